Background: an optimization exercise with open tools, aiming at a short achievable clock period and few clock cycles per item. Do not read the settings as production practice. At most, simulation tests tie the RTL to the original design; equivalence was not proved. Order is by start time. A run may have started before the one above it ended, and the first run may already hold edits. Not every run is shown, and edits may drop behaviour that the tests do not exercise. Function not checked in runs 2 and 4: the RTL went through the layout flow alone. No activity file was given, so power comes from the tool's default toggle rates.

==> flow/config.mk <==
export PLATFORM = sky130hd
export DESIGN_NAME = ex_stage
export DESIGN_NICKNAME = ex_stage
export VERILOG_FILES = /design/flow/design.v
export SDC_FILE = /design/flow/constraint.sdc
export NUM_CORES = 4
export LEC_CHECK = 0
export CAP_MARGIN = 20
export CORE_MARGIN = 2
export CORE_UTILIZATION = 30
export SLEW_MARGIN = 20
==> flow/constraint.sdc <==
create_clock -name core_clock -period 7.5 [get_ports {CLK}]
set_input_delay 1.5000 -clock core_clock [delete_from_list [all_inputs] [get_ports {CLK}]]
set_output_delay 1.5000 -clock core_clock [all_outputs]
set_load 0.01 [all_outputs]
==> flow/design.v <==
package ex_pkg;
    typedef logic [64-1:0] xword_t;
    typedef enum logic [3:0]
    {
        alu_idle,
        alu_add,
        alu_sub,
        alu_sll,
        alu_srl,
        alu_sra,
        alu_and,
        alu_or,
        alu_xor,
        alu_slt,
        alu_sltu,
        alu_pass
    } alu_op_t;
    typedef enum logic [3:0]
    {
        br_none,
        br_jal,
        br_jalr,
        br_eq,
        br_ne,
        br_lt,
        br_ge,
        br_ltu,
        br_geu
    } br_kind_t;
endpackage
module int_alu
(
    input  ex_pkg::alu_op_t op,
    input  logic            word,
    input  ex_pkg::xword_t  rs1,
    input  ex_pkg::xword_t  rs2,
    output ex_pkg::xword_t  result
);
    localparam int SH_W  = $clog2(64);
    localparam int WSH_W = $clog2(32);
    logic [SH_W-1:0]        shamt;
    logic [32-1:0]  a_w;
    logic [32-1:0]  b_w;
    logic [32-1:0]  add_w;
    logic [32-1:0]  sub_w;
    logic [32-1:0]  sll_w;
    logic [32-1:0]  srl_w;
    logic [32-1:0]  sra_w;
    ex_pkg::xword_t                 sra_x;
    function automatic [64-1:0] sext_word(input logic [32-1:0] v);
        sext_word = {{(64-32){v[32-1]}}, v};
    endfunction
    assign shamt = word ? SH_W'(rs2[WSH_W-1:0]) : rs2[SH_W-1:0];
    assign a_w   = rs1[32-1:0];
    assign b_w   = rs2[32-1:0];
    assign add_w = a_w + b_w;
    assign sub_w = a_w - b_w;
    assign sll_w = a_w << shamt[WSH_W-1:0];
    assign srl_w = a_w >> shamt[WSH_W-1:0];
    assign sra_w = $signed(a_w) >>> shamt[WSH_W-1:0];
    assign sra_x = $signed(rs1) >>> shamt;
    always_comb
    begin
        case (op)
            ex_pkg::alu_idle:
                result = '0;
            ex_pkg::alu_add:
                result = word ? sext_word(add_w) : rs1 + rs2;
            ex_pkg::alu_sub:
                result = word ? sext_word(sub_w) : rs1 - rs2;
            ex_pkg::alu_sll:
                result = word ? sext_word(sll_w) : rs1 << shamt;
            ex_pkg::alu_srl:
                result = word ? sext_word(srl_w) : rs1 >> shamt;
            ex_pkg::alu_sra:
                result = word ? sext_word(sra_w) : sra_x;
            ex_pkg::alu_and:
                result = rs1 & rs2;
            ex_pkg::alu_or:
                result = rs1 | rs2;
            ex_pkg::alu_xor:
                result = rs1 ^ rs2;
            ex_pkg::alu_slt:
                result = ex_pkg::xword_t'($signed(rs1) < $signed(rs2));
            ex_pkg::alu_sltu:
                result = ex_pkg::xword_t'(rs1 < rs2);
            ex_pkg::alu_pass:
                result = rs2;
            default:
                result = '0;
        endcase
    end
endmodule
module branch_resolver
(
    input  ex_pkg::br_kind_t br_kind,
    input  ex_pkg::xword_t   rs1,
    input  ex_pkg::xword_t   rs2,
    input  ex_pkg::xword_t   pc,
    input  ex_pkg::xword_t   imm,
    output logic             res_taken,
    output ex_pkg::xword_t   res_target,
    output ex_pkg::xword_t   res_link,
    output logic             res_misaligned
);
    localparam int ALIGN_W = $clog2(4);
    logic       eq;
    logic       lt;
    logic       ltu;
    logic       taken;
    ex_pkg::xword_t     base;
    ex_pkg::xword_t     target;
    assign eq  = rs1 == rs2;
    assign lt  = $signed(rs1) < $signed(rs2);
    assign ltu = rs1 < rs2;
    always_comb
    begin
        case (br_kind)
            ex_pkg::br_none:
                taken = 1'b0;
            ex_pkg::br_jal, ex_pkg::br_jalr:
                taken = 1'b1;
            ex_pkg::br_eq:
                taken = eq;
            ex_pkg::br_ne:
                taken = !eq;
            ex_pkg::br_lt:
                taken = lt;
            ex_pkg::br_ge:
                taken = !lt;
            ex_pkg::br_ltu:
                taken = ltu;
            ex_pkg::br_geu:
                taken = !ltu;
            default:
                taken = 1'b0;
        endcase
    end
    assign base   = (br_kind == ex_pkg::br_jalr) ? rs1 : pc;
    assign target = base + imm;
    assign res_taken      = taken;
    assign res_target     = target;
    assign res_link       = pc + ex_pkg::xword_t'(4);
    assign res_misaligned = taken && (|target[ALIGN_W-1:0]);
endmodule
module ex_result_reg
(
    input  logic             CLK,
    input  logic             RST,
    input  ex_pkg::br_kind_t br_kind,
    input  ex_pkg::xword_t   alu_result,
    input  logic             br_taken,
    input  ex_pkg::xword_t   br_target,
    input  ex_pkg::xword_t   br_link,
    input  logic             br_misaligned,
    input  logic             in_valid,
    output logic             in_ready,
    output logic             out_valid,
    input  logic             out_ready,
    output ex_pkg::xword_t   result,
    output logic             redirect,
    output ex_pkg::xword_t   redirect_pc,
    output logic             target_misaligned
);
    logic       accept;
    logic       is_jump;
    logic       redirect_d;
    ex_pkg::xword_t     result_d;
    assign is_jump    = (br_kind == ex_pkg::br_jal) || (br_kind == ex_pkg::br_jalr);
    assign result_d   = is_jump ? br_link : alu_result;
    assign redirect_d = br_taken && !br_misaligned;
    assign in_ready = !out_valid || out_ready;
    assign accept   = in_valid && in_ready;
    always_ff @(posedge CLK)
    begin
        if (RST)
        begin
            out_valid         <= 1'b0;
            redirect          <= 1'b0;
            target_misaligned <= 1'b0;
        end
        else if (in_ready)
        begin
            out_valid <= in_valid;
            if (accept)
            begin
                redirect          <= redirect_d;
                target_misaligned <= br_misaligned;
            end
        end
    end
    always_ff @(posedge CLK)
    begin
        if (accept)
        begin
            result      <= result_d;
            redirect_pc <= br_target;
        end
    end
endmodule
module ex_stage
(
    input  logic                CLK,
    input  logic                RST,
    input  logic                in_valid,
    output logic                in_ready,
    input  logic [3:0]          op,
    input  logic                word,
    input  logic [3:0]          br_kind,
    input  logic [63:0]         rs1,
    input  logic [63:0]         rs2,
    input  logic [63:0]         pc,
    input  logic [63:0]         imm,
    output logic                out_valid,
    input  logic                out_ready,
    output logic [63:0]         result,
    output logic                redirect,
    output logic [63:0]         redirect_pc,
    output logic                target_misaligned
);
    ex_pkg::alu_op_t    op_e;
    ex_pkg::br_kind_t   br_kind_e;
    ex_pkg::xword_t     alu_result;
    logic               br_taken;
    ex_pkg::xword_t     br_target;
    ex_pkg::xword_t     br_link;
    logic               br_misaligned;
    assign op_e      = ex_pkg::alu_op_t'(op);
    assign br_kind_e = ex_pkg::br_kind_t'(br_kind);
    int_alu u_alu
    (
        .op     (op_e),
        .word   (word),
        .rs1    (rs1),
        .rs2    (rs2),
        .result (alu_result)
    );
    branch_resolver u_branch
    (
        .br_kind        (br_kind_e),
        .rs1            (rs1),
        .rs2            (rs2),
        .pc             (pc),
        .imm            (imm),
        .res_taken      (br_taken),
        .res_target     (br_target),
        .res_link       (br_link),
        .res_misaligned (br_misaligned)
    );
    ex_result_reg u_result
    (
        .CLK               (CLK),
        .RST               (RST),
        .br_kind           (br_kind_e),
        .alu_result        (alu_result),
        .br_taken          (br_taken),
        .br_target         (br_target),
        .br_link           (br_link),
        .br_misaligned     (br_misaligned),
        .in_valid          (in_valid),
        .in_ready          (in_ready),
        .out_valid         (out_valid),
        .out_ready         (out_ready),
        .result            (result),
        .redirect          (redirect),
        .redirect_pc       (redirect_pc),
        .target_misaligned (target_misaligned)
    );
endmodule
==> flow/run.sh <==
#!/bin/bash
# synth_recipe.tcl (not shown) runs the flow's synth.tcl, then flattens the netlist and writes it again
# the make line also repeats each setting of config.mk as NAME=value (left out here)
make -C /OpenROAD-flow-scripts/flow DESIGN_CONFIG=/design/flow/config.mk WORK_HOME=/design/flow/orfs CLKGATE_MAP_FILE= SYNTH_SCRIPT=/design/flow/synth_recipe.tcl finish
==> summary.md, run 1 <==
| Metric | Value |
|---|---|
| Die area | 112000 um^2 |
| Overflow after GRT | 0 |
| GP Congestion | 1.08 |
| Final count of pins violating max slew | 0 |
| Leakage | 15.4 nW |
| Post-detail-place hpwl | 169000 um |
| Post-layout net count | 5284 |
| Compound-cell area share of the yosys netlist | 31.4% |
| Dpl cell area | 39300 um^2 |
| Total CTS buffers | 17 |
| VDD IR-drop max | 0.190 mV |
| # rows | 121 |
| Worst hold margin | 0.506 ns |
| Total negative slack | 0 ns |
| WL/cell | 34.8 um |
| Netlist cell types | 88 |
| Crit Path Category | in -> reg |
| Layout Cells excl Fill | 6168 |
| Filler Cells Inserted | 11500 |
| Clk pin slew, worst setup/hold paths | 0.07 ns |
| PD cells | 132 nW/um^2 |
| Remaining DRCs | 0 |
| Async SR Flop Fraction | 0% |
| Clock Latency Late Sink | 0.51 ns |
| Syn nets | 4946 |
| Initial antenna violation count | 22 |
| Crit Path Max Fanout | 29 |
| Hold_buf cts | 0 |
| ANT nets after route | 0 |
| Final period util | 93.7% |
| Post-synth top flop | edfxtp_1 |
| Pre-Repair DR Iteration Count | 14 |
| Placed cell count | 6123 |
| Startpoint Class | primary input |
| Hold Violations, Final | 0 |
| CTS tree | done |
| Design area | 39900 um^2 |
| Clk buf depth | 2 |
| Largest family of logic cells by synthesized area | compound AO/OA/AOI/OAI gates |
| DR vias/cell | 6.67 |
| I/O pins | 401 |
| Setup violations, final | 0 |
| RSZ-0062 raised after global routing | false |
| Area share of fa/ha/maj cells after synthesis | 11.0% |
| Buffers on Ports | 400 |
| Skew final | 0.0227 ns |
| Total number of vias | 41100 |
| Outcome | complete, no violations |
| FMAX | 142 MHz |
| Simple-Gate Fraction of Synth Area | 18.8% |
| Tmin final | 7.03 ns |
| Chip Height | 335 um |
| Layout area overhead | 21.6% |
| Final wirelength | 214000 um |
| Slew of the pin with the lowest slew margin | 1.25 ns |
| Max transition margin | 15.9% |
| Vias in the first global route | 38500 |
| Post-CTS Setup Inserts | 0 |
| Largest net degree at the start of global routing | 133 |
| Area leader, netlist | edfxtp_1 |
| Starting density of the core | 30.2% |
| Dominant cells by area after synthesis | edfxtp_1 (12%), ha_1 (11%), mux4_2 (9.3%), a21oi_1 (6.6%), o21ai_0 (5.0%) |
| Top-area cell type share of the netlist area | 11.7% |
| Initial drt markers | 6763 |
| Synthesized area | 32800 um^2 |
| Required time of the worst setup path | 7.74 ns |
| Root Driver | clkbuf_16 |
| Crit path DAT | 7.27 ns |
| Global Route Usage Sum | 36.7% |
| Synth Area per Inst | 7.48 um^2 |
| XOR/XNOR Fraction of Synth Area | 4.08% |
| Depth of the CTS H-tree | 4 |
| #FFs+latches synth | 131 |
| Core area | 109000 um^2 |
| HP Class | reg -> reg |
| Die W | 335 um |
| CP Capture Type | register |
| Max-cap violations | 0 |
| Mux cell area share after synthesis | 16.2% |
| Sequential-to-total area share from yosys stat | 11.9% |
| Post_cts resized | 0 |
| Clk sinks | 131 |
| Global-route wire length before repair | 297000 um |
| Post-Synthesis Cells | 4391 |
| Post-synth EDFFs | 128 |
| Layout cell share with drive strength beyond 1 | 12.6% |
| Ys Warns | 3 |
==> sequential cells by signal, summed over array words and instances (netlist names) <==
name	cells
u_result.redirect_pc	64
u_result.redirect	1
u_result.result	64
u_result.target_misaligned	1
u_result.out_valid	1
==> area by class of cell <==
type / instances / area [um^2] / area share [%]
Tap cell: 1414 / 1770 / 4.43
Inverter: 228 / 865 / 2.17
Timing Repair Buffer: 641 / 5920 / 14.8
Clock inverter: 10 / 159 / 0.398
Clock buffer: 22 / 444 / 1.11
Multi-Input combinational cell: 3710 / 26800 / 67.2
Sequential cell: 131 / 3900 / 9.78
Antenna cell: 12 / 30.0 / 0.0752
==> synth_stat cells, types with 45 or more instances <==
| cell type | instances |
|---|---|
| clkbuf_1 | 229 |
| a21o_1 | 66 |
| mux2i_1 | 96 |
| nand3_1 | 93 |
| o21bai_1 | 66 |
| nand4_1 | 53 |
| nor2_1 | 432 |
| o221ai_1 | 46 |
| a21oi_1 | 435 |
| ha_1 | 283 |
| o22ai_1 | 54 |
| mux4_2 | 135 |
| nand2_1 | 426 |
| a221oi_1 | 57 |
| o21ai_0 | 325 |
| inv_1 | 223 |
| buf_1 | 45 |
| xnor2_1 | 98 |
| a211oi_1 | 67 |
| edfxtp_1 | 128 |
| xor2_1 | 55 |
| a22oi_1 | 53 |
| o211ai_1 | 72 |
| nor3_1 | 77 |
| mux2_2 | 117 |
==> cells in the final DEF, fill, tap and decap left out, types with 66 or more instances in the layout <==
cell,synthesis,layout
nor2_1,432,426
a211oi_1,67,66
a21o_1,66,66
mux4_2,135,135
nand2_1,426,423
nand3_1,93,92
mux2_2,117,117
o211ai_1,72,72
edfxtp_1,128,128
inv_1,223,220
a21oi_1,435,435
o21bai_1,66,66
mux2i_1,96,96
buf_4,14,234
clkdlybuf4s50_1,0,394
xnor2_1,98,98
nor3_1,77,73
ha_1,283,283
o21ai_0,325,325
==> through the flow <==
step	total power [mW]	utilization (%)	worst slack (ns)
2_1_floorplan	2.69	-	1.45
3_3_place_gp	4.18	36.1	0.135
3_5_place_dp	4.15	36.1	0.131
4_1_cts	5.14	36.7	0.655
5_1_grt	5.40	36.7	0.376
6_report	5.26	36.7	0.472
==> final timing paths <==
| check | from | to | slack [ns] | cells after the start |
|---|---|---|---|---|
| max | br_kind[1] | u_result.redirect_pc[58]$_DFFE_PP_ | 0.47 | 17 |
| min | u_result.target_misaligned$_SDFFE_PP0P_ | u_result.target_misaligned$_SDFFE_PP0P_ | 0.51 | 2 |
| max reg2reg | u_result.out_valid$_SDFFE_PP0N_ | u_result.result[44]$_DFFE_PP_ | 5.17 | 4 |
| min reg2reg | u_result.target_misaligned$_SDFFE_PP0P_ | u_result.target_misaligned$_SDFFE_PP0P_ | 0.51 | 2 |
==> metal layers <==
layer	up-vias	track usage (%)	share of wire, %
li1	17300	-	-
met1	20100	49.4	40
met2	3134	53.9	42
met3	549	10.9	13
met4	16	15.6	4.9
met5	-	0	0.048
==> power breakdown <==
group	total [mW]	internal [mW]	switching, mW
Combinational	3.34	1.20	2.14
Sequential	0.972	0.934	0.0381
Clock	0.950	0.554	0.396
Total	5.26	2.69	2.57
==> worst max-delay path: stages <==
cell             delay (ns)
clkdlybuf4s50_1        0.55
inv_1                  0.11
nor4_2                 0.38
buf_12                 0.25
mux2_2                 0.37
ha_1                   0.23
fa_1                   0.44
a21oi_1                0.22
o21ai_0                0.28
nand3_1                0.32
a31oi_1                0.24
o21ai_0                0.68
a21oi_1                0.27
nor3_1                 0.52
nor3_1                 0.21
or4b_1                 0.49
o211a_1                0.14
==> cells by family (layout without fill, tap and decap cells) <==
| group | count (synthesis) | count (layout) |
|---|---|---|
| other | 0 | 12 |
| DFF | 131 | 131 |
| xor gates and xnor gates | 153 | 153 |
| muxes | 348 | 348 |
| adders and majority gates | 286 | 286 |
| AOI/OAI and AO/OA | 1578 | 1578 |
| buffers and inverters | 550 | 901 |
| and+or+nand+nor | 1345 | 1345 |
Testbench counts, summed over its fixed seeds: cycles 32,008, items 32,000.
==> inputs of run 2 (changes only) <==
--- a/flow/design.v
+++ b/flow/design.v
@@ -220,50 +220,230 @@
 );
-    ex_pkg::alu_op_t    op_e;
-    ex_pkg::br_kind_t   br_kind_e;
-    ex_pkg::xword_t     alu_result;
-    logic               br_taken;
-    ex_pkg::xword_t     br_target;
-    ex_pkg::xword_t     br_link;
-    logic               br_misaligned;
-    assign op_e      = ex_pkg::alu_op_t'(op);
-    assign br_kind_e = ex_pkg::br_kind_t'(br_kind);
-    int_alu u_alu
-    (
-        .op     (op_e),
-        .word   (word),
-        .rs1    (rs1),
-        .rs2    (rs2),
-        .result (alu_result)
-    );
-    branch_resolver u_branch
-    (
-        .br_kind        (br_kind_e),
-        .rs1            (rs1),
-        .rs2            (rs2),
-        .pc             (pc),
-        .imm            (imm),
-        .res_taken      (br_taken),
-        .res_target     (br_target),
-        .res_link       (br_link),
-        .res_misaligned (br_misaligned)
-    );
-    ex_result_reg u_result
-    (
-        .CLK               (CLK),
-        .RST               (RST),
-        .br_kind           (br_kind_e),
-        .alu_result        (alu_result),
-        .br_taken          (br_taken),
-        .br_target         (br_target),
-        .br_link           (br_link),
-        .br_misaligned     (br_misaligned),
-        .in_valid          (in_valid),
-        .in_ready          (in_ready),
-        .out_valid         (out_valid),
-        .out_ready         (out_ready),
-        .result            (result),
-        .redirect          (redirect),
-        .redirect_pc       (redirect_pc),
-        .target_misaligned (target_misaligned)
-    );
+    localparam int QD  = 2;            
+    localparam int CAP = QD + 1;       
+    localparam int CW  = 2;            
+    logic          accept;
+    logic          take;
+    logic [CW-1:0] occ;
+    logic [CW-1:0] occ_d;
+    assign accept = in_valid && in_ready;
+    assign take   = out_valid && out_ready;
+    assign occ_d  = occ + CW'(accept) - CW'(take);
+    always_ff @(posedge CLK)
+    begin
+        if (RST)
+        begin
+            occ      <= '0;
+            in_ready <= 1'b0;
+        end
+        else
+        begin
+            occ      <= occ_d;
+            in_ready <= (occ_d < CW'(CAP));
+        end
+    end
+    logic d_add, d_sub, d_sll, d_srl, d_sra, d_and, d_or, d_xor, d_slt, d_sltu, d_pass;
+    logic d_jump, d_jalr;
+    assign d_add  = (op == 4'd1);
+    assign d_sub  = (op == 4'd2);
+    assign d_sll  = (op == 4'd3);
+    assign d_srl  = (op == 4'd4);
+    assign d_sra  = (op == 4'd5);
+    assign d_and  = (op == 4'd6);
+    assign d_or   = (op == 4'd7);
+    assign d_xor  = (op == 4'd8);
+    assign d_slt  = (op == 4'd9);
+    assign d_sltu = (op == 4'd10);
+    assign d_pass = (op == 4'd11);
+    assign d_jump = (br_kind == 4'd1) || (br_kind == 4'd2);
+    assign d_jalr = (br_kind == 4'd2);
+    logic [63:0] link_a;
+    assign link_a = {pc[63:2] + 62'd1, pc[1:0]};
+    logic [63:0] other_a;
+    assign other_a = d_jump ? link_a
+                   : ({64{d_and}}  & (rs1 & rs2))
+                   | ({64{d_or}}   & (rs1 | rs2))
+                   | ({64{d_xor}}  & (rs1 ^ rs2))
+                   | ({64{d_pass}} & rs2);
+    logic [5:0]  shamt_a;
+    logic        fill_a;
+    logic [63:0] shx_a;
+    logic [63:0] shs_a;
+    assign shamt_a = word ? {1'b0, rs2[4:0]} : rs2[5:0];
+    assign fill_a  = d_sra && (word ? rs1[31] : rs1[63]);
+    always_comb
+    begin
+        if (d_sll)
+        begin
+            for (int i = 0; i < 64; i++)
+                shx_a[i] = rs1[63-i];
+        end
+        else if (word)
+            shx_a = {{32{fill_a}}, rs1[31:0]};
+        else
+            shx_a = rs1;
+    end
+    always_comb
+    begin
+        shs_a = shx_a;
+        if (shamt_a[5]) shs_a = {{32{fill_a}}, shs_a[63:32]};
+        if (shamt_a[4]) shs_a = {{16{fill_a}}, shs_a[63:16]};
+        if (shamt_a[3]) shs_a = {{8{fill_a}},  shs_a[63:8]};
+    end
+    logic        v2;
+    logic [31:0] add_lo2, add_h02, add_h12;
+    logic        add_c2;
+    logic [31:0] sub_lo2, sub_h02, sub_h12;
+    logic        sub_c2, sub_co02, sub_co12;
+    logic        eq_lo2, eq_hi2;
+    logic        sgn_a2, sgn_b2;
+    logic [31:0] tp_lo2, tp_h02, tp_h12;       
+    logic        tp_c2;
+    logic [31:0] tr_lo2, tr_h02, tr_h12;       
+    logic        tr_c2;
+    logic [63:0] other2;
+    logic [63:0] sh2;
+    logic [2:0]  shamt2;
+    logic        shl2, shfill2;
+    logic        word2, add2, sub2, shift2, slt2, sltu2, jump2, jalr2;
+    logic [5:0]  cond2;                         
+    always_ff @(posedge CLK)
+    begin
+        if (RST)
+            v2 <= 1'b0;
+        else
+            v2 <= accept;
+    end
+    always_ff @(posedge CLK)
+    begin
+        {add_c2, add_lo2} <= {1'b0, rs1[31:0]} + {1'b0, rs2[31:0]};
+        add_h02           <= rs1[63:32] + rs2[63:32];
+        add_h12           <= rs1[63:32] + rs2[63:32] + 32'd1;
+        {sub_c2, sub_lo2}   <= {1'b0, rs1[31:0]} + {1'b0, ~rs2[31:0]} + 33'd1;
+        {sub_co02, sub_h02} <= {1'b0, rs1[63:32]} + {1'b0, ~rs2[63:32]};
+        {sub_co12, sub_h12} <= {1'b0, rs1[63:32]} + {1'b0, ~rs2[63:32]} + 33'd1;
+        eq_lo2              <= (rs1[31:0] == rs2[31:0]);
+        eq_hi2              <= (rs1[63:32] == rs2[63:32]);
+        sgn_a2              <= rs1[63];
+        sgn_b2              <= rs2[63];
+        {tp_c2, tp_lo2} <= {1'b0, pc[31:0]} + {1'b0, imm[31:0]};
+        tp_h02          <= pc[63:32] + imm[63:32];
+        tp_h12          <= pc[63:32] + imm[63:32] + 32'd1;
+        {tr_c2, tr_lo2} <= {1'b0, rs1[31:0]} + {1'b0, imm[31:0]};
+        tr_h02          <= rs1[63:32] + imm[63:32];
+        tr_h12          <= rs1[63:32] + imm[63:32] + 32'd1;
+        other2  <= other_a;
+        sh2     <= shs_a;
+        shamt2  <= shamt_a[2:0];
+        shl2    <= d_sll;
+        shfill2 <= fill_a;
+        word2  <= word;
+        add2   <= d_add;
+        sub2   <= d_sub;
+        shift2 <= d_sll || d_srl || d_sra;
+        slt2   <= d_slt;
+        sltu2  <= d_sltu;
+        jump2  <= d_jump;
+        jalr2  <= d_jalr;
+        cond2  <= {br_kind == 4'd8, br_kind == 4'd7, br_kind == 4'd6,
+                   br_kind == 4'd5, br_kind == 4'd4, br_kind == 4'd3};
+    end
+    logic [63:0] add_b, sub_b, tgt_b, shr_b, sh_b, res_b;
+    logic        ltu_b, lt_b, eq_b, taken_b, mis_b;
+    assign add_b = {add_c2 ? add_h12 : add_h02, add_lo2};
+    assign sub_b = {sub_c2 ? sub_h12 : sub_h02, sub_lo2};
+    assign tgt_b = jalr2 ? {tr_c2 ? tr_h12 : tr_h02, tr_lo2}
+                         : {tp_c2 ? tp_h12 : tp_h02, tp_lo2};
+    assign ltu_b = !(sub_c2 ? sub_co12 : sub_co02);
+    assign lt_b  = (sgn_a2 != sgn_b2) ? sgn_a2 : ltu_b;
+    assign eq_b  = eq_lo2 && eq_hi2;
+    assign taken_b = jump2
+                  || (cond2[0] &&  eq_b)
+                  || (cond2[1] && !eq_b)
+                  || (cond2[2] &&  lt_b)
+                  || (cond2[3] && !lt_b)
+                  || (cond2[4] &&  ltu_b)
+                  || (cond2[5] && !ltu_b);
+    assign mis_b = taken_b && (tgt_b[1:0] != 2'b00);
+    always_comb
+    begin
+        shr_b = sh2;
+        if (shamt2[2]) shr_b = {{4{shfill2}}, shr_b[63:4]};
+        if (shamt2[1]) shr_b = {{2{shfill2}}, shr_b[63:2]};
+        if (shamt2[0]) shr_b = {{1{shfill2}}, shr_b[63:1]};
+        if (shl2)
+        begin
+            for (int i = 0; i < 64; i++)
+                sh_b[i] = shr_b[63-i];
+        end
+        else
+            sh_b = shr_b;
+    end
+    function automatic [63:0] wsel(input logic w, input logic [63:0] v);
+        wsel = w ? {{32{v[31]}}, v[31:0]} : v;
+    endfunction
+    assign res_b = ({64{add2   && !jump2}} & wsel(word2, add_b))
+                 | ({64{sub2   && !jump2}} & wsel(word2, sub_b))
+                 | ({64{shift2 && !jump2}} & wsel(word2, sh_b))
+                 | other2
+                 | {63'd0, !jump2 && ((slt2 && lt_b) || (sltu2 && ltu_b))};
+    localparam int EW = 130;
+    logic [EW-1:0] ent_b;
+    logic [EW-1:0] q [QD];
+    logic [QD-1:0] wptr, rptr;            
+    logic          qempty;
+    logic [EW-1:0] qhead;
+    logic [EW-1:0] outr;
+    logic          ld;
+    logic          bypass, push, pop;
+    assign ent_b = {res_b, tgt_b, taken_b && !mis_b, mis_b};
+    always_comb
+    begin
+        qhead = '0;
+        for (int i = 0; i < QD; i++)
+            qhead = qhead | ({EW{rptr[i]}} & q[i]);
+    end
+    assign ld     = !out_valid || out_ready;
+    assign bypass = qempty && ld;
+    assign push   = v2 && !bypass;
+    assign pop    = ld && !qempty;
+    always_ff @(posedge CLK)
+    begin
+        for (int i = 0; i < QD; i++)
+            if (v2 && wptr[i])
+                q[i] <= ent_b;
+    end
+    always_ff @(posedge CLK)
+    begin
+        if (RST)
+        begin
+            wptr      <= QD'(1);
+            rptr      <= QD'(1);
+            qempty    <= 1'b1;
+            out_valid <= 1'b0;
+        end
+        else
+        begin
+            if (push)
+                wptr <= {wptr[QD-2:0], wptr[QD-1]};
+            if (pop)
+                rptr <= {rptr[QD-2:0], rptr[QD-1]};
+            if (push && !pop)
+                qempty <= 1'b0;
+            else if (pop && !push)
+                qempty <= ({rptr[QD-2:0], rptr[QD-1]} == wptr);
+            if (ld)
+                out_valid <= !qempty || v2;
+        end
+    end
+    always_ff @(posedge CLK)
+    begin
+        if (bypass)
+            outr <= ent_b;
+        else if (ld)
+            outr <= qhead;
+    end
+    assign result            = outr[129:66];
+    assign redirect_pc       = outr[65:2];
+    assign redirect          = outr[1];
+    assign target_misaligned = outr[0];
 endmodule
--- a/flow/config.mk
+++ b/flow/config.mk
@@ -7,5 +7,7 @@
 export LEC_CHECK = 0
+export ABC_CLOCK_PERIOD_IN_PS = 1500
 export CAP_MARGIN = 20
 export CORE_MARGIN = 2
-export CORE_UTILIZATION = 30
+export CORE_UTILIZATION = 50
+export SETUP_SLACK_MARGIN = 5
 export SLEW_MARGIN = 20
==> run 2 against run 1 <==
Against the previous run:
- hold slack improved by 0.012 ns
- still clean on timing, DRC and antenna
- clock-buffer cell count increased by 110
- via count rose by 29%
- sequential power rose to 7.0 times the previous value
- setup slack improved by 2.8 ns
- largest power group unchanged
- die area fell by 0.95%
- largest cell class unchanged
- power rose to 3.6 times the previous value
- utilization rose by 41 points
- non-clock buffer count is 675 higher
==> summary.md, run 2 <==
| Metric | Value |
|---|---|
| Outcome | complete, no violations |
| Max-cap violations | 0 |
| Final count of pins violating max slew | 0 |
| Commonest non-fill, non-tap cell in the layout | dfxtp_1 |
| Final setup margin | 3.24 ns |
| Total number of vias | 53000 |
| XOR/XNOR Fraction of Synth Area | 6.39% |
| Clk sinks | 938 |
| Count leader, synth | nor2_1 |
| Synth Area per Inst | 9.36 um^2 |
| Crit path DAT | 4.91 ns |
| Max transition margin | 13.8% |
| Depth of the CTS H-tree | 3 |
| CP Capture Type | register |
| Clock Latency Late Sink | 0.72 ns |
| Commonest cells post-synth | nor2_1 (617), dfxtp_1 (548), a21oi_1 (469) |
| Dominant cells by area after synthesis | edfxtp_1 (22%), dfxtp_1 (20%), ha_1 (7.5%), xnor2_1 (4.5%), a21oi_1 (4.3%) |
| Reg2reg start | shamt2[2]$_DFF_P_ |
| Die W | 333 um |
| Layout area overhead | 53.5% |
| Crit Path Category | in -> reg |
| GP Congestion | 0.991 |
| Starting density of the core | 50.5% |
| Setup violations, final | 0 |
| Vias in the first global route | 49000 |
| Worst Hold End | wptr[1]$_SDFFE_PP0P_ |
| Largest net degree at the start of global routing | 97 |
| Global-route wire length before repair | 322000 um |
| FMAX | 235 MHz |
| Chip Height | 333 um |
| Post-detail-place hpwl | 152000 um |
| R2r worst-path depth | 9 |
| Largest Register | q |
| I/O pins | 401 |
| Total CTS buffers | 100 |
| Worst path cell trace | buf_6 -> buf_6 -> clkinvlp_4 -> buf_4 -> fa_2 -> o21bai_4 -> and2_4 -> nor3_4 -> o41ai_4 -> buf_4 -> xnor2_4 -> or3_4 -> nor3b_4 -> nand4b_4 -> nor4b_4 -> xor2_1 |
| ANT nets after route | 0 |
| Die area | 111000 um^2 |
| Final period util | 56.8% |
| Mux cell area share after synthesis | 5.57% |
| Initial antenna violation count | 14 |
| Leakage | 33.0 nW |
| Async SR Flop Fraction | 0% |
| Post-synth EDFFs | 390 |
| Skew final | 0.0478 ns |
| RSZ-0062 raised after global routing | true |
| Netlist cell types | 117 |
| DR vias/cell | 6.31 |
| Slowest-stage cell, CP | fa_2 |
| Overflow after GRT | 0 |
| Remaining DRCs | 0 |
| Area leader, netlist | edfxtp_1 |
| Initial drt markers | 6058 |
| Total negative slack | 0 ns |
| Finished Core Util | 77.6% |
| Max reg flops | 260 |
| Simple-Gate Fraction of Synth Area | 13.9% |
| Root Driver | clkbuf_16 |
| Hold Violations, Final | 0 |
| Slew of the pin with the lowest slew margin | 1.29 ns |
| Top-area cell type share of the netlist area | 21.6% |
| Hold path cells | 2 |
| Tmin final | 4.26 ns |
| Hold_buf cts | 0 |
| Clk pin slew, worst setup/hold paths | 0.06 ns |
| VDD IR-drop max | 0.185 mV |
| Startpoint Class | primary input |
| Global Route Usage Sum | 38.9% |
| Final wirelength | 235000 um |
| Syn nets | 6391 |
| R2R Setup Slk | 4.28 ns |
| Required time of the worst setup path | 8.15 ns |
| Pre-Repair DR Iteration Count | 6 |
| Buffers on Ports | 400 |
| HP Class | reg -> reg |
| Post-layout net count | 7506 |
| Biggest regs | q x260, outr x130 |
| Clk buf depth | 3 |
| Ys Warns | 2 |
| PD cells | 231 nW/um^2 |
| Post-Synthesis Cells | 5788 |
| CTS tree | done |
| WL/cell | 28.0 um |
| Layout cell share with drive strength beyond 1 | 47.2% |
| Post-synth top flop | dfxtp_1 |
| Crit Path Max Fanout | 3 |
| CP peak stage delay | 0.39 ns |
| # rows | 120 |
| Worst hold margin | 0.517 ns |
| Compound-cell area share of the yosys netlist | 20.1% |
| Synthesized area | 54200 um^2 |
| Commonest non-fill, non-tap cells in the layout | dfxtp_1 (534), buf_4 (532), nor2_1 (425) |
| Tot Pwr | 19.2 mW |
| Area share of fa/ha/maj cells after synthesis | 7.84% |
| R2r endpoint | outr[66]$_DFFE_PP_ |
| Sequential-to-total area share from yosys stat | 41.9% |
| #FFs+latches synth | 938 |
| Worst hold start | wptr[0]$_SDFFE_PP1P_ |
| Largest family of logic cells by synthesized area | compound AO/OA/AOI/OAI gates |
| DP Worst Slack | 1.60 ns |
| Core area | 107000 um^2 |
## run 2: cell count changes in the layout (fill, tap and decap cells not counted), sizes merged, moves of 107 or more
| cell | delta |
|---|---|
| mux4 | -107 |
| clkbuf | +128 |
| nor2 | +186 |
| xnor2 | +184 |
| buf | +903 |
| dfxtp | +545 |
| edfxtp | +262 |
| clkdlybuf4s50 | -354 |
## run 2: area by class of cell
class / instances / area [um^2]
clock inverter: 56 / 798
clock buffer: 132 / 2800
antenna: 8 / 20.0
fill: 6872 / 24000
tap: 1403 / 1760
timing repair buffer: 1316 / 12400
timing repair inverter: 3 / 50.0
multi-input combinational: 4252 / 41300
sequential: 938 / 22700
inverter: 292 / 1300
## run 2: metal layers
layer  routed length [um]  global-route usage, %  part of all wire [%]  vias up
met3                25600                   8.11                    11      601
met2               102000                   57.6                    44     3031
met4                12200                   17.2                   5.2        6
met5                   34                      0                 0.014        -
li1                     -                      -                     -    23300
met1                94700                   54.6                    40    26100
## run 2: how the worst max path moves through the flow
stage | endpoint | startpoint | slack [ns] | cells past startpoint
6_report | sub_h12[31]$_DFF_P_ | rs1[33] | 3.24 | 16
5_1_grt | sub_h12[31]$_DFF_P_ | rs1[33] | 3.19 | 18
4_1_cts | sub_h12[31]$_DFF_P_ | rs1[33] | 3.39 | 15
3_5_place_dp | sub_lo2[30]$_DFF_P_ | rs1[1] | 1.60 | 14
3_3_place_gp | add_h12[27]$_DFF_P_ | rs1[34] | 1.64 | 13
2_1_floorplan | sub_lo2[30]$_DFF_P_ | rs2[4] | 2.94 | 16
## run 2: cell families (layout without fill, tap and decap cells)
family / Yosys count / count (layout)
AO/OA/AOI/OAI: 1651 / 1654
AND/OR/NAND/NOR: 1605 / 1618
flip-flops: 938 / 938
buffers and inverters: 614 / 1799
XOR/XNOR: 390 / 390
adder cells (fa/ha/maj): 335 / 335
multiplexers: 255 / 255
other: 0 / 8
## run 2: critical path, delay by kind of cell
family,cells,cell delay (ns)
simple gates,6,1.49
buf+inv,5,0.73
compound gates,2,0.52
fa+ha+maj,1,0.39
xor+xnor,2,0.26
## run 2: repair_timing
item                                    in CTS  in global routing
gates resized for setup                   2845                792
endpoints found under the setup margin    1100                781
setup buffers                              586                261
gates cloned                                32                  2
pin swaps                                  648                506
## run 2: report_power, final
group	switching (mW)	internal, mW	total [mW]
clock network	2.23	3.17	5.40
logic	4.06	2.96	7.02
registers	0.376	6.39	6.76
total	6.67	12.5	19.2
## run 2: metrics by stage
stage,area (um^2),std cells
2_1_floorplan,58800,5788
3_3_place_gp,62900,7322
3_5_place_dp,62900,7323
4_1_cts,77900,8129
5_1_grt,83200,8393
6_report,83200,8400
==> inputs of run 3 (changes only) <==
--- a/flow/design.v
+++ b/flow/design.v
@@ -30,63 +30,92 @@
 endpackage
-module int_alu
+module ks_add
+#(
+    parameter int W = 32
+)
 (
-    input  ex_pkg::alu_op_t op,
-    input  logic            word,
-    input  ex_pkg::xword_t  rs1,
-    input  ex_pkg::xword_t  rs2,
-    output ex_pkg::xword_t  result
+    input  logic [W-1:0] a,
+    input  logic [W-1:0] b,
+    output logic [W-1:0] s0,       
+    output logic [W-1:0] s1,       
+    output logic         c0,       
+    output logic         c1        
 );
-    localparam int SH_W  = $clog2(64);
-    localparam int WSH_W = $clog2(32);
-    logic [SH_W-1:0]        shamt;
-    logic [32-1:0]  a_w;
-    logic [32-1:0]  b_w;
-    logic [32-1:0]  add_w;
-    logic [32-1:0]  sub_w;
-    logic [32-1:0]  sll_w;
-    logic [32-1:0]  srl_w;
-    logic [32-1:0]  sra_w;
-    ex_pkg::xword_t                 sra_x;
-    function automatic [64-1:0] sext_word(input logic [32-1:0] v);
-        sext_word = {{(64-32){v[32-1]}}, v};
-    endfunction
-    assign shamt = word ? SH_W'(rs2[WSH_W-1:0]) : rs2[SH_W-1:0];
-    assign a_w   = rs1[32-1:0];
-    assign b_w   = rs2[32-1:0];
-    assign add_w = a_w + b_w;
-    assign sub_w = a_w - b_w;
-    assign sll_w = a_w << shamt[WSH_W-1:0];
-    assign srl_w = a_w >> shamt[WSH_W-1:0];
-    assign sra_w = $signed(a_w) >>> shamt[WSH_W-1:0];
-    assign sra_x = $signed(rs1) >>> shamt;
-    always_comb
-    begin
-        case (op)
-            ex_pkg::alu_idle:
-                result = '0;
-            ex_pkg::alu_add:
-                result = word ? sext_word(add_w) : rs1 + rs2;
-            ex_pkg::alu_sub:
-                result = word ? sext_word(sub_w) : rs1 - rs2;
-            ex_pkg::alu_sll:
-                result = word ? sext_word(sll_w) : rs1 << shamt;
-            ex_pkg::alu_srl:
-                result = word ? sext_word(srl_w) : rs1 >> shamt;
-            ex_pkg::alu_sra:
-                result = word ? sext_word(sra_w) : sra_x;
-            ex_pkg::alu_and:
-                result = rs1 & rs2;
-            ex_pkg::alu_or:
-                result = rs1 | rs2;
-            ex_pkg::alu_xor:
-                result = rs1 ^ rs2;
-            ex_pkg::alu_slt:
-                result = ex_pkg::xword_t'($signed(rs1) < $signed(rs2));
-            ex_pkg::alu_sltu:
-                result = ex_pkg::xword_t'(rs1 < rs2);
-            ex_pkg::alu_pass:
-                result = rs2;
-            default:
-                result = '0;
-        endcase
+    localparam int L = $clog2(W);
+    logic [W-1:0] g [L+1];
+    logic [W-1:0] p [L+1];
+    assign g[0] = a & b;
+    assign p[0] = a ^ b;
+    for (genvar k = 0; k < L; k++)
+    begin : g_lvl
+        for (genvar i = 0; i < W; i++)
+        begin : g_bit
+            if (i >= (1 << k))
+            begin : g_merge
+                assign g[k+1][i] = g[k][i] | (p[k][i] & g[k][i-(1<<k)]);
+                assign p[k+1][i] = p[k][i] & p[k][i-(1<<k)];
+            end
+            else
+            begin : g_pass
+                assign g[k+1][i] = g[k][i];
+                assign p[k+1][i] = p[k][i];
+            end
+        end
+    end
+    assign s0 = p[0] ^ {g[L][W-2:0], 1'b0};
+    assign s1 = p[0] ^ {g[L][W-2:0] | p[L][W-2:0], 1'b1};
+    assign c0 = g[L][W-1];
+    assign c1 = g[L][W-1] | p[L][W-1];
+endmodule
+module block_add
+#(
+    parameter logic CIN = 1'b0
+)
+(
+    input  logic [63:0] a,
+    input  logic [63:0] b,
+    output logic [63:0] s0,        
+    output logic [63:0] s1,        
+    output logic [3:0]  c0,        
+    output logic [3:0]  c1         
+);
+    logic [15:0] x0, x1;
+    logic        y0, y1;
+    ks_add #(.W(16)) u_b0 (.a(a[15:0]), .b(b[15:0]), .s0(x0), .s1(x1), .c0(y0), .c1(y1));
+    assign s0[15:0] = CIN ? x1 : x0;
+    assign s1[15:0] = CIN ? x1 : x0;
+    assign c0[0]    = CIN ? y1 : y0;
+    assign c1[0]    = CIN ? y1 : y0;
+    for (genvar k = 1; k < 4; k++)
+    begin : g_blk
+        ks_add #(.W(16)) u_b
+        (
+            .a(a[16*k +: 16]), .b(b[16*k +: 16]),
+            .s0(s0[16*k +: 16]), .s1(s1[16*k +: 16]), .c0(c0[k]), .c1(c1[k])
+        );
+    end
+endmodule
+module block_carry
+(
+    input  logic [3:0] c0,
+    input  logic [3:0] c1,
+    output logic [3:0] cin,        
+    output logic       cout
+);
+    assign cin[0] = 1'b0;
+    assign cin[1] = c0[0];
+    assign cin[2] = c0[1] | (c1[1] & c0[0]);
+    assign cin[3] = c0[2] | (c1[2] & c0[1]) | (c1[2] & c1[1] & c0[0]);
+    assign cout   = c0[3] | (c1[3] & c0[2]) | (c1[3] & c1[2] & c0[1]) | (c1[3] & c1[2] & c1[1] & c0[0]);
+endmodule
+module block_sel
+(
+    input  logic [63:0] s0,
+    input  logic [63:0] s1,
+    input  logic [3:0]  cin,
+    output logic [63:0] s
+);
+    assign s[15:0] = s0[15:0];
+    for (genvar k = 1; k < 4; k++)
+    begin : g_blk
+        assign s[16*k +: 16] = cin[k] ? s1[16*k +: 16] : s0[16*k +: 16];
     end
@@ -258,4 +287,28 @@
     assign d_jalr = (br_kind == 4'd2);
+    logic [63:0] add_s0_a, add_s1_a, sub_s0_a, sub_s1_a;
+    logic [63:0] tp_s0_a, tp_s1_a, tr_s0_a, tr_s1_a;
+    logic [3:0]  add_c0_a, add_c1_a, sub_c0_a, sub_c1_a;
+    logic [3:0]  tp_c0_a, tp_c1_a, tr_c0_a, tr_c1_a;
+    block_add #(.CIN(1'b0)) u_add (.a(rs1), .b(rs2),  .s0(add_s0_a), .s1(add_s1_a), .c0(add_c0_a), .c1(add_c1_a));
+    block_add #(.CIN(1'b1)) u_sub (.a(rs1), .b(~rs2), .s0(sub_s0_a), .s1(sub_s1_a), .c0(sub_c0_a), .c1(sub_c1_a));
+    block_add #(.CIN(1'b0)) u_tp  (.a(pc),  .b(imm),  .s0(tp_s0_a),  .s1(tp_s1_a),  .c0(tp_c0_a),  .c1(tp_c1_a));
+    block_add #(.CIN(1'b0)) u_tr  (.a(rs1), .b(imm),  .s0(tr_s0_a),  .s1(tr_s1_a),  .c0(tr_c0_a),  .c1(tr_c1_a));
     logic [63:0] link_a;
-    assign link_a = {pc[63:2] + 62'd1, pc[1:0]};
+    logic [61:0] lk_t [7];
+    assign lk_t[0] = pc[63:2];
+    for (genvar k = 0; k < 6; k++)
+    begin : g_lk
+        for (genvar i = 0; i < 62; i++)
+        begin : g_lk_bit
+            if (i >= (1 << k))
+            begin : g_m
+                assign lk_t[k+1][i] = lk_t[k][i] & lk_t[k][i-(1<<k)];
+            end
+            else
+            begin : g_p
+                assign lk_t[k+1][i] = lk_t[k][i];
+            end
+        end
+    end
+    assign link_a = {pc[63:2] ^ {lk_t[6][60:0], 1'b1}, pc[1:0]};
     logic [63:0] other_a;
@@ -266,8 +319,8 @@
                    | ({64{d_pass}} & rs2);
-    logic [5:0]  shamt_a;
     logic        fill_a;
     logic [63:0] shx_a;
-    logic [63:0] shs_a;
-    assign shamt_a = word ? {1'b0, rs2[4:0]} : rs2[5:0];
-    assign fill_a  = d_sra && (word ? rs1[31] : rs1[63]);
+    logic [63:0] shf_a;
+    logic [2:0]  shc_a;
+    assign fill_a = d_sra && (word ? rs1[31] : rs1[63]);
+    assign shc_a  = {rs2[5] && !word, rs2[4:3]};
     always_comb
@@ -286,24 +339,25 @@
     begin
-        shs_a = shx_a;
-        if (shamt_a[5]) shs_a = {{32{fill_a}}, shs_a[63:32]};
-        if (shamt_a[4]) shs_a = {{16{fill_a}}, shs_a[63:16]};
-        if (shamt_a[3]) shs_a = {{8{fill_a}},  shs_a[63:8]};
+        shf_a = shx_a;
+        if (rs2[0]) shf_a = {{1{fill_a}}, shf_a[63:1]};
+        if (rs2[1]) shf_a = {{2{fill_a}}, shf_a[63:2]};
+        if (rs2[2]) shf_a = {{4{fill_a}}, shf_a[63:4]};
     end
     logic        v2;
-    logic [31:0] add_lo2, add_h02, add_h12;
-    logic        add_c2;
-    logic [31:0] sub_lo2, sub_h02, sub_h12;
-    logic        sub_c2, sub_co02, sub_co12;
+    logic [63:0] add_s02, sub_s02, tp_s02, tr_s02;
+    logic [63:16] add_s12, sub_s12, tp_s12, tr_s12;
+    logic [3:0]  add_c02, add_c12, sub_c02, sub_c12;
+    logic [3:0]  tp_c02, tp_c12, tr_c02, tr_c12;
     logic        eq_lo2, eq_hi2;
     logic        sgn_a2, sgn_b2;
-    logic [31:0] tp_lo2, tp_h02, tp_h12;       
-    logic        tp_c2;
-    logic [31:0] tr_lo2, tr_h02, tr_h12;       
-    logic        tr_c2;
     logic [63:0] other2;
-    logic [63:0] sh2;
-    logic [2:0]  shamt2;
-    logic        shl2, shfill2;
-    logic        word2, add2, sub2, shift2, slt2, sltu2, jump2, jalr2;
-    logic [5:0]  cond2;                         
+    logic [63:0] shf2;
+    logic [7:0]  shc2;                  
+    logic        fill2;
+    logic        s_add2, s_add64_2, s_addw2;
+    logic        s_sub2, s_sub64_2, s_subw2;
+    logic        s_shr2, s_shr64_2, s_shrw2;
+    logic        s_shl2, s_shl64_2, s_shlw2;
+    logic        s_slt2, s_sltu2;
+    logic        jump2, jalr2;
+    logic [5:0]  cond2;                 
     always_ff @(posedge CLK)
@@ -317,41 +371,61 @@
     begin
-        {add_c2, add_lo2} <= {1'b0, rs1[31:0]} + {1'b0, rs2[31:0]};
-        add_h02           <= rs1[63:32] + rs2[63:32];
-        add_h12           <= rs1[63:32] + rs2[63:32] + 32'd1;
-        {sub_c2, sub_lo2}   <= {1'b0, rs1[31:0]} + {1'b0, ~rs2[31:0]} + 33'd1;
-        {sub_co02, sub_h02} <= {1'b0, rs1[63:32]} + {1'b0, ~rs2[63:32]};
-        {sub_co12, sub_h12} <= {1'b0, rs1[63:32]} + {1'b0, ~rs2[63:32]} + 33'd1;
-        eq_lo2              <= (rs1[31:0] == rs2[31:0]);
-        eq_hi2              <= (rs1[63:32] == rs2[63:32]);
-        sgn_a2              <= rs1[63];
-        sgn_b2              <= rs2[63];
-        {tp_c2, tp_lo2} <= {1'b0, pc[31:0]} + {1'b0, imm[31:0]};
-        tp_h02          <= pc[63:32] + imm[63:32];
-        tp_h12          <= pc[63:32] + imm[63:32] + 32'd1;
-        {tr_c2, tr_lo2} <= {1'b0, rs1[31:0]} + {1'b0, imm[31:0]};
-        tr_h02          <= rs1[63:32] + imm[63:32];
-        tr_h12          <= rs1[63:32] + imm[63:32] + 32'd1;
-        other2  <= other_a;
-        sh2     <= shs_a;
-        shamt2  <= shamt_a[2:0];
-        shl2    <= d_sll;
-        shfill2 <= fill_a;
-        word2  <= word;
-        add2   <= d_add;
-        sub2   <= d_sub;
-        shift2 <= d_sll || d_srl || d_sra;
-        slt2   <= d_slt;
-        sltu2  <= d_sltu;
-        jump2  <= d_jump;
-        jalr2  <= d_jalr;
-        cond2  <= {br_kind == 4'd8, br_kind == 4'd7, br_kind == 4'd6,
-                   br_kind == 4'd5, br_kind == 4'd4, br_kind == 4'd3};
-    end
-    logic [63:0] add_b, sub_b, tgt_b, shr_b, sh_b, res_b;
+        add_s02 <= add_s0_a;
+        add_s12 <= add_s1_a[63:16];
+        add_c02 <= add_c0_a;
+        add_c12 <= add_c1_a;
+        sub_s02 <= sub_s0_a;
+        sub_s12 <= sub_s1_a[63:16];
+        sub_c02 <= sub_c0_a;
+        sub_c12 <= sub_c1_a;
+        tp_s02  <= tp_s0_a;
+        tp_s12  <= tp_s1_a[63:16];
+        tp_c02  <= tp_c0_a;
+        tp_c12  <= tp_c1_a;
+        tr_s02  <= tr_s0_a;
+        tr_s12  <= tr_s1_a[63:16];
+        tr_c02  <= tr_c0_a;
+        tr_c12  <= tr_c1_a;
+        eq_lo2  <= (rs1[31:0] == rs2[31:0]);
+        eq_hi2  <= (rs1[63:32] == rs2[63:32]);
+        sgn_a2  <= rs1[63];
+        sgn_b2  <= rs2[63];
+        other2 <= other_a;
+        shf2   <= shf_a;
+        for (int k = 0; k < 8; k++)
+            shc2[k] <= (shc_a == 3'(k));
+        fill2  <= fill_a;
+        s_add2    <= d_add && !d_jump;
+        s_add64_2 <= d_add && !d_jump && !word;
+        s_addw2   <= d_add && !d_jump && word;
+        s_sub2    <= d_sub && !d_jump;
+        s_sub64_2 <= d_sub && !d_jump && !word;
+        s_subw2   <= d_sub && !d_jump && word;
+        s_shr2    <= (d_srl || d_sra) && !d_jump;
+        s_shr64_2 <= (d_srl || d_sra) && !d_jump && !word;
+        s_shrw2   <= (d_srl || d_sra) && !d_jump && word;
+        s_shl2    <= d_sll && !d_jump;
+        s_shl64_2 <= d_sll && !d_jump && !word;
+        s_shlw2   <= d_sll && !d_jump && word;
+        s_slt2    <= d_slt && !d_jump;
+        s_sltu2   <= d_sltu && !d_jump;
+        jump2     <= d_jump;
+        jalr2     <= d_jalr;
+        cond2     <= {br_kind == 4'd8, br_kind == 4'd7, br_kind == 4'd6,
+                      br_kind == 4'd5, br_kind == 4'd4, br_kind == 4'd3};
+    end
+    logic [63:0] add_b, sub_b, tp_b, tr_b;
+    logic [3:0]  add_ci_b, sub_ci_b, tp_ci_b, tr_ci_b;
+    logic        sub_co_b;
+    logic [63:0] tgt_b, shy_b, res_b;
     logic        ltu_b, lt_b, eq_b, taken_b, mis_b;
-    assign add_b = {add_c2 ? add_h12 : add_h02, add_lo2};
-    assign sub_b = {sub_c2 ? sub_h12 : sub_h02, sub_lo2};
-    assign tgt_b = jalr2 ? {tr_c2 ? tr_h12 : tr_h02, tr_lo2}
-                         : {tp_c2 ? tp_h12 : tp_h02, tp_lo2};
-    assign ltu_b = !(sub_c2 ? sub_co12 : sub_co02);
+    block_carry u_add_c (.c0(add_c02), .c1(add_c12), .cin(add_ci_b), .cout());
+    block_carry u_sub_c (.c0(sub_c02), .c1(sub_c12), .cin(sub_ci_b), .cout(sub_co_b));
+    block_carry u_tp_c  (.c0(tp_c02),  .c1(tp_c12),  .cin(tp_ci_b),  .cout());
+    block_carry u_tr_c  (.c0(tr_c02),  .c1(tr_c12),  .cin(tr_ci_b),  .cout());
+    block_sel u_add_s (.s0(add_s02), .s1({add_s12, 16'd0}), .cin(add_ci_b), .s(add_b));
+    block_sel u_sub_s (.s0(sub_s02), .s1({sub_s12, 16'd0}), .cin(sub_ci_b), .s(sub_b));
+    block_sel u_tp_s  (.s0(tp_s02),  .s1({tp_s12, 16'd0}),  .cin(tp_ci_b),  .s(tp_b));
+    block_sel u_tr_s  (.s0(tr_s02),  .s1({tr_s12, 16'd0}),  .cin(tr_ci_b),  .s(tr_b));
+    assign tgt_b = jalr2 ? tr_b : tp_b;
+    assign ltu_b = !sub_co_b;
     assign lt_b  = (sgn_a2 != sgn_b2) ? sgn_a2 : ltu_b;
@@ -368,22 +442,30 @@
     begin
-        shr_b = sh2;
-        if (shamt2[2]) shr_b = {{4{shfill2}}, shr_b[63:4]};
-        if (shamt2[1]) shr_b = {{2{shfill2}}, shr_b[63:2]};
-        if (shamt2[0]) shr_b = {{1{shfill2}}, shr_b[63:1]};
-        if (shl2)
+        for (int i = 0; i < 64; i++)
         begin
-            for (int i = 0; i < 64; i++)
-                sh_b[i] = shr_b[63-i];
+            shy_b[i] = 1'b0;
+            for (int k = 0; k < 8; k++)
+                shy_b[i] = shy_b[i] | (shc2[k] & ((i + 8*k < 64) ? shf2[(i + 8*k) % 64] : fill2));
         end
-        else
-            sh_b = shr_b;
     end
-    function automatic [63:0] wsel(input logic w, input logic [63:0] v);
-        wsel = w ? {{32{v[31]}}, v[31:0]} : v;
-    endfunction
-    assign res_b = ({64{add2   && !jump2}} & wsel(word2, add_b))
-                 | ({64{sub2   && !jump2}} & wsel(word2, sub_b))
-                 | ({64{shift2 && !jump2}} & wsel(word2, sh_b))
-                 | other2
-                 | {63'd0, !jump2 && ((slt2 && lt_b) || (sltu2 && ltu_b))};
+    always_comb
+    begin
+        for (int i = 0; i < 32; i++)
+        begin
+            res_b[i] = (s_add2 & add_b[i])
+                     | (s_sub2 & sub_b[i])
+                     | (s_shr2 & shy_b[i])
+                     | (s_shl2 & shy_b[63-i])
+                     | other2[i];
+            res_b[32+i] = (s_add64_2 & add_b[32+i])
+                        | (s_addw2   & add_b[31])
+                        | (s_sub64_2 & sub_b[32+i])
+                        | (s_subw2   & sub_b[31])
+                        | (s_shr64_2 & shy_b[32+i])
+                        | (s_shrw2   & shy_b[31])
+                        | (s_shl64_2 & shy_b[31-i])
+                        | (s_shlw2   & shy_b[32])
+                        | other2[32+i];
+        end
+        res_b[0] = res_b[0] | (s_slt2 & lt_b) | (s_sltu2 & ltu_b);
+    end
     localparam int EW = 130;
@@ -396,3 +478,3 @@
     logic          ld;
-    logic          bypass, push, pop;
+    logic          bypass, push, pop, hold;
     assign ent_b = {res_b, tgt_b, taken_b && !mis_b, mis_b};
@@ -406,4 +488,5 @@
     assign bypass = qempty && ld;
-    assign push   = v2 && !bypass;
     assign pop    = ld && !qempty;
+    assign hold   = !ld;
+    assign push   = v2 && !bypass;
     always_ff @(posedge CLK)
@@ -439,6 +522,5 @@
     begin
-        if (bypass)
-            outr <= ent_b;
-        else if (ld)
-            outr <= qhead;
+        outr <= ({EW{bypass}} & ent_b)
+              | ({EW{pop}}    & qhead)
+              | ({EW{hold}}   & outr);
     end
--- a/flow/config.mk
+++ b/flow/config.mk
@@ -10,3 +10,3 @@
 export CORE_MARGIN = 2
-export CORE_UTILIZATION = 50
+export CORE_UTILIZATION = 55
 export SETUP_SLACK_MARGIN = 5
==> run 3 against run 2 <==
Against the previous run:
- sequential share of layout area up 0.63 points
- clock-buffer cell count up 15
- design area rose by 0.49%
- clock skew down 0.0074 ns
- critical path depth down 9
- highest routed layer unchanged
- utilization is 6.0 points higher
- routed wire length up 9.7%
- non-clock buffer count is 75 higher
- synthesized area up 2.3%
- register-to-register slack gained 0.38 ns
- synthesized cell count increased by 1.9%
- clock power increased by 7.2%
==> summary.md, run 3 <==
| Metric | Value |
|---|---|
| Setup violations, final | 0 |
| FMAX | 322 MHz |
| Total CTS buffers | 107 |
| Startpoint Class | primary input |
| Largest Register | q |
| Skew final | 0.0405 ns |
| Ys Warns | 6 |
| Count leader, synth | dfxtp_1 |
| # rows | 116 |
| Commonest non-fill, non-tap cells in the layout | buf_4 (680), nand2_1 (647), dfxtp_1 (624) |
| Synthesized area | 55500 um^2 |
| R2r worst-path depth | 11 |
| Remaining DRCs | 0 |
| #FFs+latches synth | 1026 |
| DR vias/cell | 6.70 |
| Worst hold start | q[0][104]$_DFFE_PP_ |
| Netlist cell types | 89 |
| Core area | 100000 um^2 |
| Clk sinks | 1026 |
| WL/cell | 30.5 um |
| Layout area overhead | 50.7% |
| Initial drt markers | 7682 |
| Post-synth top flop | dfxtp_1 |
| RSZ-0062 raised after global routing | true |
| Starting density of the core | 55.5% |
| CP Capture Type | register |
| Mux cell area share after synthesis | 5.21% |
| Layout cell share with drive strength beyond 1 | 43.1% |
| Global Route Usage Sum | 45.0% |
| Reg2reg start | add_c12[0]$_DFF_P_ |
| Biggest regs | q x260, outr x130 |
| Commonest non-fill, non-tap cell in the layout | buf_4 |
| Root Driver | clkbuf_16 |
| Required time of the worst setup path | 8.10 ns |
| Final period util | 41.4% |
| Vias in the first global route | 53300 |
| Max-cap violations | 0 |
| Clk buf depth | 3 |
| Depth of the CTS H-tree | 3 |
| Area leader, netlist | dfxtp_1 |
| Crit Path Category | in -> reg |
| Hold_buf cts | 0 |
| HP Class | reg -> reg |
| Syn nets | 6518 |
| Worst hold margin | 0.461 ns |
| XOR/XNOR Fraction of Synth Area | 7.23% |
| Simple-Gate Fraction of Synth Area | 12.4% |
| Total number of vias | 56600 |
| GP Congestion | 1.02 |
| Synth Area per Inst | 9.40 um^2 |
| Buffers on Ports | 400 |
| Post-detail-place hpwl | 151000 um |
| Final count of pins violating max slew | 0 |
| PD cells | 239 nW/um^2 |
| Pre-Repair DR Iteration Count | 12 |
| Largest family of logic cells by synthesized area | compound AO/OA/AOI/OAI gates |
| Outcome | complete, no violations |
| Final wirelength | 258000 um |
| Initial antenna violation count | 24 |
| Slew of the pin with the lowest slew margin | 1.01 ns |
| Hold Violations, Final | 0 |
| Max transition margin | 32.7% |
| Global-route wire length before repair | 346000 um |
| Die area | 103000 um^2 |
| ANT nets after route | 0 |
| Die W | 322 um |
| CTS tree | done |
| Post-Synthesis Cells | 5899 |
| Hold path cells | 1 |
| Post-synth EDFFs | 260 |
| Post-layout net count | 7654 |
| Max reg flops | 260 |
| Total negative slack | 0 ns |
| Tot Pwr | 20.0 mW |
| Overflow after GRT | 0 |
| Largest net degree at the start of global routing | 73 |
| Async SR Flop Fraction | 0% |
| Clk pin slew, worst setup/hold paths | 0.06 ns |
| Crit path DAT | 3.71 ns |
| Crit Path Max Fanout | 4 |
| I/O pins | 401 |
| Compound-cell area share of the yosys netlist | 20.7% |
| Leakage | 34.4 nW |
| Tmin final | 3.10 ns |
| VDD IR-drop max | 0.223 mV |
| Commonest cells post-synth | dfxtp_1 (766), nand2_1 (713), a21oi_1 (398) |
| Chip Height | 322 um |
| Critical path origin | pc[27] |
| Area share of fa/ha/maj cells after synthesis | 8.12% |
| Clock Latency Late Sink | 0.75 ns |
| Dominant cells by area after synthesis | dfxtp_1 (28%), edfxtp_1 (14%), ha_1 (7.6%), xnor2_1 (5.3%), nand2_1 (4.8%) |
| Top-area cell type share of the netlist area | 27.7% |
| Sequential-to-total area share from yosys stat | 41.7% |
==> run 3: cell type report <==
class / instances / area [um^2]
Clock inverter: 56 / 738
Fill cell: 5342 / 16400
Antenna cell: 16 / 40.0
Inverter: 284 / 1440
Timing Repair Buffer: 1391 / 14100
Multi-Input combinational cell: 4217 / 39100
Sequential cell: 1026 / 23400
Tap cell: 1298 / 1620
Clock buffer: 147 / 3100
Timing Repair inverter: 8 / 87.6
==> run 3: per-stage QoR <==
| stage | cells | cell area, um^2 | utilization [%] | setup slack [ns] |
|---|---|---|---|---|
| after floorplan | 5899 | 60200 | - | 3.48 |
| after global placement | 7283 | 63500 | 63.5 | 2.26 |
| after detailed placement | 7283 | 63500 | 63.5 | 2.22 |
| after CTS | 8184 | 78900 | 78.9 | 4.51 |
| after global routing | 8432 | 83600 | 83.6 | 4.41 |
| final | 8443 | 83600 | 83.6 | 4.40 |
==> run 3: kinds of logic (layout without fill, tap and decap cells) <==
| group | Yosys count | in the layout |
|---|---|---|
| mux | 275 | 275 |
| xor+xnor | 458 | 458 |
| buf+inv | 667 | 1886 |
| simple gates | 1510 | 1520 |
| flops | 1026 | 1026 |
| fa+ha+maj | 351 | 351 |
| compound gates | 1612 | 1613 |
| other cells | 0 | 16 |
==> run 3: path summary, 6_finish.rpt <==
kind	end	slack [ns]
max	other2[39]$_DFF_P_	4.40
min	outr[104]$_DFF_P_	0.46
min reg2reg	outr[104]$_DFF_P_	0.46
max reg2reg	outr[127]$_DFF_P_	4.66
==> run 3: metal layers <==
| metal | GRT usage (%) | share of wire, % | routed length, um |
|---|---|---|---|
| met1 | 51.8 | 34 | 87900 |
| met2 | 69.6 | 43 | 111000 |
| met3 | 14.0 | 12 | 31600 |
| met4 | 35.0 | 10 | 26700 |
| met5 | 1.37 | 0.085 | 220 |
==> run 3: timing repair <==
action	in CTS	in global routing
cloned	43	6
setup buffers	655	237
resized for setup	2902	686
setup endpoints to repair	946	765
pin swaps	587	474
==> run 3: critical path: stages <==
cell,delay (ns)
clkdlybuf4s18_2,0.42
nand2_1,0.11
or4_4,0.61
nor3_4,0.24
nand4_1,0.27
xor2_4,0.42
a21oi_2,0.13
==> run 3: where the power goes <==
group / switching (mW) / internal (mW)
registers: 0.571 / 6.77
logic: 3.65 / 3.21
clock network: 2.45 / 3.34
Testbench counts for the RTL of run 3, summed over its fixed seeds: cycles 32,016, items 32,000.
==> inputs of run 4 (changes only) <==
--- a/flow/design.v
+++ b/flow/design.v
@@ -32,3 +32,3 @@
 #(
-    parameter int W = 32
+    parameter int W = 8
 )
@@ -68,4 +68,6 @@
 endmodule
-module block_add
+module blk_add
 #(
+    parameter int   BW  = 8,
+    parameter int   NB  = 8,
     parameter logic CIN = 1'b0
@@ -73,22 +75,22 @@
 (
-    input  logic [63:0] a,
-    input  logic [63:0] b,
-    output logic [63:0] s0,        
-    output logic [63:0] s1,        
-    output logic [3:0]  c0,        
-    output logic [3:0]  c1         
+    input  logic [BW*NB-1:0] a,
+    input  logic [BW*NB-1:0] b,
+    output logic [BW*NB-1:0] s0,       
+    output logic [BW*NB-1:0] s1,       
+    output logic [NB-1:0]    c0,       
+    output logic [NB-1:0]    c1        
 );
-    logic [15:0] x0, x1;
-    logic        y0, y1;
-    ks_add #(.W(16)) u_b0 (.a(a[15:0]), .b(b[15:0]), .s0(x0), .s1(x1), .c0(y0), .c1(y1));
-    assign s0[15:0] = CIN ? x1 : x0;
-    assign s1[15:0] = CIN ? x1 : x0;
-    assign c0[0]    = CIN ? y1 : y0;
-    assign c1[0]    = CIN ? y1 : y0;
-    for (genvar k = 1; k < 4; k++)
+    logic [BW-1:0] x0, x1;
+    logic          y0, y1;
+    ks_add #(.W(BW)) u_b0 (.a(a[BW-1:0]), .b(b[BW-1:0]), .s0(x0), .s1(x1), .c0(y0), .c1(y1));
+    assign s0[BW-1:0] = CIN ? x1 : x0;
+    assign s1[BW-1:0] = CIN ? x1 : x0;
+    assign c0[0]      = CIN ? y1 : y0;
+    assign c1[0]      = CIN ? y1 : y0;
+    for (genvar k = 1; k < NB; k++)
     begin : g_blk
-        ks_add #(.W(16)) u_b
+        ks_add #(.W(BW)) u_b
         (
-            .a(a[16*k +: 16]), .b(b[16*k +: 16]),
-            .s0(s0[16*k +: 16]), .s1(s1[16*k +: 16]), .c0(c0[k]), .c1(c1[k])
+            .a(a[BW*k +: BW]), .b(b[BW*k +: BW]),
+            .s0(s0[BW*k +: BW]), .s1(s1[BW*k +: BW]), .c0(c0[k]), .c1(c1[k])
         );
@@ -96,26 +98,50 @@
 endmodule
-module block_carry
+module blk_carry
+#(
+    parameter int NB = 8
+)
 (
-    input  logic [3:0] c0,
-    input  logic [3:0] c1,
-    output logic [3:0] cin,        
-    output logic       cout
+    input  logic [NB-1:0] c0,
+    input  logic [NB-1:0] c1,
+    output logic [NB-1:0] cin,         
+    output logic          cout
 );
-    assign cin[0] = 1'b0;
-    assign cin[1] = c0[0];
-    assign cin[2] = c0[1] | (c1[1] & c0[0]);
-    assign cin[3] = c0[2] | (c1[2] & c0[1]) | (c1[2] & c1[1] & c0[0]);
-    assign cout   = c0[3] | (c1[3] & c0[2]) | (c1[3] & c1[2] & c0[1]) | (c1[3] & c1[2] & c1[1] & c0[0]);
+    localparam int L = $clog2(NB);
+    logic [NB-1:0] g [L+1];
+    logic [NB-1:0] p [L+1];
+    assign g[0] = c0;
+    assign p[0] = {c1[NB-1:1], 1'b0};
+    for (genvar k = 0; k < L; k++)
+    begin : g_lvl
+        for (genvar i = 0; i < NB; i++)
+        begin : g_bit
+            if (i >= (1 << k))
+            begin : g_merge
+                assign g[k+1][i] = g[k][i] | (p[k][i] & g[k][i-(1<<k)]);
+                assign p[k+1][i] = p[k][i] & p[k][i-(1<<k)];
+            end
+            else
+            begin : g_pass
+                assign g[k+1][i] = g[k][i];
+                assign p[k+1][i] = p[k][i];
+            end
+        end
+    end
+    assign cin  = {g[L][NB-2:0], 1'b0};
+    assign cout = g[L][NB-1];
 endmodule
-module block_sel
+module blk_sel
+#(
+    parameter int BW = 8,
+    parameter int NB = 8
+)
 (
-    input  logic [63:0] s0,
-    input  logic [63:0] s1,
-    input  logic [3:0]  cin,
-    output logic [63:0] s
+    input  logic [BW*NB-1:0] s0,
+    input  logic [BW*NB-1:0] s1,
+    input  logic [NB-1:0]    cin,
+    output logic [BW*NB-1:0] s
 );
-    assign s[15:0] = s0[15:0];
-    for (genvar k = 1; k < 4; k++)
+    for (genvar k = 0; k < NB; k++)
     begin : g_blk
-        assign s[16*k +: 16] = cin[k] ? s1[16*k +: 16] : s0[16*k +: 16];
+        assign s[BW*k +: BW] = cin[k] ? s1[BW*k +: BW] : s0[BW*k +: BW];
     end
@@ -249,5 +275,7 @@
 );
-    localparam int QD  = 2;            
+    localparam int QD  = 3;            
     localparam int CAP = QD + 1;       
-    localparam int CW  = 2;            
+    localparam int CW  = 3;            
+    localparam int BW  = 4;            
+    localparam int NB  = 64 / BW;      
     logic          accept;
@@ -287,34 +315,18 @@
     assign d_jalr = (br_kind == 4'd2);
-    logic [63:0] add_s0_a, add_s1_a, sub_s0_a, sub_s1_a;
-    logic [63:0] tp_s0_a, tp_s1_a, tr_s0_a, tr_s1_a;
-    logic [3:0]  add_c0_a, add_c1_a, sub_c0_a, sub_c1_a;
-    logic [3:0]  tp_c0_a, tp_c1_a, tr_c0_a, tr_c1_a;
-    block_add #(.CIN(1'b0)) u_add (.a(rs1), .b(rs2),  .s0(add_s0_a), .s1(add_s1_a), .c0(add_c0_a), .c1(add_c1_a));
-    block_add #(.CIN(1'b1)) u_sub (.a(rs1), .b(~rs2), .s0(sub_s0_a), .s1(sub_s1_a), .c0(sub_c0_a), .c1(sub_c1_a));
-    block_add #(.CIN(1'b0)) u_tp  (.a(pc),  .b(imm),  .s0(tp_s0_a),  .s1(tp_s1_a),  .c0(tp_c0_a),  .c1(tp_c1_a));
-    block_add #(.CIN(1'b0)) u_tr  (.a(rs1), .b(imm),  .s0(tr_s0_a),  .s1(tr_s1_a),  .c0(tr_c0_a),  .c1(tr_c1_a));
-    logic [63:0] link_a;
-    logic [61:0] lk_t [7];
-    assign lk_t[0] = pc[63:2];
-    for (genvar k = 0; k < 6; k++)
-    begin : g_lk
-        for (genvar i = 0; i < 62; i++)
-        begin : g_lk_bit
-            if (i >= (1 << k))
-            begin : g_m
-                assign lk_t[k+1][i] = lk_t[k][i] & lk_t[k][i-(1<<k)];
-            end
-            else
-            begin : g_p
-                assign lk_t[k+1][i] = lk_t[k][i];
-            end
-        end
-    end
-    assign link_a = {pc[63:2] ^ {lk_t[6][60:0], 1'b1}, pc[1:0]};
+    logic [63:0]   add_s0_a, add_s1_a, sub_s0_a, sub_s1_a;
+    logic [63:0]   tp_s0_a, tp_s1_a, tr_s0_a, tr_s1_a;
+    logic [NB-1:0] add_c0_a, add_c1_a, sub_c0_a, sub_c1_a;
+    logic [NB-1:0] tp_c0_a, tp_c1_a, tr_c0_a, tr_c1_a;
+    blk_add #(.BW(BW), .NB(NB), .CIN(1'b0)) u_add (.a(rs1), .b(rs2),  .s0(add_s0_a), .s1(add_s1_a), .c0(add_c0_a), .c1(add_c1_a));
+    blk_add #(.BW(BW), .NB(NB), .CIN(1'b1)) u_sub (.a(rs1), .b(~rs2), .s0(sub_s0_a), .s1(sub_s1_a), .c0(sub_c0_a), .c1(sub_c1_a));
+    blk_add #(.BW(BW), .NB(NB), .CIN(1'b0)) u_tp  (.a(pc),  .b(imm),  .s0(tp_s0_a),  .s1(tp_s1_a),  .c0(tp_c0_a),  .c1(tp_c1_a));
+    blk_add #(.BW(BW), .NB(NB), .CIN(1'b0)) u_tr  (.a(rs1), .b(imm),  .s0(tr_s0_a),  .s1(tr_s1_a),  .c0(tr_c0_a),  .c1(tr_c1_a));
+    logic [63:0] lk_s0_a, lk_s1_a;
+    logic [3:0]  lk_c0_a, lk_c1_a;
+    blk_add #(.BW(16), .NB(4), .CIN(1'b0)) u_lk (.a(pc), .b(64'd4), .s0(lk_s0_a), .s1(lk_s1_a), .c0(lk_c0_a), .c1(lk_c1_a));
     logic [63:0] other_a;
-    assign other_a = d_jump ? link_a
-                   : ({64{d_and}}  & (rs1 & rs2))
-                   | ({64{d_or}}   & (rs1 | rs2))
-                   | ({64{d_xor}}  & (rs1 ^ rs2))
-                   | ({64{d_pass}} & rs2);
+    assign other_a = ({64{d_and  && !d_jump}} & (rs1 & rs2))
+                   | ({64{d_or   && !d_jump}} & (rs1 | rs2))
+                   | ({64{d_xor  && !d_jump}} & (rs1 ^ rs2))
+                   | ({64{d_pass && !d_jump}} & rs2);
     logic        fill_a;
@@ -344,20 +356,20 @@
     end
-    logic        v2;
-    logic [63:0] add_s02, sub_s02, tp_s02, tr_s02;
-    logic [63:16] add_s12, sub_s12, tp_s12, tr_s12;
-    logic [3:0]  add_c02, add_c12, sub_c02, sub_c12;
-    logic [3:0]  tp_c02, tp_c12, tr_c02, tr_c12;
-    logic        eq_lo2, eq_hi2;
-    logic        sgn_a2, sgn_b2;
-    logic [63:0] other2;
-    logic [63:0] shf2;
-    logic [7:0]  shc2;                  
-    logic        fill2;
-    logic        s_add2, s_add64_2, s_addw2;
-    logic        s_sub2, s_sub64_2, s_subw2;
-    logic        s_shr2, s_shr64_2, s_shrw2;
-    logic        s_shl2, s_shl64_2, s_shlw2;
-    logic        s_slt2, s_sltu2;
-    logic        jump2, jalr2;
-    logic [5:0]  cond2;                 
+    logic          v2;
+    logic [63:0]   add_s02, sub_s02, tp_s02, tr_s02;
+    logic [63:BW]  add_s12, sub_s12, tp_s12, tr_s12;
+    logic [NB-1:0] add_c02, sub_c02, tp_c02, tr_c02;
+    logic [NB-1:1] add_c12, sub_c12, tp_c12, tr_c12;
+    logic [3:0]    eq2;
+    logic          sgn_a2, sgn_b2;
+    logic [63:0]   other2;
+    logic [63:0]   lk_s02;
+    logic [63:16]  lk_s12;
+    logic [3:0]    lk_c02;
+    logic [3:1]    lk_c12;
+    logic [63:0]   shf2;
+    logic [7:0]    shc2;                 
+    logic          fill2;
+    logic          s_add2, s_sub2, s_shr2, s_shl2, s_slt2, s_sltu2, wsx2;
+    logic          jump2, jalr2;
+    logic [5:0]    cond2;                
     always_ff @(posedge CLK)
@@ -372,19 +384,19 @@
         add_s02 <= add_s0_a;
-        add_s12 <= add_s1_a[63:16];
+        add_s12 <= add_s1_a[63:BW];
         add_c02 <= add_c0_a;
-        add_c12 <= add_c1_a;
+        add_c12 <= add_c1_a[NB-1:1];
         sub_s02 <= sub_s0_a;
-        sub_s12 <= sub_s1_a[63:16];
+        sub_s12 <= sub_s1_a[63:BW];
         sub_c02 <= sub_c0_a;
-        sub_c12 <= sub_c1_a;
+        sub_c12 <= sub_c1_a[NB-1:1];
         tp_s02  <= tp_s0_a;
-        tp_s12  <= tp_s1_a[63:16];
+        tp_s12  <= tp_s1_a[63:BW];
         tp_c02  <= tp_c0_a;
-        tp_c12  <= tp_c1_a;
+        tp_c12  <= tp_c1_a[NB-1:1];
         tr_s02  <= tr_s0_a;
-        tr_s12  <= tr_s1_a[63:16];
+        tr_s12  <= tr_s1_a[63:BW];
         tr_c02  <= tr_c0_a;
-        tr_c12  <= tr_c1_a;
-        eq_lo2  <= (rs1[31:0] == rs2[31:0]);
-        eq_hi2  <= (rs1[63:32] == rs2[63:32]);
+        tr_c12  <= tr_c1_a[NB-1:1];
+        for (int k = 0; k < 4; k++)
+            eq2[k] <= (rs1[16*k +: 16] == rs2[16*k +: 16]);
         sgn_a2  <= rs1[63];
@@ -392,2 +404,6 @@
         other2 <= other_a;
+        lk_s02 <= lk_s0_a;
+        lk_s12 <= lk_s1_a[63:16];
+        lk_c02 <= lk_c0_a;
+        lk_c12 <= lk_c1_a[3:1];
         shf2   <= shf_a;
@@ -396,38 +412,35 @@
         fill2  <= fill_a;
-        s_add2    <= d_add && !d_jump;
-        s_add64_2 <= d_add && !d_jump && !word;
-        s_addw2   <= d_add && !d_jump && word;
-        s_sub2    <= d_sub && !d_jump;
-        s_sub64_2 <= d_sub && !d_jump && !word;
-        s_subw2   <= d_sub && !d_jump && word;
-        s_shr2    <= (d_srl || d_sra) && !d_jump;
-        s_shr64_2 <= (d_srl || d_sra) && !d_jump && !word;
-        s_shrw2   <= (d_srl || d_sra) && !d_jump && word;
-        s_shl2    <= d_sll && !d_jump;
-        s_shl64_2 <= d_sll && !d_jump && !word;
-        s_shlw2   <= d_sll && !d_jump && word;
-        s_slt2    <= d_slt && !d_jump;
-        s_sltu2   <= d_sltu && !d_jump;
-        jump2     <= d_jump;
-        jalr2     <= d_jalr;
-        cond2     <= {br_kind == 4'd8, br_kind == 4'd7, br_kind == 4'd6,
-                      br_kind == 4'd5, br_kind == 4'd4, br_kind == 4'd3};
-    end
-    logic [63:0] add_b, sub_b, tp_b, tr_b;
-    logic [3:0]  add_ci_b, sub_ci_b, tp_ci_b, tr_ci_b;
-    logic        sub_co_b;
-    logic [63:0] tgt_b, shy_b, res_b;
-    logic        ltu_b, lt_b, eq_b, taken_b, mis_b;
-    block_carry u_add_c (.c0(add_c02), .c1(add_c12), .cin(add_ci_b), .cout());
-    block_carry u_sub_c (.c0(sub_c02), .c1(sub_c12), .cin(sub_ci_b), .cout(sub_co_b));
-    block_carry u_tp_c  (.c0(tp_c02),  .c1(tp_c12),  .cin(tp_ci_b),  .cout());
-    block_carry u_tr_c  (.c0(tr_c02),  .c1(tr_c12),  .cin(tr_ci_b),  .cout());
-    block_sel u_add_s (.s0(add_s02), .s1({add_s12, 16'd0}), .cin(add_ci_b), .s(add_b));
-    block_sel u_sub_s (.s0(sub_s02), .s1({sub_s12, 16'd0}), .cin(sub_ci_b), .s(sub_b));
-    block_sel u_tp_s  (.s0(tp_s02),  .s1({tp_s12, 16'd0}),  .cin(tp_ci_b),  .s(tp_b));
-    block_sel u_tr_s  (.s0(tr_s02),  .s1({tr_s12, 16'd0}),  .cin(tr_ci_b),  .s(tr_b));
+        s_add2  <= d_add && !d_jump;
+        s_sub2  <= d_sub && !d_jump;
+        s_shr2  <= (d_srl || d_sra) && !d_jump;
+        s_shl2  <= d_sll && !d_jump;
+        s_slt2  <= d_slt && !d_jump;
+        s_sltu2 <= d_sltu && !d_jump;
+        wsx2    <= word && (d_add || d_sub || d_sll || d_srl || d_sra) && !d_jump;
+        jump2   <= d_jump;
+        jalr2   <= d_jalr;
+        cond2   <= {br_kind == 4'd8, br_kind == 4'd7, br_kind == 4'd6,
+                    br_kind == 4'd5, br_kind == 4'd4, br_kind == 4'd3};
+    end
+    logic [63:0]   add_b, sub_b, tp_b, tr_b;
+    logic [NB-1:0] add_ci_b, sub_ci_b, tp_ci_b, tr_ci_b;
+    logic          sub_co_b;
+    logic [63:0]   tgt_b, shy_b, pre_b;
+    logic          ltu_b, lt_b, eq_b, taken_b, mis_b;
+    blk_carry #(.NB(NB)) u_add_c (.c0(add_c02), .c1({add_c12, 1'b0}), .cin(add_ci_b), .cout());
+    blk_carry #(.NB(NB)) u_sub_c (.c0(sub_c02), .c1({sub_c12, 1'b0}), .cin(sub_ci_b), .cout(sub_co_b));
+    blk_carry #(.NB(NB)) u_tp_c  (.c0(tp_c02),  .c1({tp_c12, 1'b0}),  .cin(tp_ci_b),  .cout());
+    blk_carry #(.NB(NB)) u_tr_c  (.c0(tr_c02),  .c1({tr_c12, 1'b0}),  .cin(tr_ci_b),  .cout());
+    blk_sel #(.BW(BW), .NB(NB)) u_add_s (.s0(add_s02), .s1({add_s12, BW'(0)}), .cin(add_ci_b), .s(add_b));
+    blk_sel #(.BW(BW), .NB(NB)) u_sub_s (.s0(sub_s02), .s1({sub_s12, BW'(0)}), .cin(sub_ci_b), .s(sub_b));
+    blk_sel #(.BW(BW), .NB(NB)) u_tp_s  (.s0(tp_s02),  .s1({tp_s12, BW'(0)}),  .cin(tp_ci_b),  .s(tp_b));
+    blk_sel #(.BW(BW), .NB(NB)) u_tr_s  (.s0(tr_s02),  .s1({tr_s12, BW'(0)}),  .cin(tr_ci_b),  .s(tr_b));
     assign tgt_b = jalr2 ? tr_b : tp_b;
+    logic [63:0] lk_b;
+    logic [3:0]  lk_ci_b;
+    blk_carry #(.NB(4)) u_lk_c (.c0(lk_c02), .c1({lk_c12, 1'b0}), .cin(lk_ci_b), .cout());
+    blk_sel #(.BW(16), .NB(4)) u_lk_s (.s0(lk_s02), .s1({lk_s12, 16'd0}), .cin(lk_ci_b), .s(lk_b));
     assign ltu_b = !sub_co_b;
     assign lt_b  = (sgn_a2 != sgn_b2) ? sgn_a2 : ltu_b;
-    assign eq_b  = eq_lo2 && eq_hi2;
+    assign eq_b  = &eq2;
     assign taken_b = jump2
@@ -451,5 +464,4 @@
     begin
-        for (int i = 0; i < 32; i++)
-        begin
-            res_b[i] = (s_add2 & add_b[i])
+        for (int i = 0; i < 64; i++)
+            pre_b[i] = (s_add2 & add_b[i])
                      | (s_sub2 & sub_b[i])
@@ -457,17 +469,27 @@
                      | (s_shl2 & shy_b[63-i])
+                     | (jump2 & lk_b[i])
                      | other2[i];
-            res_b[32+i] = (s_add64_2 & add_b[32+i])
-                        | (s_addw2   & add_b[31])
-                        | (s_sub64_2 & sub_b[32+i])
-                        | (s_subw2   & sub_b[31])
-                        | (s_shr64_2 & shy_b[32+i])
-                        | (s_shrw2   & shy_b[31])
-                        | (s_shl64_2 & shy_b[31-i])
-                        | (s_shlw2   & shy_b[32])
-                        | other2[32+i];
-        end
-        res_b[0] = res_b[0] | (s_slt2 & lt_b) | (s_sltu2 & ltu_b);
+        pre_b[0] = pre_b[0] | (s_slt2 & lt_b) | (s_sltu2 & ltu_b);
+    end
+    logic        v3;
+    logic [63:0] pre3, tgt3;
+    logic        wsx3, red3, mis3;
+    always_ff @(posedge CLK)
+    begin
+        if (RST)
+            v3 <= 1'b0;
+        else
+            v3 <= v2;
+    end
+    always_ff @(posedge CLK)
+    begin
+        pre3 <= pre_b;
+        tgt3 <= tgt_b;
+        wsx3 <= wsx2;
+        red3 <= taken_b && !mis_b;
+        mis3 <= mis_b;
     end
     localparam int EW = 130;
-    logic [EW-1:0] ent_b;
+    logic [63:0]   res_c;
+    logic [EW-1:0] ent_c;
     logic [EW-1:0] q [QD];
@@ -479,3 +501,4 @@
     logic          bypass, push, pop, hold;
-    assign ent_b = {res_b, tgt_b, taken_b && !mis_b, mis_b};
+    assign res_c = wsx3 ? {{32{pre3[31]}}, pre3[31:0]} : pre3;
+    assign ent_c = {res_c, tgt3, red3, mis3};
     always_comb
@@ -490,3 +513,3 @@
     assign hold   = !ld;
-    assign push   = v2 && !bypass;
+    assign push   = v3 && !bypass;
     always_ff @(posedge CLK)
@@ -494,4 +517,4 @@
         for (int i = 0; i < QD; i++)
-            if (v2 && wptr[i])
-                q[i] <= ent_b;
+            if (v3 && wptr[i])
+                q[i] <= ent_c;
     end
@@ -517,3 +540,3 @@
             if (ld)
-                out_valid <= !qempty || v2;
+                out_valid <= !qempty || v3;
         end
@@ -522,3 +545,3 @@
     begin
-        outr <= ({EW{bypass}} & ent_b)
+        outr <= ({EW{bypass}} & ent_c)
               | ({EW{pop}}    & qhead)
--- a/flow/config.mk
+++ b/flow/config.mk
@@ -10,3 +10,6 @@
 export CORE_MARGIN = 2
-export CORE_UTILIZATION = 55
+export CORE_UTILIZATION = 75
+export CTS_CLUSTER_DIAMETER = 60
+export CTS_CLUSTER_SIZE = 20
+export PLACE_DENSITY = 0.8
 export SETUP_SLACK_MARGIN = 5
==> run 4 against run 3 <==
Against the previous run:
- the flow now stops in 5_1_grt
- synthesized area is 20% higher
- synthesized cell count increased by 2.0%
==> summary.md, run 4 <==
| Metric | Value |
|---|---|
| Outcome | stopped before the end |
| Failed at | 5_1_grt |
| Error msg | [ERROR GRT-0232] Routing congestion too high. Check the congestion heatmap in the GUI. |
| Syn nets | 6737 |
| Total CTS buffers | 96 |
| Starting density of the core | 75.4% |
| Hold_buf cts | 0 |
| Overflow after GRT | 36 |
| Count leader, synth | dfxtp_1 |
| Sequential-to-total area share from yosys stat | 51.7% |
| Post-synth EDFFs | 390 |
| Area share of fa/ha/maj cells after synthesis | 9.20% |
| Clk buf depth | 3 |
| Area leader, netlist | dfxtp_1 |
| Global Route Usage Sum | 80.2% |
| Largest family of logic cells by synthesized area | compound AO/OA/AOI/OAI gates |
| Clk sinks | 1521 |
| Die W | 302 um |
| Commonest cells post-synth | dfxtp_1 (1131), nand2_1 (424), edfxtp_1 (390), inv_1 (390), ha_1 (386) |
| Post-Synthesis Cells | 6018 |
| #FFs+latches synth | 1521 |
| XOR/XNOR Fraction of Synth Area | 4.89% |
| Netlist cell types | 79 |
| Mux cell area share after synthesis | 6.21% |
| # rows | 109 |
| GP Congestion | 1.02 |
| Worst_ep grt | other2[30]$_DFF_P_/D |
| Initial antenna violation count | 117 |
| Dominant cells by area after synthesis | dfxtp_1 (34%), edfxtp_1 (18%), ha_1 (7.3%), mux2i_1 (4.8%), xnor2_1 (3.6%) |
| Async SR Flop Fraction | 0% |
| Buffers on Ports | 400 |
| Post-detail-place hpwl | 150000 um |
| Placed cell count | 7304 |
| Simple-Gate Fraction of Synth Area | 6.99% |
| I/O pins | 401 |
| Worst ep type | sequential cell input |
| Root Driver | clkbuf_16 |
| Largest net degree at the start of global routing | 113 |
| Post-synth top flop | dfxtp_1 |
| Depth of the CTS H-tree | 3 |
| Synth Area per Inst | 11.0 um^2 |
| Compound-cell area share of the yosys netlist | 16.9% |
| Top-area cell type share of the netlist area | 34.1% |
| Synthesized area | 66400 um^2 |
| Chip Height | 302 um |
| Ys Warns | 14 |
-- run 4: changes by cell type after synthesis, sizes merged, moves of 68 or more --
cell    delta
a21o      +77
dfxtp    +365
a22o      -88
inv      +115
mux2i    +133
o211a    +103
nand2    -291
a222oi   +112
nand2b    +68
edfxtp   +130
-- run 4: cell families after synthesis --
group           count (synthesis)
compound gates               1535
simple gates                 1021
fa+ha+maj                     450
flops                        1521
xor+xnor                      371
buf+inv                       718
mux                           402
-- run 4: per-layer routing --
metal / GRT usage (%) / overflow
met4: 78.1 / 16
met3: 68.9 / 3
met1: 79.4 / 0
met5: 49.9 / 0
met2: 93.8 / 17
-- run 4: power groups by stage --
stage / logic [mW] / registers, mW / clock network [mW]
after CTS: 5.24 / 10.5 / 5.55
after detailed placement: 4.57 / 10.6 / 0
after global placement: 4.35 / 10.5 / 0
after floorplan: 2.70 / 10.4 / 0
-- run 4: worst min path at each step --
stage / cells after the start / start / slack, ns / endpoint
2_1_floorplan: 0 / wsx2$_DFF_P_ / 0.31 / wsx3$_DFF_P_
4_1_cts: 1 / outr[35]$_DFF_P_ / 0.46 / outr[35]$_DFF_P_
3_3_place_gp: 1 / v2$_SDFF_PP0_ / 0.43 / v3$_SDFF_PP0_
3_5_place_dp: 1 / outr[67]$_DFF_P_ / 0.44 / outr[67]$_DFF_P_
-- run 4: stage by stage --
stage	worst slack, ns	area [um^2]	power (mW)	hold WS, ns
after floorplan	4.46	68800	13.0	0.310
after detailed placement	2.83	72700	15.1	0.442
after CTS	4.71	79200	21.3	0.465
after global placement	2.94	72700	14.8	0.428
-- run 4: what timing repair did --
item,CTS
pin swaps,98
cloned,25
endpoints found under the setup margin,997
setup buffers,176
resized for setup,1407
==> inputs of run 5 (changes only) <==
--- a/flow/design.v
+++ b/flow/design.v
@@ -286,3 +286,17 @@
     assign take   = out_valid && out_ready;
-    assign occ_d  = occ + CW'(accept) - CW'(take);
+    logic [CW-1:0] occ_up, occ_dn;
+    logic          rdy_same, rdy_up;
+    assign occ_up   = occ + CW'(1);
+    assign occ_dn   = occ - CW'(1);
+    assign rdy_same = (occ < CW'(CAP));
+    assign rdy_up   = (occ < CW'(CAP - 1));
+    always_comb
+    begin
+        if (accept && !take)
+            occ_d = occ_up;
+        else if (!accept && take)
+            occ_d = occ_dn;
+        else
+            occ_d = occ;
+    end
     always_ff @(posedge CLK)
@@ -297,3 +311,6 @@
             occ      <= occ_d;
-            in_ready <= (occ_d < CW'(CAP));
+            if (take)
+                in_ready <= accept ? rdy_same : 1'b1;
+            else
+                in_ready <= accept ? rdy_up : rdy_same;
         end
@@ -327,6 +344,6 @@
     logic [63:0] other_a;
-    assign other_a = ({64{d_and  && !d_jump}} & (rs1 & rs2))
-                   | ({64{d_or   && !d_jump}} & (rs1 | rs2))
-                   | ({64{d_xor  && !d_jump}} & (rs1 ^ rs2))
-                   | ({64{d_pass && !d_jump}} & rs2);
+    assign other_a = ({64{d_and}}  & (rs1 & rs2))
+                   | ({64{d_or}}   & (rs1 | rs2))
+                   | ({64{d_xor}}  & (rs1 ^ rs2))
+                   | ({64{d_pass}} & rs2);
     logic        fill_a;
@@ -369,5 +386,5 @@
     logic [63:0]   shf2;
-    logic [7:0]    shc2;                 
+    logic [7:0]    shr2, shl2;           
     logic          fill2;
-    logic          s_add2, s_sub2, s_shr2, s_shl2, s_slt2, s_sltu2, wsx2;
+    logic          s_add2, s_sub2, s_oth2, s_slt2, s_sltu2, wsx2;
     logic          jump2, jalr2;
@@ -410,3 +427,6 @@
         for (int k = 0; k < 8; k++)
-            shc2[k] <= (shc_a == 3'(k));
+        begin
+            shr2[k] <= (shc_a == 3'(k)) && (d_srl || d_sra) && !d_jump;
+            shl2[k] <= (shc_a == 3'(k)) && d_sll && !d_jump;
+        end
         fill2  <= fill_a;
@@ -414,4 +434,3 @@
         s_sub2  <= d_sub && !d_jump;
-        s_shr2  <= (d_srl || d_sra) && !d_jump;
-        s_shl2  <= d_sll && !d_jump;
+        s_oth2  <= !d_jump;
         s_slt2  <= d_slt && !d_jump;
@@ -427,3 +446,3 @@
     logic          sub_co_b;
-    logic [63:0]   tgt_b, shy_b, pre_b;
+    logic [63:0]   tgt_b, pre_b;
     logic          ltu_b, lt_b, eq_b, taken_b, mis_b;
@@ -453,2 +472,5 @@
     assign mis_b = taken_b && (tgt_b[1:0] != 2'b00);
+    function automatic logic shx(input logic [63:0] v, input logic f, input int j);
+        shx = (j < 64) ? v[j % 64] : f;
+    endfunction
     always_comb
@@ -457,16 +479,11 @@
         begin
-            shy_b[i] = 1'b0;
-            for (int k = 0; k < 8; k++)
-                shy_b[i] = shy_b[i] | (shc2[k] & ((i + 8*k < 64) ? shf2[(i + 8*k) % 64] : fill2));
-        end
-    end
-    always_comb
-    begin
-        for (int i = 0; i < 64; i++)
             pre_b[i] = (s_add2 & add_b[i])
                      | (s_sub2 & sub_b[i])
-                     | (s_shr2 & shy_b[i])
-                     | (s_shl2 & shy_b[63-i])
-                     | (jump2 & lk_b[i])
-                     | other2[i];
+                     | (jump2  & lk_b[i])
+                     | (s_oth2 & other2[i]);
+            for (int k = 0; k < 8; k++)
+                pre_b[i] = pre_b[i]
+                         | (shr2[k] & shx(shf2, fill2, i + 8*k))
+                         | (shl2[k] & shx(shf2, fill2, 63 - i + 8*k));
+        end
         pre_b[0] = pre_b[0] | (s_slt2 & lt_b) | (s_sltu2 & ltu_b);
--- a/flow/config.mk
+++ b/flow/config.mk
@@ -11,4 +11,4 @@
 export CORE_UTILIZATION = 75
-export CTS_CLUSTER_DIAMETER = 60
-export CTS_CLUSTER_SIZE = 20
+export CTS_CLUSTER_DIAMETER = 80
+export CTS_CLUSTER_SIZE = 25
 export PLACE_DENSITY = 0.8
==> run 5 against run 4 <==
Against the previous run:
- the run again fails in 5_1_grt
- synthesized area up 2.5%
- synthesized cell count up 6.8%
==> summary.md, run 5 <==
| Metric | Value |
|---|---|
| Outcome | stopped before the end |
| Failed at | 5_1_grt |
| Error msg | [ERROR GRT-0232] Routing congestion too high. Check the congestion heatmap in the GUI. |
| Post-synth top flop | dfxtp_1 |
| Chip Height | 305 um |
| Root Driver | clkbuf_16 |
| Post-synth EDFFs | 390 |
| Clk sinks | 1528 |
| Total CTS buffers | 72 |
| Sequential-to-total area share from yosys stat | 50.6% |
| #FFs+latches synth | 1528 |
| Hold_buf cts | 0 |
| I/O pins | 401 |
| Overflow after GRT | 107 |
| Count leader, synth | dfxtp_1 |
| Commonest cells post-synth | dfxtp_1 (1138), nand2_1 (502), edfxtp_1 (390) |
| Area leader, netlist | dfxtp_1 |
| # rows | 110 |
| Buffers on Ports | 400 |
| Dpl cell area | 74300 um^2 |
| Worst_ep grt | pre3[43]$_DFF_P_/D |
| Die W | 305 um |
| Largest net degree at the start of global routing | 144 |
| GP Congestion | 1.08 |
| Synth Area per Inst | 10.6 um^2 |
| Post-Synthesis Cells | 6426 |
| Synthesized area | 68100 um^2 |
| Syn nets | 7144 |
| Netlist cell types | 73 |
| Top-area cell type share of the netlist area | 33.4% |
| Dominant cells by area after synthesis | dfxtp_1 (33%), edfxtp_1 (17%), ha_1 (7.1%), mux2i_1 (4.9%), xnor2_1 (3.5%) |
| Worst ep type | sequential cell input |
| Async SR Flop Fraction | 0% |
| DP Worst Slack | 3.04 ns |
| Starting density of the core | 75.7% |
| Depth of the CTS H-tree | 3 |
| Global Route Usage Sum | 76.3% |
| Ys Warns | 14 |
| Clk buf depth | 3 |
| Post-detail-place hpwl | 168000 um |
run 5: changes by cell type after synthesis, sizes merged, moves of 31 or more:
cell | before | now
nor2 | 251 | 379
o211a | 104 | 0
a2bb2oi | 0 | 31
nand2 | 424 | 502
clkbuf | 279 | 357
a221oi | 23 | 90
a222oi | 210 | 154
a22oi | 99 | 157
a21o | 177 | 79
o21ai | 241 | 336
a22o | 8 | 61
run 5: power by group through the flow:
stage | sequential [mW] | clock (mW) | combinational (mW)
floorplan | 10.3 | 0 | 2.44
global placement | 10.6 | 0 | 3.90
detailed placement | 10.6 | 0 | 4.10
CTS | 10.6 | 4.56 | 4.67
run 5: how the worst max path moves through the flow:
stage / startpoint / end / cells past startpoint
CTS: add_c02[2]$_DFF_P_ / pre3[63]$_DFF_P_ / 8
detailed placement: rs2[1] / add_c02[0]$_DFF_P_ / 7
floorplan: op[2] / shf2[30]$_DFF_P_ / 8
global placement: rs2[1] / add_c02[0]$_DFF_P_ / 7
run 5: metrics by stage:
stage	cells	power [mW]	hold slack (ns)
2_1_floorplan	6426	12.7	0.310
3_3_place_gp	7665	14.5	0.319
3_5_place_dp	7665	14.7	0.321
4_1_cts	8017	19.8	0.343
run 5: per-layer routing:
metal	GRT usage [%]	overflow
met1	76.5	1
met2	93.6	42
met3	60.0	9
met4	75.5	54
met5	31.3	1
run 5: logic make-up after synthesis:
| logic type | after synthesis | share of synthesized area [%] |
|---|---|---|
| xor+xnor | 370 | 4.76 |
| fa+ha+maj | 451 | 8.98 |
| buf+inv | 784 | 4.37 |
| flops | 1528 | 50.6 |
| mux | 430 | 6.50 |
| simple gates | 1290 | 8.51 |
| compound gates | 1573 | 16.3 |
run 5: timing repair:
action | 4_1_cts
gates resized for setup | 1578
setup endpoints to repair | 1130
pin swaps | 83
cloned | 27
setup buffers | 205
Testbench counts for the RTL of run 5, summed over its fixed seeds: cycles 32,024, items 32,000.
==> inputs of run 6 (changes only) <==
--- a/flow/design.v
+++ b/flow/design.v
@@ -278,3 +278,3 @@
     localparam int CW  = 3;            
-    localparam int BW  = 4;            
+    localparam int BW  = 8;            
     localparam int NB  = 64 / BW;      
@@ -446,3 +446,3 @@
     logic          sub_co_b;
-    logic [63:0]   tgt_b, pre_b;
+    logic [63:0]   tgt_b;
     logic          ltu_b, lt_b, eq_b, taken_b, mis_b;
@@ -475,2 +475,3 @@
     endfunction
+    logic [63:0] pa_b, pb_b;
     always_comb
@@ -479,15 +480,15 @@
         begin
-            pre_b[i] = (s_add2 & add_b[i])
-                     | (s_sub2 & sub_b[i])
-                     | (jump2  & lk_b[i])
-                     | (s_oth2 & other2[i]);
+            pa_b[i] = (s_add2 & add_b[i])
+                    | (s_sub2 & sub_b[i])
+                    | (jump2  & lk_b[i]);
+            pb_b[i] = s_oth2 & other2[i];
             for (int k = 0; k < 8; k++)
-                pre_b[i] = pre_b[i]
-                         | (shr2[k] & shx(shf2, fill2, i + 8*k))
-                         | (shl2[k] & shx(shf2, fill2, 63 - i + 8*k));
+                pb_b[i] = pb_b[i]
+                        | (shr2[k] & shx(shf2, fill2, i + 8*k))
+                        | (shl2[k] & shx(shf2, fill2, 63 - i + 8*k));
         end
-        pre_b[0] = pre_b[0] | (s_slt2 & lt_b) | (s_sltu2 & ltu_b);
+        pa_b[0] = pa_b[0] | (s_slt2 & lt_b) | (s_sltu2 & ltu_b);
     end
     logic        v3;
-    logic [63:0] pre3, tgt3;
+    logic [63:0] pa3, pb3, tgt3;
     logic        wsx3, red3, mis3;
@@ -502,3 +503,4 @@
     begin
-        pre3 <= pre_b;
+        pa3  <= pa_b;
+        pb3  <= pb_b;
         tgt3 <= tgt_b;
@@ -518,3 +520,5 @@
     logic          bypass, push, pop, hold;
-    assign res_c = wsx3 ? {{32{pre3[31]}}, pre3[31:0]} : pre3;
+    logic [63:0]   pre_c;
+    assign pre_c = pa3 | pb3;
+    assign res_c = wsx3 ? {{32{pre_c[31]}}, pre_c[31:0]} : pre_c;
     assign ent_c = {res_c, tgt3, red3, mis3};
--- a/flow/config.mk
+++ b/flow/config.mk
@@ -10,6 +10,5 @@
 export CORE_MARGIN = 2
-export CORE_UTILIZATION = 75
+export CORE_UTILIZATION = 65
 export CTS_CLUSTER_DIAMETER = 80
 export CTS_CLUSTER_SIZE = 25
-export PLACE_DENSITY = 0.8
 export SETUP_SLACK_MARGIN = 5
==> run 6 against run 5 <==
Against the previous run:
- now clean on timing, DRC and antenna
- synthesized cell count down 0.86%
- synthesized area up 1.1%
==> summary.md, run 6 <==
| Metric | Value |
|---|---|
| CP Capture Type | register |
| VDD IR-drop max | 0.314 mV |
| Buffers on Ports | 400 |
| Post-Synthesis Cells | 6371 |
| Pre-Repair DR Iteration Count | 12 |
| # rows | 119 |
| Overflow after GRT | 0 |
| Filler Cells Inserted | 6110 |
| Biggest regs | q x390, outr x130 |
| Post-synth EDFFs | 390 |
| Chip Height | 330 um |
| Worst path cell trace | buf_12 -> buf_12 -> nand4b_1 -> buf_4 -> buf_6 -> a21oi_4 -> buf_12 -> buf_12 -> buf_12 -> o22a_1 -> mux2_4 -> mux2i_2 -> o211ai_1 |
| RSZ-0062 raised after global routing | true |
| Clock Latency Late Sink | 0.71 ns |
| Layout area overhead | 23.5% |
| Starting density of the core | 65.5% |
| Remaining DRCs | 0 |
| Commonest non-fill, non-tap cells in the layout | dfxtp_1 (986), nand2_1 (449), edfxtp_1 (390) |
| Placed cell count | 7771 |
| Max-cap violations | 0 |
| Register area | 34700 um^2 |
| Die W | 330 um |
| Total CTS buffers | 73 |
| Crit path DAT | 3.33 ns |
| Leakage | 34.9 nW |
| Layout Cells excl Fill | 8338 |
| Dominant cells by area after synthesis | dfxtp_1 (33%), edfxtp_1 (17%), ha_1 (6.4%), xnor2_1 (4.3%), mux2_2 (3.1%) |
| Required time of the worst setup path | 8.06 ns |
| Total negative slack | 0 ns |
| Initial drt markers | 9682 |
| #FFs+latches synth | 1528 |
| Clk sinks | 1528 |
| Commonest cells post-synth | dfxtp_1 (1138), nand2_1 (459), inv_1 (408) |
| ANT nets after route | 0 |
| FMAX | 361 MHz |
| Hold Violations, Final | 0 |
| Commonest non-fill, non-tap cell in the layout | dfxtp_1 |
| Synthesized area | 68900 um^2 |
| Die area | 109000 um^2 |
| Post-layout net count | 7528 |
| Hold_buf cts | 0 |
| Post-detail-place hpwl | 161000 um |
| Tot Pwr | 20.8 mW |
| CP peak stage delay | 0.31 ns |
| Crit Path Max Fanout | 6 |
| Worst hold margin | 0.348 ns |
| PD cells | 244 nW/um^2 |
| Synth Area per Inst | 10.8 um^2 |
| Syn nets | 7025 |
| CP Buf/Inv Count | 7 |
| Top delay family on crit path | buffers and inverters |
| HP Class | reg -> reg |
| Largest Register | q |
| Core area | 105000 um^2 |
| Area leader, netlist | dfxtp_1 |
| Ys Warns | 14 |
| Depth of the CTS H-tree | 3 |
| Netlist cell types | 85 |
| Initial antenna violation count | 49 |
| Most repeated library cell on the critical path | buf_12 |
| Max reg flops | 390 |
| Global Route Usage Sum | 42.8% |
| Async SR Flop Fraction | 0% |
| Post-synth top flop | dfxtp_1 |
| Vias in the first global route | 52300 |
| Slew of the pin with the lowest slew margin | 1.21 ns |
| Max transition margin | 19.1% |
| Startpoint Class | primary input |
| I/O pins | 401 |
| Final period util | 36.9% |
| Setup violations, final | 0 |
| Final count of pins violating max slew | 0 |
| DR vias/cell | 6.81 |
| R2R Setup Slk | 4.81 ns |
| Count leader, synth | dfxtp_1 |
| Layout cell share with drive strength beyond 1 | 29.5% |
| Final wirelength | 248000 um |
| Sequential-to-total area share from yosys stat | 50.1% |
| CTS tree | done |
| Area occupied by multi-input gates | 36000 um^2 |
| GP Congestion | 1.06 |
| Global-route wire length before repair | 344000 um |
| Top-area cell type share of the netlist area | 33.1% |
| Clk buf depth | 3 |
| Outcome | complete, no violations |
| Total number of vias | 56800 |
| Slowest-stage cell, CP | mux2_4 |
| Crit Path Category | in -> reg |
| Root Driver | clkbuf_16 |
| Tmin final | 2.77 ns |
| Skew final | 0.0352 ns |
| Clk pin slew, worst setup/hold paths | 0.09 ns |
| Largest net degree at the start of global routing | 138 |
| WL/cell | 29.7 um |
[run 6: cell count changes after synthesis, moves of 69 or more]
cell | before | now
a21o_1 | 76 | 156
nor2_1 | 379 | 182
nand2b_1 | 123 | 53
a21oi_1 | 359 | 228
o211a_1 | 0 | 98
o21ai_0 | 332 | 230
mux2_2 | 97 | 190
mux2i_1 | 333 | 176
xnor2_1 | 271 | 340
[run 6: where the power goes]
part | internal, mW | leakage [nW] | switching [mW]
Combinational | 2.66 | 20.8 | 2.87
Sequential | 9.73 | 13.1 | 0.928
Clock | 1.93 | 1.05 | 2.65
Total | 14.3 | 34.9 | 6.45
[run 6: metal layers]
metal,vias to the layer above,global-route usage [%],part of all wire [%]
met3,980,13.6,14
met2,4081,61.9,42
met4,36,22.3,6.6
met5,-,1.61,0.26
met1,27500,57.3,37
li1,24300,-,-
[run 6: area by class of cell]
| type | instances | area share [%] |
|---|---|---|
| Timing Repair inverter | 6 | 0.0618 |
| Tap cell | 1391 | 2.05 |
| Timing Repair Buffer | 862 | 9.81 |
| Inverter | 421 | 2.27 |
| Clock buffer | 107 | 2.33 |
| Clock inverter | 15 | 0.229 |
| Multi-Input combinational cell | 3982 | 42.3 |
| Antenna cell | 26 | 0.0765 |
| Sequential cell | 1528 | 40.8 |
[run 6: path summary, 6_finish.rpt]
check                                        start          endpoint  cells past startpoint
worst max-delay path                          word  shf2[38]$_DFF_P_                     13
worst min register to register        wsx2$_DFF_P_      wsx3$_DFF_P_                      0
worst min-delay path                  wsx2$_DFF_P_      wsx3$_DFF_P_                      0
worst max register to register  add_c02[0]$_DFF_P_   pa3[57]$_DFF_P_                      7
[run 6: logic make-up after synthesis]
kind of cell | synth area share [%]
AND/OR/NAND/NOR | 7.14
AO/OA/AOI/OAI | 19.0
adder cells (fa/ha/maj) | 7.34
buffers and inverters | 4.82
multiplexers | 5.93
XOR/XNOR | 5.71
flip-flops | 50.1
[run 6: stage by stage]
step                utilization (%)  setup slack (ns)  instance area [um^2]
floorplan                         -              4.14                 72200
global placement               72.2              2.91                 75900
detailed placement             72.2              2.83                 75900
CTS                            78.5              4.78                 82500
global route                   80.9              4.69                 85000
finish                         80.9              4.73                 85100
[run 6: repair_timing]
| item | in CTS | in global routing |
|---|---|---|
| setup buffers | 233 | 159 |
| endpoints found under the setup margin | 1039 | 537 |
| gates cloned | 21 | 4 |
| resized for setup | 1792 | 467 |
| pin swaps | 141 | 172 |
Testbench counts for the RTL of run 6, summed over its fixed seeds: cycles 32,024, items 32,000.
==> inputs of run 7 (changes only) <==
--- a/flow/design.v
+++ b/flow/design.v
@@ -362,3 +362,3 @@
         else if (word)
-            shx_a = {{32{fill_a}}, rs1[31:0]};
+            shx_a = {32'd0, rs1[31:0]};
         else
@@ -369,5 +369,5 @@
         shf_a = shx_a;
-        if (rs2[0]) shf_a = {{1{fill_a}}, shf_a[63:1]};
-        if (rs2[1]) shf_a = {{2{fill_a}}, shf_a[63:2]};
-        if (rs2[2]) shf_a = {{4{fill_a}}, shf_a[63:4]};
+        if (rs2[0]) shf_a = {1'd0, shf_a[63:1]};
+        if (rs2[1]) shf_a = {2'd0, shf_a[63:2]};
+        if (rs2[2]) shf_a = {4'd0, shf_a[63:4]};
     end
@@ -387,3 +387,5 @@
     logic [7:0]    shr2, shl2;           
-    logic          fill2;
+    logic          fill2;                
+    logic [5:0]    sham2;
+    logic          wd2;
     logic          s_add2, s_sub2, s_oth2, s_slt2, s_sltu2, wsx2;
@@ -431,3 +433,5 @@
         end
-        fill2  <= fill_a;
+        fill2  <= fill_a && !d_jump;
+        sham2  <= {rs2[5] && !word, rs2[4:0]};
+        wd2    <= word;
         s_add2  <= d_add && !d_jump;
@@ -486,4 +490,5 @@
                 pb_b[i] = pb_b[i]
-                        | (shr2[k] & shx(shf2, fill2, i + 8*k))
-                        | (shl2[k] & shx(shf2, fill2, 63 - i + 8*k));
+                        | (shr2[k] & shx(shf2, 1'b0, i + 8*k))
+                        | (shl2[k] & shx(shf2, 1'b0, 63 - i + 8*k));
+            pb_b[i] = pb_b[i] | (fill2 & ((7'(i) + 7'(sham2)) >= (wd2 ? 7'd32 : 7'd64)));
         end
==> run 7 against run 6 <==
Against the previous run:
- power increased by 1.2%
- sequential share of layout area decreased by 1.4 points
- combinational power increased by 2%
- clock power increased by 4%
- clock skew decreased by 0.0012 ns
- still clean on timing, DRC and antenna
- global-route usage increased by 0.56 points
- clock-buffer cell count increased by 2
==> summary.md, run 7 <==
| Metric | Value |
|---|---|
| Outcome | complete, no violations |
| R2r endpoint | red3$_DFF_P_ |
| Global-route wire length before repair | 364000 um |
| Buffers on Ports | 400 |
| HP Class | reg -> reg |
| VDD IR-drop max | 0.183 mV |
| Die area | 113000 um^2 |
| Ys Warns | 14 |
| GP Congestion | 1.06 |
| Total negative slack | 0 ns |
| Crit path DAT | 3.48 ns |
| Commonest non-fill, non-tap cells in the layout | dfxtp_1 (994), nand2_1 (581), edfxtp_1 (390) |
| Total number of vias | 60400 |
| Commonest cells post-synth | dfxtp_1 (1145), nand2_1 (593), ha_1 (478) |
| Largest net degree at the start of global routing | 171 |
| Filler Cells Inserted | 6617 |
| Final period util | 38.7% |
| Hold_buf cts | 0 |
| Post-synth top flop | dfxtp_1 |
| Total CTS buffers | 76 |
| Post-synth EDFFs | 390 |
| Post-detail-place hpwl | 170000 um |
| Post-Synthesis Cells | 7014 |
| Chip Height | 336 um |
| Synthesized area | 71800 um^2 |
| Register area | 34900 um^2 |
| Max reg flops | 390 |
| Largest Register | q |
| Die W | 336 um |
| Initial antenna violation count | 34 |
| Max-cap violations | 0 |
| FMAX | 345 MHz |
| Remaining DRCs | 0 |
| Layout cell share with drive strength beyond 1 | 26.4% |
| Depth of the CTS H-tree | 3 |
| Clk buf depth | 3 |
| Final count of pins violating max slew | 0 |
| Core area | 109000 um^2 |
| Overflow after GRT | 0 |
| WL/cell | 28.6 um |
| I/O pins | 401 |
| Layout area overhead | 23.2% |
| Syn nets | 7794 |
| Crit Path Category | in -> reg |
| Startpoint Class | primary input |
| Final wirelength | 259000 um |
| # rows | 121 |
| CP Capture Type | register |
| Skew final | 0.0340 ns |
| Vias in the first global route | 56400 |
| Count leader, synth | dfxtp_1 |
| CTS tree | done |
| Hold Violations, Final | 0 |
| Clk pin slew, worst setup/hold paths | 0.10 ns |
| Setup violations, final | 0 |
| Initial drt markers | 9412 |
| Post-layout net count | 8277 |
| Synth Area per Inst | 10.2 um^2 |
| Leakage | 35.4 nW |
| Dominant cells by area after synthesis | dfxtp_1 (32%), edfxtp_1 (16%), ha_1 (8.3%), xnor2_1 (4.4%), mux2i_1 (3.7%) |
| Slew of the pin with the lowest slew margin | 1.18 ns |
| Root Driver | clkbuf_16 |
| #FFs+latches synth | 1535 |
| Hold path cells | 0 |
| Area leader, netlist | dfxtp_1 |
| Worst Hold End | wsx3$_DFF_P_ |
| Max transition margin | 21.1% |
| Global Route Usage Sum | 43.3% |
| RSZ-0062 raised after global routing | true |
| Worst hold start | wsx2$_DFF_P_ |
| Async SR Flop Fraction | 0% |
| Area occupied by multi-input gates | 38700 um^2 |
| Required time of the worst setup path | 8.08 ns |
| Pre-Repair DR Iteration Count | 15 |
| Tmin final | 2.90 ns |
| Reg2reg start | sub_c12[5]$_DFF_P_ |
| Clock Latency Late Sink | 0.72 ns |
| Netlist cell types | 75 |
| Commonest non-fill, non-tap cell in the layout | dfxtp_1 |
| R2R Setup Slk | 4.94 ns |
| Sequential-to-total area share from yosys stat | 48.2% |
| PD cells | 238 nW/um^2 |
| Tot Pwr | 21.0 mW |
| Starting density of the core | 65.8% |
| Top-area cell type share of the netlist area | 31.9% |
| Biggest regs | q x390, outr x130 |
| ANT nets after route | 0 |
| Clk sinks | 1535 |
| DR vias/cell | 6.68 |
| R2r worst-path depth | 8 |
| Crit Path Max Fanout | 8 |
[run 7: worst max path at each step]
| stage | from | end | slack [ns] |
|---|---|---|---|
| 2_1_floorplan | rs2[0] | sub_s02[6]$_DFF_P_ | 4.26 |
| 3_3_place_gp | op[0] | shf2[14]$_DFF_P_ | 2.81 |
| 3_5_place_dp | op[0] | shf2[14]$_DFF_P_ | 2.75 |
| 4_1_cts | outr[81]$_DFF_P_ | result[15] | 4.79 |
| 5_1_grt | op[2] | shf2[55]$_DFF_P_ | 4.63 |
| 6_report | op[2] | shf2[55]$_DFF_P_ | 4.60 |
[run 7: metal layers]
| metal | wire, um | vias up | track usage [%] |
|---|---|---|---|
| li1 | - | 26200 | - |
| met1 | 95300 | 29000 | 56.4 |
| met2 | 110000 | 4087 | 64.3 |
| met3 | 34100 | 1068 | 13.1 |
| met4 | 19000 | 12 | 24.5 |
| met5 | 149 | - | 0.511 |
[run 7: worst max-delay path, stage by stage]
cell and delay, ns:
buf_12 0.10, nor4bb_4 0.37, buf_6 0.22, buf_12 0.13, buf_16 0.20, buf_12 0.14, nor3_4 0.05, a21oi_2 0.21
mux2i_1 0.13, mux2i_1 0.25, mux2i_1 0.18
[run 7: what timing repair did]
item | CTS | global route
resized for setup | 1853 | 423
gates cloned | 21 | 3
setup buffers | 242 | 129
setup endpoints to repair | 1008 | 489
hold endpoints to repair | 0 | 0
pin swaps | 133 | 129
[run 7: stage by stage]
step | worst slack, ns | std cells | utilization [%] | area (um^2) | hold WS (ns)
finish | 4.60 | 9038 | 81.0 | 88400 | 0.339
global placement | 2.81 | 8500 | 72.0 | 78600 | 0.315
global route | 4.63 | 9029 | 81.0 | 88400 | 0.344
detailed placement | 2.75 | 8500 | 72.0 | 78600 | 0.322
CTS | 4.79 | 8894 | 78.7 | 85900 | 0.338
floorplan | 4.26 | 7014 | - | 74700 | 0.310
[run 7: kinds of logic after synthesis]
family / after synthesis / synth area share (%)
AOI/OAI and AO/OA: 1888 / 18.1
xor gates and xnor gates: 477 / 5.82
adders and majority gates: 512 / 9.27
buffers and inverters: 948 / 5.02
DFF: 1535 / 48.2
muxes: 393 / 5.70
and+or+nand+nor: 1261 / 7.86
[run 7: report_power, final]
part           internal, mW  switching [mW]  leakage [nW]  total, mW
clock network          1.99            2.77          1.11       4.75
registers              9.77           0.835          13.2       10.6
logic                  2.56            3.11          21.2       5.67
total                  14.3            6.71          35.4       21.0
[run 7: cell type report]
cell class	count	share of cell area, %
timing repair inverter	4	0.0424
timing repair buffer	855	9.63
inverter	488	2.46
antenna	12	0.0340
clock inverter	22	0.276
clock buffer	109	2.33
tap	1476	2.09
sequential	1535	39.4
multi-input combinational	4537	43.7
Testbench counts for the RTL of run 7, summed over its fixed seeds: cycles 32,024, items 32,000.

afterwards: timing with drivers on the ports:
How much do the figures lean on ideal ports? The routed layouts below were timed once more, with nothing changed but the port constraints.
Step 1: set_driving_cell puts a clkbuf_16 on CLK and a buf_2 on each other input, an assumption about the parent block.
Step 2 also shifts input and output timing later by t, the mid clock arrival at the registers, as if the neighbouring blocks saw the same clock.
Slacks: no drivers / after step 1 / after step 2; pairs: no drivers / after step 1.
| run | shift t [ns] | slack for setup (ns) | worst hold slack (ns) | latest minus earliest clock arrival (ns) | worst register clock-pin slew, ns |
|---|---|---|---|---|---|
| run 1 | 0.557 | 0.472 / 0.501 / -0.057 | 0.506 / 0.506 / 0.506 | 0.039 / 0.039 | 0.08 / 0.08 |
| run 2 | 0.786 | 3.242 / 3.285 / 2.499 | 0.517 / 0.517 / 0.517 | 0.060 / 0.060 | 0.07 / 0.07 |
| run 3 | 0.814 | 4.396 / 4.408 / 3.595 | 0.461 / 0.461 / 0.461 | 0.042 / 0.043 | 0.07 / 0.07 |
| run 6 | 0.770 | 4.733 / 4.742 / 3.993 | 0.348 / 0.348 / 0.348 | 0.037 / 0.037 | 0.11 / 0.11 |
| run 7 | 0.780 | 4.599 / 4.634 / 3.854 | 0.339 / 0.339 / 0.339 | 0.040 / 0.041 | 0.10 / 0.10 |
Met with ideal ports but missed after step 2: setup timing in run 1. For run 3, which loses most, drivers alone change the setup slack by +0.012 ns; drivers and shift together by -0.801 ns.
